From an optimization exercise on the open Yosys and OpenROAD flow, aimed at small area, a short achievable clock period and few clock cycles per item; shortcuts taken in it are not production practice. Only simulation tests tie the RTL to the original design; equivalence was not proved. The runs stand in the order in which they began. Some may have run side by side, so a run need not build on the results above it, and the first need not be the original design. The series may have gaps, and a smaller design here may also do less where the tests do not look. Power is estimated from default activity; no workload was simulated.

==> flow/design.v <==
package isa_pkg;
  localparam int unsigned XLEN       = 32;
  localparam int unsigned REG_ADDR_W = 5;
  typedef enum logic [6:0] {
    OP_IMM = 7'b0010011,
    OP     = 7'b0110011,
    LUI    = 7'b0110111,
    JAL    = 7'b1101111
  } opcode_e;
  localparam logic [2:0] F3_ADD = 3'b000;
  localparam logic [2:0] F3_XOR = 3'b100;
  localparam logic [2:0] F3_OR  = 3'b110;
  localparam logic [2:0] F3_AND = 3'b111;
  localparam logic [6:0] F7_BASE = 7'b0000000;
  localparam logic [6:0] F7_ALT  = 7'b0100000;
  typedef enum logic [2:0] {
    ALU_ADD,
    ALU_SUB,
    ALU_XOR,
    ALU_OR,
    ALU_AND,
    ALU_PASS_B
  } alu_op_e;
  typedef struct packed {
    alu_op_e                alu_op;
    logic                   use_imm;
    logic                   is_jal;
    logic                   rd_we;
    logic                   illegal;
    logic [REG_ADDR_W-1:0]  rs1;
    logic [REG_ADDR_W-1:0]  rs2;
    logic [REG_ADDR_W-1:0]  rd;
    logic [XLEN-1:0]        imm;
  } decoded_t;
endpackage
package pipe_pkg;
  localparam int unsigned XLEN       = 32;
  localparam int unsigned REG_ADDR_W = 5;
  localparam int unsigned FREE_W = 4;
  typedef struct packed {
    logic                       req;
    logic [XLEN-1:0]   addr;
  } fetch_req_t;
  typedef struct packed {
    logic                       gnt;
    logic                       rvalid;
    logic [XLEN-1:0]   rdata;
  } fetch_rsp_t;
  typedef struct packed {
    logic [XLEN-1:0]   pc;
    logic [XLEN-1:0]   insn;
  } fetch_entry_t;
  typedef struct packed {
    logic                       valid;
    logic [XLEN-1:0]   target;
  } redirect_t;
  typedef struct packed {
    logic                           valid;
    logic [XLEN-1:0]       pc;
    logic [XLEN-1:0]       insn;
    logic [REG_ADDR_W-1:0] rd;
    logic [XLEN-1:0]       rd_wdata;
    logic                           illegal;
  } retire_t;
endpackage
`timescale 1ns/1ps
module fetch_unit #(
  parameter logic [isa_pkg::XLEN-1:0] BootAddr = 32'h0000_0080
) (
  input  logic                          clk,
  input  logic                          rst_ni,
  output pipe_pkg::fetch_req_t          bus_req_o,
  input  pipe_pkg::fetch_rsp_t          bus_rsp_i,
  input  logic [pipe_pkg::FREE_W-1:0]   free_i,
  input  pipe_pkg::redirect_t           redirect_i,
  output logic                          push_o,
  output pipe_pkg::fetch_entry_t        push_entry_o
);
  logic [isa_pkg::XLEN-1:0] pc_q, pc_d;
  logic [isa_pkg::XLEN-1:0] req_addr_q;
  logic [isa_pkg::XLEN-1:0] fetch_addr;
  logic            fetch_en_q;
  logic            out_q, out_d;
  logic            hold_q, hold_d;
  logic            discard_q, discard_d;
  logic            req_ok;
  logic            granted;
  logic            resp_done;
  assign req_ok    = fetch_en_q && !out_q && (free_i != '0);
  assign granted   = req_ok && bus_rsp_i.gnt;
  assign resp_done = out_q && bus_rsp_i.rvalid;
  assign fetch_addr      = hold_q ? req_addr_q : pc_q;
  assign bus_req_o.req   = req_ok;
  assign bus_req_o.addr  = fetch_addr;
  assign push_o            = resp_done && !discard_q && !redirect_i.valid;
  assign push_entry_o.pc   = req_addr_q;
  assign push_entry_o.insn = bus_rsp_i.rdata;
  always_comb begin
    pc_d      = pc_q;
    out_d     = out_q;
    hold_d    = hold_q;
    discard_d = discard_q;
    if (resp_done) begin
      out_d     = 1'b0;
      discard_d = 1'b0;
    end
    if (granted) begin
      out_d  = 1'b1;
      hold_d = 1'b0;
      if (!discard_q) begin
        pc_d = pc_q + isa_pkg::XLEN'(4);
      end
    end else if (req_ok) begin
      hold_d = 1'b1;
    end
    if (redirect_i.valid) begin
      pc_d = redirect_i.target;
      if (req_ok || (out_q && !bus_rsp_i.rvalid)) begin
        discard_d = 1'b1;
      end
    end
  end
  always_ff @(posedge clk or negedge rst_ni) begin
    if (!rst_ni) begin
      fetch_en_q <= 1'b0;
      pc_q       <= BootAddr;
      out_q      <= 1'b0;
      hold_q     <= 1'b0;
      discard_q  <= 1'b0;
    end else begin
      fetch_en_q <= 1'b1;
      pc_q       <= pc_d;
      out_q      <= out_d;
      hold_q     <= hold_d;
      discard_q  <= discard_d;
    end
  end
  always_ff @(posedge clk) begin
    if (req_ok) begin
      req_addr_q <= fetch_addr;
    end
  end
endmodule
`timescale 1ns/1ps
module prefetch_fifo #(
  parameter int unsigned FifoDepth = 4
) (
  input  logic                          clk,
  input  logic                          rst_ni,
  input  logic                          push_i,
  input  pipe_pkg::fetch_entry_t        push_entry_i,
  input  logic                          flush_i,
  output logic [pipe_pkg::FREE_W-1:0]   free_o,
  output logic                          head_valid_o,
  output pipe_pkg::fetch_entry_t        head_o,
  input  logic                          pop_i
);
  localparam int unsigned PtrW = (FifoDepth > 1) ? $clog2(FifoDepth) : 1;
  logic [2*pipe_pkg::XLEN-1:0] mem_q [FifoDepth];
  logic [PtrW-1:0]   wr_ptr_q;
  logic [PtrW-1:0]   rd_ptr_q;
  logic [pipe_pkg::FREE_W-1:0] count_q;
  logic              do_push;
  logic              do_pop;
  assign head_valid_o = (count_q != '0);
  assign head_o       = mem_q[rd_ptr_q];
  assign free_o       = pipe_pkg::FREE_W'(FifoDepth) - count_q;
  assign do_push = push_i && !flush_i;
  assign do_pop  = pop_i && !flush_i;
  always_ff @(posedge clk or negedge rst_ni) begin
    if (!rst_ni) begin
      wr_ptr_q <= '0;
      rd_ptr_q <= '0;
      count_q  <= '0;
    end else if (flush_i) begin
      wr_ptr_q <= '0;
      rd_ptr_q <= '0;
      count_q  <= '0;
    end else begin
      if (do_push) begin
        wr_ptr_q <= wr_ptr_q + PtrW'(1);
      end
      if (do_pop) begin
        rd_ptr_q <= rd_ptr_q + PtrW'(1);
      end
      case ({do_push, do_pop})
        2'b10:   count_q <= count_q + pipe_pkg::FREE_W'(1);
        2'b01:   count_q <= count_q - pipe_pkg::FREE_W'(1);
        default: count_q <= count_q;
      endcase
    end
  end
  always_ff @(posedge clk) begin
    if (do_push) begin
      mem_q[wr_ptr_q] <= push_entry_i;
    end
  end
endmodule
`timescale 1ns/1ps
module exec_decoder (
  input  logic [isa_pkg::XLEN-1:0]  insn_i,
  output isa_pkg::decoded_t         dec_o
);
  isa_pkg::opcode_e         opcode;
  logic [2:0]      funct3;
  logic [6:0]      funct7;
  logic [isa_pkg::XLEN-1:0] imm_i;
  logic [isa_pkg::XLEN-1:0] imm_u;
  logic [isa_pkg::XLEN-1:0] imm_j;
  assign opcode = isa_pkg::opcode_e'(insn_i[6:0]);
  assign funct3 = insn_i[14:12];
  assign funct7 = insn_i[31:25];
  assign imm_i = {{20{insn_i[31]}}, insn_i[31:20]};
  assign imm_u = {insn_i[31:12], 12'b0};
  assign imm_j = {{12{insn_i[31]}}, insn_i[19:12], insn_i[20], insn_i[30:21], 1'b0};
  always_comb begin
    dec_o        = '0;
    dec_o.alu_op = isa_pkg::ALU_PASS_B;
    dec_o.rs1    = insn_i[19:15];
    dec_o.rs2    = insn_i[24:20];
    dec_o.rd     = insn_i[11:7];
    case (opcode)
      isa_pkg::OP_IMM: begin
        dec_o.use_imm = 1'b1;
        dec_o.imm     = imm_i;
        dec_o.rd_we   = 1'b1;
        case (funct3)
          isa_pkg::F3_ADD:  dec_o.alu_op = isa_pkg::ALU_ADD;
          isa_pkg::F3_XOR:  dec_o.alu_op = isa_pkg::ALU_XOR;
          isa_pkg::F3_OR:   dec_o.alu_op = isa_pkg::ALU_OR;
          isa_pkg::F3_AND:  dec_o.alu_op = isa_pkg::ALU_AND;
          default: dec_o.illegal = 1'b1;
        endcase
      end
      isa_pkg::OP: begin
        dec_o.rd_we = 1'b1;
        if (funct7 == isa_pkg::F7_BASE) begin
          case (funct3)
            isa_pkg::F3_ADD:  dec_o.alu_op = isa_pkg::ALU_ADD;
            isa_pkg::F3_XOR:  dec_o.alu_op = isa_pkg::ALU_XOR;
            isa_pkg::F3_OR:   dec_o.alu_op = isa_pkg::ALU_OR;
            isa_pkg::F3_AND:  dec_o.alu_op = isa_pkg::ALU_AND;
            default: dec_o.illegal = 1'b1;
          endcase
        end else if (funct7 == isa_pkg::F7_ALT && funct3 == isa_pkg::F3_ADD) begin
          dec_o.alu_op = isa_pkg::ALU_SUB;
        end else begin
          dec_o.illegal = 1'b1;
        end
      end
      isa_pkg::LUI: begin
        dec_o.use_imm = 1'b1;
        dec_o.imm     = imm_u;
        dec_o.rd_we   = 1'b1;
      end
      isa_pkg::JAL: begin
        dec_o.is_jal = 1'b1;
        dec_o.imm    = imm_j;
        dec_o.rd_we  = 1'b1;
      end
      default: dec_o.illegal = 1'b1;
    endcase
    if (dec_o.illegal) begin
      dec_o.rd_we  = 1'b0;
      dec_o.is_jal = 1'b0;
    end
  end
endmodule
`timescale 1ns/1ps
module exec_stage (
  input  logic                    clk,
  input  logic                    rst_ni,
  input  logic                    head_valid_i,
  input  pipe_pkg::fetch_entry_t  head_i,
  output logic                    pop_o,
  output pipe_pkg::redirect_t     redirect_o,
  output pipe_pkg::retire_t       retire_o
);
  isa_pkg::decoded_t        dec;
  logic [isa_pkg::XLEN-1:0] rf_q [1:31];
  logic [isa_pkg::XLEN-1:0] rs1_data;
  logic [isa_pkg::XLEN-1:0] rs2_data;
  logic [isa_pkg::XLEN-1:0] op_b;
  logic [isa_pkg::XLEN-1:0] alu_res;
  logic [isa_pkg::XLEN-1:0] link_addr;
  logic [isa_pkg::XLEN-1:0] wdata;
  logic            rf_we;
  logic                     retire_valid_q;
  logic [isa_pkg::XLEN-1:0] retire_pc_q;
  logic [isa_pkg::XLEN-1:0] retire_insn_q;
  logic [4:0]               retire_rd_q;
  logic [isa_pkg::XLEN-1:0] retire_wdata_q;
  logic                     retire_illegal_q;
  exec_decoder u_decoder (
    .insn_i ( head_i.insn ),
    .dec_o  ( dec         )
  );
  assign rs1_data = (dec.rs1 == '0) ? '0 : rf_q[dec.rs1];
  assign rs2_data = (dec.rs2 == '0) ? '0 : rf_q[dec.rs2];
  assign op_b     = dec.use_imm ? dec.imm : rs2_data;
  always_comb begin
    case (dec.alu_op)
      isa_pkg::ALU_ADD:    alu_res = rs1_data + op_b;
      isa_pkg::ALU_SUB:    alu_res = rs1_data - op_b;
      isa_pkg::ALU_XOR:    alu_res = rs1_data ^ op_b;
      isa_pkg::ALU_OR:     alu_res = rs1_data | op_b;
      isa_pkg::ALU_AND:    alu_res = rs1_data & op_b;
      isa_pkg::ALU_PASS_B: alu_res = op_b;
      default:    alu_res = '0;
    endcase
  end
  assign link_addr = head_i.pc + isa_pkg::XLEN'(4);
  assign wdata     = dec.is_jal ? link_addr : alu_res;
  assign pop_o = head_valid_i;
  assign rf_we = head_valid_i && dec.rd_we && (dec.rd != '0);
  assign redirect_o.valid  = head_valid_i && dec.is_jal;
  assign redirect_o.target = head_i.pc + dec.imm;
  always_ff @(posedge clk or negedge rst_ni) begin
    if (!rst_ni) begin
      for (int i = 1; i < 32; i++) begin
        rf_q[i] <= '0;
      end
    end else if (rf_we) begin
      rf_q[dec.rd] <= wdata;
    end
  end
  always_ff @(posedge clk or negedge rst_ni) begin
    if (!rst_ni) begin
      retire_valid_q   <= 1'b0;
      retire_pc_q      <= '0;
      retire_insn_q    <= '0;
      retire_rd_q      <= '0;
      retire_wdata_q   <= '0;
      retire_illegal_q <= 1'b0;
    end else begin
      retire_valid_q <= head_valid_i;
      if (head_valid_i) begin
        retire_pc_q      <= head_i.pc;
        retire_insn_q    <= head_i.insn;
        retire_rd_q      <= rf_we ? dec.rd : '0;
        retire_wdata_q   <= rf_we ? wdata : '0;
        retire_illegal_q <= dec.illegal;
      end
    end
  end
  assign retire_o.valid    = retire_valid_q;
  assign retire_o.pc       = retire_pc_q;
  assign retire_o.insn     = retire_insn_q;
  assign retire_o.rd       = retire_rd_q;
  assign retire_o.rd_wdata = retire_wdata_q;
  assign retire_o.illegal  = retire_illegal_q;
endmodule
`timescale 1ns/1ps
module mini_core #(
  parameter logic [isa_pkg::XLEN-1:0] BootAddr  = 32'h0000_0080,
  parameter int unsigned              FifoDepth = 4
) (
  input  logic                  clk,
  input  logic                  rst_ni,
  output pipe_pkg::fetch_req_t  instr_req_o,
  input  pipe_pkg::fetch_rsp_t  instr_rsp_i,
  output pipe_pkg::retire_t     retire_o
);
  logic              push;
  pipe_pkg::fetch_entry_t      push_entry;
  logic [pipe_pkg::FREE_W-1:0] free;
  logic              head_valid;
  pipe_pkg::fetch_entry_t      head;
  logic              pop;
  pipe_pkg::redirect_t         redirect;
  fetch_unit #(
    .BootAddr ( BootAddr )
  ) u_fetch (
    .clk          ( clk         ),
    .rst_ni       ( rst_ni      ),
    .bus_req_o    ( instr_req_o ),
    .bus_rsp_i    ( instr_rsp_i ),
    .free_i       ( free        ),
    .redirect_i   ( redirect    ),
    .push_o       ( push        ),
    .push_entry_o ( push_entry  )
  );
  prefetch_fifo #(
    .FifoDepth ( FifoDepth )
  ) u_fifo (
    .clk          ( clk            ),
    .rst_ni       ( rst_ni         ),
    .push_i       ( push           ),
    .push_entry_i ( push_entry     ),
    .flush_i      ( redirect.valid ),
    .free_o       ( free           ),
    .head_valid_o ( head_valid     ),
    .head_o       ( head           ),
    .pop_i        ( pop            )
  );
  exec_stage u_exec (
    .clk          ( clk        ),
    .rst_ni       ( rst_ni     ),
    .head_valid_i ( head_valid ),
    .head_i       ( head       ),
    .pop_o        ( pop        ),
    .redirect_o   ( redirect   ),
    .retire_o     ( retire_o   )
  );
endmodule
`timescale 1ns/1ps
module mini_core_top (
  input  logic        clk,
  input  logic        rst_ni,
  output logic        instr_req_o,
  output logic [31:0] instr_addr_o,
  input  logic        instr_gnt_i,
  input  logic        instr_rvalid_i,
  input  logic [31:0] instr_rdata_i,
  output logic        retire_valid_o,
  output logic [31:0] retire_pc_o,
  output logic [31:0] retire_insn_o,
  output logic [4:0]  retire_rd_o,
  output logic [31:0] retire_wdata_o,
  output logic        retire_illegal_o
);
  pipe_pkg::fetch_req_t instr_req;
  pipe_pkg::fetch_rsp_t instr_rsp;
  pipe_pkg::retire_t    retire;
  assign instr_rsp.gnt    = instr_gnt_i;
  assign instr_rsp.rvalid = instr_rvalid_i;
  assign instr_rsp.rdata  = instr_rdata_i;
  mini_core #(
    .BootAddr  ( 32'h0000_0080 ),
    .FifoDepth ( 4             )
  ) u_core (
    .clk         ( clk       ),
    .rst_ni      ( rst_ni    ),
    .instr_req_o ( instr_req ),
    .instr_rsp_i ( instr_rsp ),
    .retire_o    ( retire    )
  );
  assign instr_req_o      = instr_req.req;
  assign instr_addr_o     = instr_req.addr;
  assign retire_valid_o   = retire.valid;
  assign retire_pc_o      = retire.pc;
  assign retire_insn_o    = retire.insn;
  assign retire_rd_o      = retire.rd;
  assign retire_wdata_o   = retire.rd_wdata;
  assign retire_illegal_o = retire.illegal;
endmodule
==> flow/run.sh <==
#!/bin/bash
# synth_recipe.tcl (not shown) runs the flow's synth.tcl, then flattens the netlist and writes it again
# the make line also repeats each setting of config.mk as NAME=value (left out here)
make -C /OpenROAD-flow-scripts/flow DESIGN_CONFIG=/design/flow/config.mk WORK_HOME=/design/flow/orfs CLKGATE_MAP_FILE= SYNTH_SCRIPT=/design/flow/synth_recipe.tcl finish
==> flow/config.mk <==
export PLATFORM = sky130hd
export DESIGN_NAME = mini_core_top
export DESIGN_NICKNAME = mini_core_top
export VERILOG_FILES = /design/flow/design.v
export SDC_FILE = /design/flow/constraint.sdc
export NUM_CORES = 4
export LEC_CHECK = 0
export CAP_MARGIN = 20
export CORE_MARGIN = 2
export CORE_UTILIZATION = 25
export PLACE_DENSITY = 0.35
export SLEW_MARGIN = 20
==> flow/constraint.sdc <==
create_clock -name core_clock -period 10.0 [get_ports {clk}]
set_input_delay 2.0000 -clock core_clock [delete_from_list [all_inputs] [get_ports {clk}]]
set_output_delay 2.0000 -clock core_clock [all_outputs]
set_load 0.01 [all_outputs]
==> results of run 1 <==
## state kept, by name (all words and copies together), names as in the netlist, 2 cells and up
signal / cells
u_core.u_exec.rf_q: 992
u_core.u_fifo.mem_q: 256
u_core.u_exec.retire_insn_q: 32
u_core.u_exec.retire_pc_q: 32
u_core.u_exec.retire_wdata_q: 32
u_core.u_fetch.pc_q: 32
u_core.u_fetch.req_addr_q: 32
u_core.u_exec.retire_rd_q: 5
u_core.u_fifo.count_q: 4
u_core.u_fifo.rd_ptr_q: 2
u_core.u_fifo.wr_ptr_q: 2
## final cells by class
cell class	count	area, um^2	share of cell area, %
antenna	15	37.54	0.04335
clock inverter	57	726.9	0.8395
multi-input combinational	5091	33270	38.42
sequential	1427	37160	42.91
timing repair buffer	578	5091	5.879
tap	3781	4731	5.463
clock buffer	260	5157	5.956
inverter	113	424.2	0.4898
## cell families after synthesis
kind of cell | synth area share [%]
AOI/OAI and AO/OA | 18.57
xor gates and xnor gates | 1.688
adders and majority gates | 2.425
buffers and inverters | 3.856
DFF | 51.51
muxes | 6.894
other | 0.005199
and+or+nand+nor | 15.05
## synthesized netlist by cell type, types with 29 or more instances
cell | number | area, um^2
inv_1 | 112 | 420.4
nand4_1 | 127 | 794.5
o21ai_0 | 668 | 3343
ha_1 | 135 | 1689
mux4_2 | 62 | 1396
a22oi_1 | 547 | 4106
edfxtp_1 | 288 | 8648
a31oi_1 | 29 | 181.4
nand3_1 | 163 | 815.8
mux2_2 | 306 | 3446
o21ai_2 | 31 | 271.5
xnor2_1 | 96 | 840.8
a21oi_1 | 155 | 775.7
nand2_1 | 1524 | 5720
a2111oi_0 | 45 | 394.1
buf_1 | 36 | 135.1
a21o_1 | 62 | 465.5
nor3_1 | 52 | 260.3
nor2_1 | 243 | 912.1
a221oi_1 | 122 | 1069
a222oi_1 | 31 | 310.3
clkbuf_1 | 451 | 1693
dfrtp_1 | 1138 | 28480
xor2_1 | 43 | 376.6
buf_2 | 69 | 345.3
and3_1 | 183 | 1145
a22o_1 | 126 | 1104
## worst max-delay path by stage
stage                     slack (ns)                 startpoint                               end
after floorplan                 2.29  u_core.u_fifo.rd_ptr_q[0]  u_core.u_exec.retire_wdata_q[30]
after global placement          0.56  u_core.u_fifo.rd_ptr_q[0]         u_core.u_exec.rf_q[4][30]
after detailed placement        0.61  u_core.u_fifo.rd_ptr_q[0]         u_core.u_exec.rf_q[1][31]
after CTS                       0.56  u_core.u_fifo.rd_ptr_q[0]         u_core.u_exec.rf_q[1][31]
after global routing            0.19  u_core.u_fifo.rd_ptr_q[0]         u_core.u_exec.rf_q[1][31]
final                           0.36  u_core.u_fifo.rd_ptr_q[0]         u_core.u_exec.rf_q[9][31]
## power groups by stage
stage / clock, W / combinational, W / sequential (W)
floorplan: 0 / 0.00493 / 0.00694
global placement: 0 / 0.0102 / 0.00710
detailed placement: 0 / 0.0102 / 0.00710
CTS: 0.00686 / 0.0102 / 0.00700
global route: 0.00708 / 0.0108 / 0.00706
finish: 0.00674 / 0.0105 / 0.00700
## tightest hold or removal path: stages (launching register included)
cell and delay, ns:
dfrtp_1 0.34, nand2_1 0.05, nand2_1 0.05
## metrics by stage
stage	instances	instance area (um^2)	hold slack (ns)	util (%)	power (W)
final	11320	86590	0.4638	30.13	0.02422
after floorplan	7206	72120	0.4418	-	0.01187
after CTS	11310	86530	0.4695	30.11	0.02407
after detailed placement	10990	80640	0.4566	28.06	0.01727
after global placement	10990	80570	0.4527	28.04	0.01727
after global routing	11310	86560	0.4974	30.12	0.02491
## metal layers
metal / up-vias / GRT usage, % / routed length (um) / share of wire, %
met3: 1176 / 8.403 / 45840 / 9.9
met4: 28 / 15.25 / 27610 / 6.0
li1: 26710 / - / - / -
met5: - / 0 / 198 / 0.043
met2: 4353 / 45.59 / 195800 / 42
met1: 34380 / 40.84 / 191900 / 42
==> metrics.md, run 1 <==
| Metric | Value |
|---|---|
| Reg2Reg Capture Point | u_core.u_exec.rf_q[9][31] |
| Post-DP HPWL | 308800 um |
| I/O Buffers | 171 |
| DRT antenna net count | 0 |
| Final Hold Fails | 0 |
| Sequential power share | 28.9% |
| Seq cells post-synth | between 1000 and 1500 |
| Pwr per Cell Area | 279.7 mW/mm^2 |
| Largest net degree at the start of global routing | 150 |
| Sw Share | approximately 44% |
| Nets | between 7000 and 8000 |
| Worst setup SP type | flip-flop |
| Most frequent CP cell | nand4_1 |
| Worst-Margin Slew | 1.313 ns |
| CTS tree | done |
| Peak supply drop | 0.1833 mV |
| Fmax | a little over 100 MHz |
| CTS Hold Buffers Added | 0 |
| Sw power | 0.01077 W |
| Post-synth EDFFs | 288 |
| Die Y | 541.1 um |
| Commonest non-fill, non-tap cell in the layout | nand2_1 |
| Cts bufs inserted | 182 |
| Final setup viols | 0 |
| Syn-to-layout area delta | 20.06% |
| Initial DRC Count | 9933 |
| Die area | 0.2928 mm^2 |
| Syn Area/Cell | 10.01 um^2 |
| Critical path class | reg2reg |
| Clock power frac | 27.8% |
| Slowest CP cell | o221ai_1 |
| Internal | 0.01345 W |
| Core Area | 0.2874 mm^2 |
| Clk buf depth | 4 |
| WL/cell | 40.75 um |
| Worst-path fanout max | 20 |
| Hold Crit Depth | 2 |
| Antenna violations before repair | 46 |
| Delay-heaviest family, CP | simple AND/OR/NAND/NOR gates |
| Post-CTS setup buffer count | 0 |
| Max-Slew Margin vs Limit | 12.48% |
| Seq/Total Area, Yosys | a little over 50% |
| FF-to-FF path depth | 29 |
| Residual DRC count | 0 |
| GP Congestion | 0.9937 |
| Die X | 541.1 um |
| Vias in the first global route | 64040 |
| Crit share post-route | a little over nine tenths |
| Post-place setup slack | 0.6121 ns |
| CTS H-tree lvls | 4 |
| Grt total ovfl | 0 |
| Critical path arrival | 10.35 ns |
| Critical path depth in cells | 29 |
| Max_cap viols | 0 |
| Min cycle time layout | 9.644 ns |
| Asr flop ratio synth | 79.82% |
| Worst reg2reg startpoint | u_core.u_fifo.rd_ptr_q[0] |
| Top FF cell, synth | dfrtp_1 |
| Commonest non-fill, non-tap cells in the layout | nand2_1 (1503), dfrtp_1 (1136), o21ai_0 (656) |
| WP buf/inv | 4 |
| Mapped Cells | roughly 7000 |
| Post-route setup TNS | 0 ns |
| Resized cells post-CTS | 0 |
| CTS Root Cell | clkbuf_16 |
| Via Count | 66650 |
| LEAKAGE | between 30 and 40 nW |
| Clock transition at the registers of the reported paths | 0.06 ns |
| Pins Over Slew Limit | 0 |
| Std cell rows | 197 |
| Worst skew pair latency | 0.92 ns |
| Layout fillers | 29990 |
| Share of cells above drive strength 1 | 17.06% |
| Peak per-stage delay on the critical path | approximately 0.9 ns |
| Status | finished clean |
| Clock skew | about 0.087 ns |
| Setup ws final | 0.3562 ns |
| YS warnings | 5 |
| Initial core utilization | between 20 and 30% |
| Mapped Area | 0.07212 mm^2 |
| Gr usage total | 30.69% |
| Drt pass-1 iters | 7 |
| RSZ-0062 raised after global routing | false |
| Hold_sp | u_core.u_exec.retire_pc_q[20] |
| CTS Sinks | 1427 |
| Worst hold path class | reg2reg |
| Comb power frac | about 43% |
| Vias per Instance | approximately 5.9 |
| WL final | 461400 um |
| R2r setup slk | 0.36 ns |
| First-pass GRT wire length | 611900 um |
| Critical Path RT | 10.71 ns |
| Netlist cell types | 95 |
| I/O pins | 172 |
| Worst hold endpoint | u_core.u_exec.retire_pc_q[20] |
| Worst Setup End Kind | flip-flop |
Testbench counts, summed over its fixed seeds: cycles 87,390, instrs 16,000.
==> inputs of run 2 (changes only) <==
==> flow/design.v (replaced) <==
package isa_pkg;
  localparam int unsigned XLEN       = 32;
  localparam int unsigned REG_ADDR_W = 5;
  function automatic logic [31:0] add32(input logic [31:0] a, input logic [31:0] b,
                                        input logic cin);
    logic [31:0] p, g, gg, pp, gn, pn;
    p  = a ^ b;
    g  = a & b;
    gg = g;
    gg[0] = g[0] | (p[0] & cin);
    pp = p;
    for (int l = 0; l < 5; l++) begin
      gn = gg;
      pn = pp;
      for (int i = 0; i < 32; i++) begin
        if (((i >> l) & 1) == 1) begin
          gn[i] = gg[i] | (pp[i] & gg[((i >> l) << l) - 1]);
          pn[i] = pp[i] & pp[((i >> l) << l) - 1];
        end
      end
      gg = gn;
      pp = pn;
    end
    add32 = p ^ {gg[30:0], cin};
  endfunction
  function automatic logic [31:0] inc4(input logic [31:0] a);
    inc4 = add32(a, 32'd4, 1'b0);
  endfunction
endpackage
package pipe_pkg;
  localparam int unsigned XLEN       = 32;
  localparam int unsigned REG_ADDR_W = 5;
  localparam int unsigned FREE_W = 4;
  typedef struct packed {
    logic                       req;
    logic [XLEN-1:0]   addr;
  } fetch_req_t;
  typedef struct packed {
    logic                       gnt;
    logic                       rvalid;
    logic [XLEN-1:0]   rdata;
  } fetch_rsp_t;
  typedef struct packed {
    logic [XLEN-1:0]   pc;
    logic [XLEN-1:0]   insn;
  } fetch_entry_t;
  typedef struct packed {
    logic                       valid;
    logic [XLEN-1:0]   target;
  } redirect_t;
  typedef struct packed {
    logic                           valid;
    logic [XLEN-1:0]       pc;
    logic [XLEN-1:0]       insn;
    logic [REG_ADDR_W-1:0] rd;
    logic [XLEN-1:0]       rd_wdata;
    logic                           illegal;
  } retire_t;
endpackage
`timescale 1ns/1ps
module fetch_unit #(
  parameter int unsigned MaxOut = 6
) (
  input  logic        clk,
  input  logic        rst_ni,
  output logic        req_o,
  output logic [31:0] addr_o,
  input  logic        gnt_i,
  input  logic        rvalid_i,
  input  logic [31:0] rdata_i,
  output logic        ir_valid_o,
  output logic [31:0] ir_o,
  input  logic [31:0] pc_i,
  input  logic        redirect_i,
  input  logic [31:0] target_i
);
  logic        req_q;
  logic [31:0] addr_q;
  logic        use_pc_q;        
  logic        stale_q;         
  logic [2:0]  out_q;           
  logic [2:0]  disc_q;          
  logic        ir_valid_q;
  logic [31:0] ir_q;
  logic        granted;
  logic        pend;
  logic [2:0]  out_d;
  logic        accept;
  logic        jal_in;
  logic        can_issue;
  assign req_o  = req_q;
  assign addr_o = addr_q;
  assign granted   = req_q & gnt_i;
  assign pend      = req_q & ~gnt_i;
  assign out_d     = out_q + {2'b0, granted} - {2'b0, rvalid_i};
  assign can_issue = (out_d < 3'(MaxOut));
  assign accept = rvalid_i && (disc_q == '0);
  assign jal_in = accept && (rdata_i[6:0] == 7'b1101111);
  always_ff @(posedge clk or negedge rst_ni) begin
    if (!rst_ni) begin
      req_q      <= 1'b0;
      use_pc_q   <= 1'b1;
      stale_q    <= 1'b0;
      out_q      <= '0;
      disc_q     <= '0;
      ir_valid_q <= 1'b0;
    end else begin
      out_q      <= out_d;
      ir_valid_q <= accept;
      if (jal_in) begin
        disc_q <= out_d;
      end else begin
        disc_q <= disc_q - {2'b0, rvalid_i && disc_q != '0} + {2'b0, granted && stale_q};
      end
      if (pend) begin
        if (jal_in) stale_q <= 1'b1;
        if (redirect_i) use_pc_q <= 1'b1;
      end else if (can_issue && !jal_in) begin
        req_q    <= 1'b1;
        stale_q  <= 1'b0;
        use_pc_q <= 1'b0;
      end else begin
        req_q   <= 1'b0;
        stale_q <= 1'b0;
        if (redirect_i) use_pc_q <= 1'b1;
      end
    end
  end
  always_ff @(posedge clk) begin
    if (!pend && can_issue && !jal_in) begin
      addr_q <= redirect_i ? target_i : (use_pc_q ? pc_i : isa_pkg::inc4(addr_q));
    end
    if (accept) begin
      ir_q <= rdata_i;
    end
  end
  assign ir_valid_o = ir_valid_q;
  assign ir_o       = ir_q;
endmodule
`timescale 1ns/1ps
module exec_decoder (
  input  logic [31:0] insn_i,
  output logic        is_jal_o,    
  output logic        use_imm_o,   
  output logic        is_lui_o,    
  output logic        is_sub_o,
  output logic [1:0]  logic_op_o,  
  output logic        rd_we_o,     
  output logic        illegal_o
);
  logic [6:0] opcode;
  logic [2:0] funct3;
  logic [6:0] funct7;
  logic       f3_ok;
  logic       op_imm, op_reg, lui, jal;
  assign opcode = insn_i[6:0];
  assign funct3 = insn_i[14:12];
  assign funct7 = insn_i[31:25];
  assign f3_ok  = (funct3 == 3'b000) || (funct3[2] && (funct3[1] || !funct3[0]));
  assign op_imm = (opcode == 7'b0010011);
  assign op_reg = (opcode == 7'b0110011);
  assign lui    = (opcode == 7'b0110111);
  assign jal    = (opcode == 7'b1101111);
  always_comb begin
    illegal_o = 1'b1;
    if (op_imm && f3_ok) illegal_o = 1'b0;
    if (op_reg && f3_ok && funct7 == 7'b0000000) illegal_o = 1'b0;
    if (op_reg && funct3 == 3'b000 && funct7 == 7'b0100000) illegal_o = 1'b0;
    if (lui || jal) illegal_o = 1'b0;
  end
  assign is_jal_o   = jal;
  assign use_imm_o  = !op_reg;
  assign is_lui_o   = lui;
  assign is_sub_o   = op_reg && funct7[5];
  assign logic_op_o = (funct3 == 3'b100) ? 2'b01 :
                      (funct3 == 3'b110) ? 2'b10 :
                      (funct3 == 3'b111) ? 2'b11 : 2'b00;
  assign rd_we_o    = !illegal_o;
endmodule
`timescale 1ns/1ps
module exec_stage #(
  parameter logic [31:0] BootAddr = 32'h0000_0080
) (
  input  logic        clk,
  input  logic        rst_ni,
  input  logic        valid_i,
  input  logic [31:0] insn_i,
  output logic [31:0] pc_o,
  output logic        redirect_o,
  output logic [31:0] target_o,
  output logic        retire_valid_o,
  output logic [31:0] retire_pc_o,
  output logic [31:0] retire_insn_o,
  output logic [4:0]  retire_rd_o,
  output logic [31:0] retire_wdata_o,
  output logic        retire_illegal_o
);
  logic        is_jal, use_imm, is_lui, is_sub, rd_we, illegal;
  logic [1:0]  logic_op;
  logic [4:0]  rs1, rs2, rd;
  logic [31:0] imm_i, imm_u, imm_j;
  logic [31:0] pc_q;         
  logic [31:0] pc_inc;
  logic [31:0] target;
  logic [31:0] rf_q [32];
  logic [31:0] written_q;    
  logic [31:0] rf_a, rf_b, rd_a, rd_b, a, b, sum, res;
  logic        we;
  logic        wb_we;
  logic        x_valid_q;
  logic [31:0] x_a_q, x_b_q;
  logic        x_fa_q, x_fb_q;    
  logic        x_sub_q;
  logic [1:0]  x_lop_q;
  logic        x_pass_q;          
  logic        x_we_q;
  logic [4:0]  x_rd_q;
  logic        x_ill_q;
  logic [31:0] x_pc_q;
  logic [31:0] x_insn_q;
  logic        retire_valid_q;
  logic [31:0] retire_pc_q;
  logic [31:0] retire_insn_q;
  logic [4:0]  retire_rd_q;
  logic [31:0] retire_wdata_q;
  logic        retire_illegal_q;
  exec_decoder u_dec (
    .insn_i     ( insn_i   ),
    .is_jal_o   ( is_jal   ),
    .use_imm_o  ( use_imm  ),
    .is_lui_o   ( is_lui   ),
    .is_sub_o   ( is_sub   ),
    .logic_op_o ( logic_op ),
    .rd_we_o    ( rd_we    ),
    .illegal_o  ( illegal  )
  );
  assign rs1   = insn_i[19:15];
  assign rs2   = insn_i[24:20];
  assign rd    = insn_i[11:7];
  assign imm_i = {{20{insn_i[31]}}, insn_i[31:20]};
  assign imm_u = {insn_i[31:12], 12'b0};
  assign imm_j = {{12{insn_i[31]}}, insn_i[19:12], insn_i[20], insn_i[30:21], 1'b0};
  assign pc_inc = isa_pkg::inc4(pc_q);
  assign target = isa_pkg::add32(pc_q, imm_j, 1'b0);
  always_ff @(posedge clk or negedge rst_ni) begin
    if (!rst_ni) begin
      pc_q <= BootAddr;
    end else if (valid_i) begin
      pc_q <= is_jal ? target : pc_inc;
    end
  end
  assign pc_o       = pc_q;
  assign redirect_o = valid_i && is_jal;
  assign target_o   = target;
  assign wb_we = retire_valid_q && (retire_rd_q != 5'd0);
  assign rf_a  = written_q[rs1] ? rf_q[rs1] : 32'd0;
  assign rf_b  = written_q[rs2] ? rf_q[rs2] : 32'd0;
  assign rd_a  = (wb_we && retire_rd_q == rs1) ? retire_wdata_q : rf_a;
  assign rd_b  = (wb_we && retire_rd_q == rs2) ? retire_wdata_q : rf_b;
  assign we = rd_we && (rd != 5'd0);
  always_ff @(posedge clk or negedge rst_ni) begin
    if (!rst_ni) begin
      x_valid_q <= 1'b0;
    end else begin
      x_valid_q <= valid_i;
    end
  end
  always_ff @(posedge clk) begin
    if (valid_i) begin
      x_a_q     <= rd_a;
      x_b_q     <= !use_imm ? rd_b : (is_jal ? pc_inc : (is_lui ? imm_u : imm_i));
      x_fa_q    <= x_valid_q && x_we_q && (x_rd_q == rs1);
      x_fb_q    <= x_valid_q && x_we_q && (x_rd_q == rs2) && !use_imm;
      x_sub_q   <= is_sub;
      x_lop_q   <= (is_lui || is_jal) ? 2'b00 : logic_op;
      x_pass_q  <= is_lui || is_jal;
      x_we_q    <= we;
      x_rd_q    <= rd;
      x_ill_q   <= illegal;
      x_pc_q    <= pc_q;
      x_insn_q  <= insn_i;
    end
  end
  assign a   = x_fa_q ? retire_wdata_q : x_a_q;
  assign b   = x_fb_q ? retire_wdata_q : x_b_q;
  assign sum = isa_pkg::add32(a, x_sub_q ? ~b : b, x_sub_q);
  always_comb begin
    case (x_lop_q)
      2'b01:   res = a ^ b;
      2'b10:   res = a | b;
      2'b11:   res = a & b;
      default: res = sum;
    endcase
    if (x_pass_q) res = b;
  end
  assign rf_q[0] = 32'd0;
  for (genvar i = 1; i < 32; i++) begin : g_rf
    always_ff @(posedge clk) begin
      if (wb_we && retire_rd_q == 5'(i)) rf_q[i] <= retire_wdata_q;
    end
  end
  always_ff @(posedge clk or negedge rst_ni) begin
    if (!rst_ni) begin
      written_q <= '0;
    end else if (wb_we) begin
      written_q[retire_rd_q] <= 1'b1;
    end
  end
  always_ff @(posedge clk or negedge rst_ni) begin
    if (!rst_ni) begin
      retire_valid_q <= 1'b0;
    end else begin
      retire_valid_q <= x_valid_q;
    end
  end
  always_ff @(posedge clk) begin
    if (x_valid_q) begin
      retire_pc_q      <= x_pc_q;
      retire_insn_q    <= x_insn_q;
      retire_rd_q      <= x_we_q ? x_rd_q : 5'd0;
      retire_wdata_q   <= x_we_q ? res : 32'd0;
      retire_illegal_q <= x_ill_q;
    end
  end
  assign retire_valid_o   = retire_valid_q;
  assign retire_pc_o      = retire_pc_q;
  assign retire_insn_o    = retire_insn_q;
  assign retire_rd_o      = retire_rd_q;
  assign retire_wdata_o   = retire_wdata_q;
  assign retire_illegal_o = retire_illegal_q;
endmodule
`timescale 1ns/1ps
module mini_core #(
  parameter logic [31:0] BootAddr = 32'h0000_0080
) (
  input  logic        clk,
  input  logic        rst_ni,
  output logic        instr_req_o,
  output logic [31:0] instr_addr_o,
  input  logic        instr_gnt_i,
  input  logic        instr_rvalid_i,
  input  logic [31:0] instr_rdata_i,
  output logic        retire_valid_o,
  output logic [31:0] retire_pc_o,
  output logic [31:0] retire_insn_o,
  output logic [4:0]  retire_rd_o,
  output logic [31:0] retire_wdata_o,
  output logic        retire_illegal_o
);
  logic        ir_valid;
  logic [31:0] ir;
  logic [31:0] pc;
  logic        redirect;
  logic [31:0] target;
  fetch_unit u_fetch (
    .clk        ( clk            ),
    .rst_ni     ( rst_ni         ),
    .req_o      ( instr_req_o    ),
    .addr_o     ( instr_addr_o   ),
    .gnt_i      ( instr_gnt_i    ),
    .rvalid_i   ( instr_rvalid_i ),
    .rdata_i    ( instr_rdata_i  ),
    .ir_valid_o ( ir_valid       ),
    .ir_o       ( ir             ),
    .pc_i       ( pc             ),
    .redirect_i ( redirect       ),
    .target_i   ( target         )
  );
  exec_stage #(
    .BootAddr ( BootAddr )
  ) u_exec (
    .clk              ( clk              ),
    .rst_ni           ( rst_ni           ),
    .valid_i          ( ir_valid         ),
    .insn_i           ( ir               ),
    .pc_o             ( pc               ),
    .redirect_o       ( redirect         ),
    .target_o         ( target           ),
    .retire_valid_o   ( retire_valid_o   ),
    .retire_pc_o      ( retire_pc_o      ),
    .retire_insn_o    ( retire_insn_o    ),
    .retire_rd_o      ( retire_rd_o      ),
    .retire_wdata_o   ( retire_wdata_o   ),
    .retire_illegal_o ( retire_illegal_o )
  );
endmodule
`timescale 1ns/1ps
module mini_core_top (
  input  logic        clk,
  input  logic        rst_ni,
  output logic        instr_req_o,
  output logic [31:0] instr_addr_o,
  input  logic        instr_gnt_i,
  input  logic        instr_rvalid_i,
  input  logic [31:0] instr_rdata_i,
  output logic        retire_valid_o,
  output logic [31:0] retire_pc_o,
  output logic [31:0] retire_insn_o,
  output logic [4:0]  retire_rd_o,
  output logic [31:0] retire_wdata_o,
  output logic        retire_illegal_o
);
  mini_core #(
    .BootAddr ( 32'h0000_0080 )
  ) u_core (
    .clk              ( clk              ),
    .rst_ni           ( rst_ni           ),
    .instr_req_o      ( instr_req_o      ),
    .instr_addr_o     ( instr_addr_o     ),
    .instr_gnt_i      ( instr_gnt_i      ),
    .instr_rvalid_i   ( instr_rvalid_i   ),
    .instr_rdata_i    ( instr_rdata_i    ),
    .retire_valid_o   ( retire_valid_o   ),
    .retire_pc_o      ( retire_pc_o      ),
    .retire_insn_o    ( retire_insn_o    ),
    .retire_rd_o      ( retire_rd_o      ),
    .retire_wdata_o   ( retire_wdata_o   ),
    .retire_illegal_o ( retire_illegal_o )
  );
endmodule
--- a/flow/config.mk
+++ b/flow/config.mk
@@ -7,6 +7,8 @@
 export LEC_CHECK = 0
+export ABC_CLOCK_PERIOD_IN_PS = 3000
 export CAP_MARGIN = 20
 export CORE_MARGIN = 2
-export CORE_UTILIZATION = 25
-export PLACE_DENSITY = 0.35
+export CORE_UTILIZATION = 45
+export PLACE_DENSITY = 0.6
+export SETUP_SLACK_MARGIN = 5
 export SLEW_MARGIN = 20
==> run 2 against run 1 <==
  * Design area fell by 16%
  * Critical path depth fell by 11
  * Still clean on timing, DRC and antenna
  * Core utilization rose by 23 points
  * First-iteration DRC count rose by 22%
  * Synthesized cell count fell by 37%
  * Global-route usage rose by 6.9 points
  * Largest cell class unchanged
  * Worst hold slack got worse by 0.053 ns
  * Critical endpoint is now u_core.u_exec.retire_wdata_q[17]
==> metrics.md, run 2 <==
| Metric | Value |
|---|---|
| Clock transition at the registers of the reported paths | 0.06 ns |
| Status | finished clean |
| Final cell count without fillers | between 6000 and 7000 |
| Gr usage total | 37.64% |
| Peak supply drop | roughly 0.18 mV |
| Final Hold Fails | 0 |
| CTS Root Cell | clkbuf_16 |
| WL final | 274100 um |
| Asr flop ratio synth | approximately 5.5% |
| Max-Slew Margin vs Limit | 7.342% |
| YS warnings | 4 |
| Die Y | 376.8 um |
| Final std cell area, no fill | between 0.07 and 0.08 mm^2 |
| Area leader, netlist | edfxtp_1 |
| Seq/Total Area, Yosys | 65.01% |
| Worst setup SP type | flip-flop |
| Mapped Area | 0.06252 mm^2 |
| Post-place setup slack | between 5 and 6 ns |
| Vias per Instance | 7.530 |
| RSZ-0062 raised after global routing | false |
| Post-DP HPWL | around 150000 um |
| Post-route setup TNS | 0 ns |
| CTS tree | done |
| Critical path class | reg2reg |
| Total area of sequential cells | ~0.04 mm^2 |
| Critical Path RT | 10.51 ns |
| Cts bufs inserted | 150 |
| Die area | 0.1419 mm^2 |
| Core Util, Final | 52.73% |
| Initial core utilization | 45.42% |
| Std cell rows | between 100 and 150 |
| Fmax | between 200 and 250 MHz |
| Share of cells above drive strength 1 | 12.46% |
| WL/cell | 41.17 um |
| Post-synth EDFFs | 1291 |
| I/O Buffers | 169 |
| I/O pins | 172 |
| Seq cells post-synth | 1366 |
| Area share of the largest cell type after synthesis | 62.00% |
| Antenna violations before repair | 16 |
| CTS H-tree lvls | 4 |
| Top reg by flops | u_core.u_exec.rf_q |
| Clk buf depth | 3 |
| Initial DRC Count | 12110 |
| Worst-path fanout max | 32 |
| Pins Over Slew Limit | 0 |
| Crit share post-route | 47.46% |
| First-pass GRT wire length | between 300000 and 400000 um |
| Post-CTS setup buffer count | 0 |
| Worst Setup End Kind | flip-flop |
| Core Area | 0.1377 mm^2 |
| Clock skew | roughly 0.046 ns |
| Die X | 376.8 um |
| Top FF cell, synth | edfxtp_1 |
| Netlist cell types | 83 |
| Via Count | 50140 |
| Area taken by multi-input logic gates | 0.02090 mm^2 |
| Dpl cell area | 0.06732 mm^2 |
| Commonest non-fill, non-tap cell in the layout | edfxtp_1 |
| Critical path arrival | 5.25 ns |
| LEAKAGE | between 20 and 25 nW |
| Mapped Cells | 4513 |
| Commonest non-fill, non-tap cells in the layout | edfxtp_1 (1291), a22oi_1 (332), a221oi_1 (323) |
| Final setup viols | 0 |
| Worst-Margin Slew | 1.379 ns |
| Min cycle time layout | about 4.7 ns |
| Top post-synthesis cells by area | edfxtp_1 (62%), a221oi_1 (4.5%), a22o_1 (4.1%) |
| # placed instances | 6356 |
| Commonest cells in the netlist | edfxtp_1 (1291), a22oi_1 (332), a221oi_1 (323) |
| DRT antenna net count | 0 |
| Largest net degree at the start of global routing | 157 |
| Drt pass-1 iters | 14 |
| Worst skew pair latency | 0.83 ns |
| Pwr per Cell Area | 218.4 mW/mm^2 |
| Syn-to-layout area delta | 16.11% |
| Layout fillers | 11390 |
| Residual DRC count | 0 |
| Grt total ovfl | 0 |
| CTS Sinks | 1366 |
| Max_cap viols | 0 |
| Number of flip-flops in the largest register | 992 |
| Count leader, synth | edfxtp_1 |
| Setup ws final | about 5.3 ns |
| GP Congestion | 0.9487 |
| Vias in the first global route | about 47000 |
| Nets | 4910 |
| Syn Area/Cell | 13.85 um^2 |
| Worst hold path class | reg2reg |
## run 2: changes by cell type in the layout (fill, tap and decap cells not counted), sizes merged, moves of 211 or more
cell and delta:
a22oi -215, buf -211, dfrtp -1065, edfxtp +1003, mux2 -301, nand2 -1320, o21ai -571
## run 2: critical path, stage by stage, from the launching register on
cell      delay (ns)
edfxtp_1        0.32
buf_4           0.54
mux2_2          0.47
nor2_1          0.10
a21oi_1         0.08
fa_1            0.50
a21oi_1         0.22
and4b_1         0.30
nor3_2          0.37
nor2_1          0.16
nand2_1         0.10
nand2_1         0.09
fa_1            0.45
xnor2_1         0.16
nor2_1          0.05
a21oi_1         0.15
nor2_1          0.05
a211oi_1        0.23
a211oi_1        0.08
## run 2: what timing repair did
action	in CTS	in global routing
gates resized for setup	0	1
hold buffers	0	0
endpoints found under the setup margin	0	2
## run 2: kinds of logic (layout without fill, tap and decap cells)
family	Yosys count	in the layout	share of synthesized area (%)
other cells	1	19	0.005998
xor+xnor	159	159	2.249
mux	104	104	2.115
fa+ha+maj	152	152	3.174
buf+inv	420	754	2.772
compound gates	1446	1446	17.93
flops	1366	1366	65.01
simple gates	865	865	6.744
## run 2: final cells by class
cell class                      count  area share [%]
Multi-Input combinational cell   2728           28.79
Tap cell                         1794           3.092
Timing Repair Buffer              367           4.445
Clock inverter                     97           1.651
Inverter                          109          0.5636
Sequential cell                  1366           56.00
Antenna cell                       17         0.05860
Clock buffer                      181           5.401
## run 2: worst paths after layout
check / to / slack [ns] / startpoint / cells past startpoint
hold / removal: u_core.u_exec.retire_insn_q[13] / 0.41 / u_core.u_exec.x_insn_q[13] / 0
min in group asynchronous: u_core.u_fetch.disc_q[0] / 1.15 / rst_ni / 1
setup reg to reg: u_core.u_exec.retire_wdata_q[17] / 5.25 / u_core.u_exec.x_fb_q / 18
setup / recovery: u_core.u_exec.retire_wdata_q[17] / 5.25 / u_core.u_exec.x_fb_q / 18
hold reg to reg: u_core.u_exec.retire_insn_q[13] / 0.41 / u_core.u_exec.x_insn_q[13] / 0
max in group asynchronous: u_core.u_exec.x_valid_q / 7.80 / rst_ni / 2
## run 2: per-stage QoR
stage               hold slack, ns  power [W]
floorplan                   0.4003   0.008771
global placement            0.4011    0.01001
detailed placement          0.4045    0.01005
CTS                         0.4151    0.01575
global route                0.4211    0.01628
finish                      0.4105    0.01586
## run 2: power by group
group	switching (W)	leakage, nW	internal, W
registers	0.000343	12.7	0.00677
logic	0.00188	9.53	0.00108
clock network	0.00246	2.46	0.00333
total	0.00468	24.7	0.0112
## run 2: routing by layer
metal	GRT usage, %	vias to the layer above	wire, um
met4	25.05	14	24050
met1	49.31	24360	95910
met5	0	-	166
met2	51.00	5355	108300
met3	15.28	1437	45740
li1	-	18970	-
Testbench counts for the RTL of run 2, summed over its fixed seeds: cycles 58,354, instrs 16,000.
==> inputs of run 3 (changes only) <==
--- a/flow/design.v
+++ b/flow/design.v
@@ -28,2 +28,13 @@
   endfunction
+  function automatic logic [31:0] jal_target(input logic [31:0] pc, input logic [31:0] insn);
+    logic [20:0] imm;
+    logic [31:0] lo;
+    logic [10:0] hi, hi_p1, hi_m1;
+    imm   = {insn[31], insn[19:12], insn[20], insn[30:21], 1'b0};
+    lo    = add32({11'b0, pc[20:0]}, {11'b0, imm}, 1'b0);
+    hi    = pc[31:21];
+    hi_p1 = add32({21'b0, hi}, 32'd1, 1'b0);
+    hi_m1 = add32({21'b0, hi}, 32'h7ff, 1'b0);
+    jal_target = {(imm[20] ^ lo[21]) ? (lo[21] ? hi_p1 : hi_m1) : hi, lo[20:0]};
+  endfunction
 endpackage
@@ -70,4 +81,4 @@
   input  logic [31:0] rdata_i,
-  output logic        ir_valid_o,
-  output logic [31:0] ir_o,
+  output logic        valid_o,
+  output logic [31:0] insn_o,
   input  logic [31:0] pc_i,
@@ -80,6 +91,5 @@
   logic        stale_q;         
+  logic        fresh_q;         
   logic [2:0]  out_q;           
   logic [2:0]  disc_q;          
-  logic        ir_valid_q;
-  logic [31:0] ir_q;
   logic        granted;
@@ -88,3 +98,2 @@
   logic        accept;
-  logic        jal_in;
   logic        can_issue;
@@ -97,3 +106,2 @@
   assign accept = rvalid_i && (disc_q == '0);
-  assign jal_in = accept && (rdata_i[6:0] == 7'b1101111);
   always_ff @(posedge clk or negedge rst_ni) begin
@@ -103,9 +111,8 @@
       stale_q    <= 1'b0;
+      fresh_q    <= 1'b0;
       out_q      <= '0;
       disc_q     <= '0;
-      ir_valid_q <= 1'b0;
     end else begin
       out_q      <= out_d;
-      ir_valid_q <= accept;
-      if (jal_in) begin
+      if (redirect_i) begin
         disc_q <= out_d;
@@ -115,5 +122,7 @@
       if (pend) begin
-        if (jal_in) stale_q <= 1'b1;
-        if (redirect_i) use_pc_q <= 1'b1;
-      end else if (can_issue && !jal_in) begin
+        if (redirect_i) begin
+          stale_q  <= 1'b1;
+          use_pc_q <= 1'b1;
+        end
+      end else if (can_issue) begin
         req_q    <= 1'b1;
@@ -121,2 +130,3 @@
         use_pc_q <= 1'b0;
+        fresh_q  <= 1'b0;
       end else begin
@@ -124,2 +134,3 @@
         stale_q <= 1'b0;
+        fresh_q <= 1'b1;
         if (redirect_i) use_pc_q <= 1'b1;
@@ -129,11 +140,10 @@
   always_ff @(posedge clk) begin
-    if (!pend && can_issue && !jal_in) begin
-      addr_q <= redirect_i ? target_i : (use_pc_q ? pc_i : isa_pkg::inc4(addr_q));
-    end
-    if (accept) begin
-      ir_q <= rdata_i;
+    if (!pend) begin
+      addr_q <= redirect_i ? target_i :
+                use_pc_q   ? pc_i     :
+                fresh_q    ? addr_q   : isa_pkg::inc4(addr_q);
     end
   end
-  assign ir_valid_o = ir_valid_q;
-  assign ir_o       = ir_q;
+  assign valid_o = accept;
+  assign insn_o  = rdata_i;
 endmodule
@@ -212,4 +222,7 @@
   logic        x_fa_q, x_fb_q;    
-  logic        x_sub_q;
-  logic [1:0]  x_lop_q;
+  logic        x_sub_q;           
+  logic        x_sum_q;           
+  logic        x_xor_q;
+  logic        x_or_q;
+  logic        x_and_q;
   logic        x_pass_q;          
@@ -243,3 +256,3 @@
   assign pc_inc = isa_pkg::inc4(pc_q);
-  assign target = isa_pkg::add32(pc_q, imm_j, 1'b0);
+  assign target = isa_pkg::jal_target(pc_q, insn_i);
   always_ff @(posedge clk or negedge rst_ni) begin
@@ -268,29 +281,26 @@
   always_ff @(posedge clk) begin
-    if (valid_i) begin
-      x_a_q     <= rd_a;
-      x_b_q     <= !use_imm ? rd_b : (is_jal ? pc_inc : (is_lui ? imm_u : imm_i));
-      x_fa_q    <= x_valid_q && x_we_q && (x_rd_q == rs1);
-      x_fb_q    <= x_valid_q && x_we_q && (x_rd_q == rs2) && !use_imm;
-      x_sub_q   <= is_sub;
-      x_lop_q   <= (is_lui || is_jal) ? 2'b00 : logic_op;
-      x_pass_q  <= is_lui || is_jal;
-      x_we_q    <= we;
-      x_rd_q    <= rd;
-      x_ill_q   <= illegal;
-      x_pc_q    <= pc_q;
-      x_insn_q  <= insn_i;
-    end
+    x_a_q     <= rd_a;
+    x_b_q     <= !use_imm ? (is_sub ? ~rd_b : rd_b) : (is_jal ? pc_inc : (is_lui ? imm_u : imm_i));
+    x_fa_q    <= x_valid_q && x_we_q && (x_rd_q == rs1);
+    x_fb_q    <= x_valid_q && x_we_q && (x_rd_q == rs2) && !use_imm;
+    x_sub_q   <= is_sub;
+    x_sum_q   <= we && !is_lui && !is_jal && logic_op == 2'b00;
+    x_xor_q   <= we && !is_lui && !is_jal && logic_op == 2'b01;
+    x_or_q    <= we && !is_lui && !is_jal && logic_op == 2'b10;
+    x_and_q   <= we && !is_lui && !is_jal && logic_op == 2'b11;
+    x_pass_q  <= we && (is_lui || is_jal);
+    x_we_q    <= we;
+    x_rd_q    <= rd;
+    x_ill_q   <= illegal;
+    x_pc_q    <= pc_q;
+    x_insn_q  <= insn_i;
   end
   assign a   = x_fa_q ? retire_wdata_q : x_a_q;
-  assign b   = x_fb_q ? retire_wdata_q : x_b_q;
-  assign sum = isa_pkg::add32(a, x_sub_q ? ~b : b, x_sub_q);
-  always_comb begin
-    case (x_lop_q)
-      2'b01:   res = a ^ b;
-      2'b10:   res = a | b;
-      2'b11:   res = a & b;
-      default: res = sum;
-    endcase
-    if (x_pass_q) res = b;
-  end
+  assign b   = x_fb_q ? (x_sub_q ? ~retire_wdata_q : retire_wdata_q) : x_b_q;
+  assign sum = isa_pkg::add32(a, b, x_sub_q);
+  assign res = ({32{x_sum_q}}  & sum)   |
+               ({32{x_xor_q}}  & (a ^ b)) |
+               ({32{x_or_q}}   & (a | b)) |
+               ({32{x_and_q}}  & (a & b)) |
+               ({32{x_pass_q}} & b);
   assign rf_q[0] = 32'd0;
@@ -316,9 +326,7 @@
   always_ff @(posedge clk) begin
-    if (x_valid_q) begin
-      retire_pc_q      <= x_pc_q;
-      retire_insn_q    <= x_insn_q;
-      retire_rd_q      <= x_we_q ? x_rd_q : 5'd0;
-      retire_wdata_q   <= x_we_q ? res : 32'd0;
-      retire_illegal_q <= x_ill_q;
-    end
+    retire_pc_q      <= x_pc_q;
+    retire_insn_q    <= x_insn_q;
+    retire_rd_q      <= x_we_q ? x_rd_q : 5'd0;
+    retire_wdata_q   <= res;
+    retire_illegal_q <= x_ill_q;
   end
@@ -349,4 +357,4 @@
 );
-  logic        ir_valid;
-  logic [31:0] ir;
+  logic        valid;
+  logic [31:0] insn;
   logic [31:0] pc;
@@ -362,4 +370,4 @@
     .rdata_i    ( instr_rdata_i  ),
-    .ir_valid_o ( ir_valid       ),
-    .ir_o       ( ir             ),
+    .valid_o    ( valid          ),
+    .insn_o     ( insn           ),
     .pc_i       ( pc             ),
@@ -373,4 +381,4 @@
     .rst_ni           ( rst_ni           ),
-    .valid_i          ( ir_valid         ),
-    .insn_i           ( ir               ),
+    .valid_i          ( valid            ),
+    .insn_i           ( insn             ),
     .pc_o             ( pc               ),
==> flow/flow/run.sh (new file) <==
#!/bin/bash
set -o pipefail
bash standard.sh ADDER_MAP_FILE= SETUP_SLACK_MARGIN=6.8 finish > flow_make.log 2>&1
==> flow/standard.sh (new file) <==
#!/bin/bash
# synth_recipe.tcl (not shown) runs the flow's synth.tcl, then flattens the netlist and writes it again
# the make line also repeats each setting of config.mk as NAME=value (left out here)
make -C /OpenROAD-flow-scripts/flow DESIGN_CONFIG=/design/flow/config.mk WORK_HOME=/design/flow/orfs CLKGATE_MAP_FILE= SYNTH_SCRIPT=/design/flow/synth_recipe.tcl "${@:-finish}"
--- a/flow/config.mk
+++ b/flow/config.mk
@@ -7,3 +7,2 @@
 export LEC_CHECK = 0
-export ABC_CLOCK_PERIOD_IN_PS = 3000
 export CAP_MARGIN = 20
@@ -11,4 +10,6 @@
 export CORE_UTILIZATION = 45
+export CTS_CLUSTER_DIAMETER = 70
+export CTS_CLUSTER_SIZE = 25
 export PLACE_DENSITY = 0.6
-export SETUP_SLACK_MARGIN = 5
 export SLEW_MARGIN = 20
+export TNS_END_PERCENT = 0
removed: flow/run.sh
==> run 3 against run 2 <==
  * Global-route usage up 1.9 points
  * Area after synthesis shrank 6.4%
  * Die area is 6.3% lower
  * Via count decreased by 2.1%
  * Worst hold slack got worse by 0.093 ns
  * Register-to-register slack better by 0.38 ns
  * Critical path type is now in2reg
  * Largest cell class unchanged
  * Worst setup slack gained 0.0039 ns
  * Largest power group unchanged
==> metrics.md, run 3 <==
| Metric | Value |
|---|---|
| Largest family of logic cells by synthesized area | compound AO/OA/AOI/OAI gates |
| Seq cells post-synth | 1335 |
| LEAKAGE | between 20 and 25 nW |
| Vias in the first global route | around 45000 |
| Status | finished clean |
| # placed instances | 6311 |
| I/O pins | 172 |
| Fraction of the mapped netlist area in adder cells | 0.3849% |
| Syn-to-layout area delta | 15.53% |
| Post-route setup TNS | 0 ns |
| Xor/xnor share of the synthesized area | ~3.8% |
| Sw Share | a little over a quarter |
| Top post-synthesis cells by area | edfxtp_1 (52%), dfxtp_1 (8.1%), a221oi_1 (4.8%) |
| Mapped Area | 0.05852 mm^2 |
| Top FF cell, synth | edfxtp_1 |
| Max-Slew Margin vs Limit | 19.14% |
| Pwr per Cell Area | about 170 mW/mm^2 |
| Area leader, netlist | edfxtp_1 |
| Seq/Total Area, Yosys | 63.81% |
| First-pass GRT wire length | 363500 um |
| R2r setup slk | 5.63 ns |
| CP Launch Point | instr_rdata_i[21] |
| Vias per Instance | 7.481 |
| Commonest non-fill, non-tap cell in the layout | edfxtp_1 |
| CTS Hold Buffers Added | 0 |
| Worst skew pair latency | 0.74 ns |
| Layout fillers | 10790 |
| Top reg by flops | u_core.u_exec.rf_q |
| Die X | 364.6 um |
| CTS H-tree lvls | 3 |
| Die area | between 0.1 and 0.15 mm^2 |
| Critical path arrival | between 5 and 6 ns |
| Setup crit end | u_core.u_exec.x_b_q[19] |
| WL/cell | 41.20 um |
| Final Hold Fails | 0 |
| Worst-path fanout max | 31 |
| I/O Buffers | 169 |
| Commonest cells in the netlist | edfxtp_1 (1023), a221oi_1 (318), a22oi_1 (312) |
| Share of cells above drive strength 1 | 14.93% |
| Final cell count without fillers | between 6000 and 7000 |
| Comb power frac | a little over a tenth |
| Initial core utilization | 45.25% |
| Crit share post-route | 47.42% |
| CTS Sinks | 1335 |
| Clock skew | 0.06138 ns |
| Pins Over Slew Limit | 0 |
| Final std cell area, no fill | 0.06761 mm^2 |
| RSZ-0062 raised after global routing | true |
| Clock transition at the registers of the reported paths | 0.09 ns |
| Initial DRC Count | 12240 |
| Netlist cell types | 94 |
| WL final | 270300 um |
| YS warnings | 4 |
| GP Congestion | 1.010 |
| Grt total ovfl | 0 |
| Sequential power share | a little over half |
| Worst hold path class | reg2reg |
| Post-synthesis compound-gate area fraction | 19.51% |
| Antenna violations before repair | 16 |
| Worst Setup End Kind | flip-flop |
| DRT antenna net count | 0 |
| Max_cap viols | 0 |
| Commonest non-fill, non-tap cells in the layout | edfxtp_1 (1023), a22oi_1 (312), a221oi_1 (305) |
| Final setup viols | 0 |
| Internal | 0.008481 W |
| Post-DP HPWL | about 150000 um |
| Dpl cell area | 0.06314 mm^2 |
| Area share of the largest cell type after synthesis | 52.50% |
| Number of flip-flops in the largest register | 992 |
| Worst reg2reg startpoint | u_core.u_exec.pc_q[3] |
| Nets | 4782 |
| Core Util, Final | roughly 52% |
| Std cell rows | 132 |
| Asr flop ratio synth | 5.543% |
| Reg2Reg Capture Point | u_core.u_exec.x_b_q[29] |
| Clock power frac | 34.7% |
| Fmax | 210.9 MHz |
| Cts bufs inserted | 85 |
| Count leader, synth | edfxtp_1 |
| Mapped Cells | around 4600 |
| Post-synth EDFFs | 1023 |
| Residual DRC count | 0 |
| Drt pass-1 iters | 13 |
| Post-synthesis mux area share | 1.657% |
| Via Count | 49090 |
| Worst-Margin Slew | 1.210 ns |
| Clk buf depth | 3 |
| Peak supply drop | 0.1423 mV |
| Min cycle time layout | 4.742 ns |
| Die Y | 364.6 um |
| Critical path class | in2reg |
| CTS tree | done |
| Syn Area/Cell | around 13 um^2 |
| FF-to-FF path depth | 11 |
| Critical Path RT | 10.61 ns |
| Gr usage total | 39.58% |
| Simple-gate share of the synthesized area | under 10% |
| CTS Root Cell | clkbuf_16 |
| Largest net degree at the start of global routing | 70 |
| Worst setup SP type | input port |
| Core Area | 0.1293 mm^2 |
| Sw power | roughly 0.0031 W |
## run 3: worst min-delay path by stage
| stage | startpoint | end | slack [ns] | cells past startpoint |
|---|---|---|---|---|
| 5_1_grt | u_core.u_exec.x_insn_q[24] | u_core.u_exec.retire_insn_q[24] | 0.32 | 0 |
| 4_1_cts | u_core.u_exec.x_insn_q[24] | u_core.u_exec.retire_insn_q[24] | 0.32 | 0 |
| 6_report | u_core.u_exec.x_insn_q[16] | u_core.u_exec.retire_insn_q[16] | 0.32 | 0 |
| 3_3_place_gp | u_core.u_exec.x_insn_q[12] | u_core.u_exec.retire_insn_q[12] | 0.31 | 0 |
| 3_5_place_dp | u_core.u_exec.x_insn_q[1] | u_core.u_exec.retire_insn_q[1] | 0.31 | 0 |
| 2_1_floorplan | u_core.u_exec.x_ill_q | u_core.u_exec.retire_illegal_q | 0.31 | 0 |
## run 3: critical path, stage by stage
cell,delay (ns)
buf_6,0.11
buf_12,0.14
buf_4,0.17
or3_1,0.51
nor2_4,0.21
buf_4,0.74
a22oi_1,0.21
nand3_1,0.14
nor3_1,0.06
o21ai_1,0.43
xnor2_1,0.19
nor2_1,0.09
a21oi_1,0.31
## run 3: cells by family after synthesis
family                     after synthesis
and+or+nand+nor                       1006
muxes                                   70
DFF                                   1335
AOI/OAI and AO/OA                     1489
xor gates and xnor gates               254
adders and majority gates               22
buffers and inverters                  382
other                                    1
## run 3: area by class of cell
class | count | area, um^2 | share of cell area (%)
Clock inverter | 53 | 750.7 | 1.110
Antenna cell | 5 | 12.51 | 0.01851
Inverter | 37 | 142.6 | 0.2110
Clock buffer | 103 | 2288 | 3.385
Tap cell | 1742 | 2180 | 3.224
Sequential cell | 1335 | 37340 | 55.23
Multi-Input combinational cell | 2843 | 20790 | 30.75
Timing Repair Buffer | 444 | 4104 | 6.070
## run 3: metrics by stage
stage                     total power [W]  hold WS, ns  setup WS, ns
after global routing              0.01187       0.3188         5.365
after CTS                         0.01152       0.3194         5.289
final                             0.01158       0.3172         5.258
after floorplan                  0.007033       0.3096         4.942
after global placement           0.007565       0.3107         3.580
after detailed placement         0.007573       0.3121         3.576
## run 3: metal layers
layer	global-route usage (%)	vias to the layer above	part of all wire [%]
li1	-	18640	-
met1	49.52	23480	34
met2	54.57	5352	40
met3	18.90	1587	18
met4	25.03	26	8.5
met5	1.489	-	0.16
## run 3: power groups by stage
| stage | clock (W) | sequential (W) | combinational, W |
|---|---|---|---|
| after floorplan | 0 | 0.00638 | 0.000653 |
| after global placement | 0 | 0.00644 | 0.00113 |
| after detailed placement | 0 | 0.00644 | 0.00114 |
| after CTS | 0.00402 | 0.00632 | 0.00119 |
| after global routing | 0.00422 | 0.00634 | 0.00131 |
| final | 0.00401 | 0.00632 | 0.00125 |
## run 3: timing repair
item,CTS,global route
cloned,3,0
pin swaps,19,26
resized for setup,108,78
setup buffers,42,45
endpoints found under the setup margin,450,478
Testbench counts for the RTL of run 3, summed over its fixed seeds: cycles 57,480, instrs 16,000.
==> inputs of run 4 (changes only) <==
--- a/flow/design.v
+++ b/flow/design.v
@@ -28,13 +28,2 @@
   endfunction
-  function automatic logic [31:0] jal_target(input logic [31:0] pc, input logic [31:0] insn);
-    logic [20:0] imm;
-    logic [31:0] lo;
-    logic [10:0] hi, hi_p1, hi_m1;
-    imm   = {insn[31], insn[19:12], insn[20], insn[30:21], 1'b0};
-    lo    = add32({11'b0, pc[20:0]}, {11'b0, imm}, 1'b0);
-    hi    = pc[31:21];
-    hi_p1 = add32({21'b0, hi}, 32'd1, 1'b0);
-    hi_m1 = add32({21'b0, hi}, 32'h7ff, 1'b0);
-    jal_target = {(imm[20] ^ lo[21]) ? (lo[21] ? hi_p1 : hi_m1) : hi, lo[20:0]};
-  endfunction
 endpackage
@@ -81,4 +70,4 @@
   input  logic [31:0] rdata_i,
-  output logic        valid_o,
-  output logic [31:0] insn_o,
+  output logic        ir_valid_o,
+  output logic [31:0] ir_o,
   input  logic [31:0] pc_i,
@@ -94,2 +83,4 @@
   logic [2:0]  disc_q;          
+  logic        ir_valid_q;
+  logic [31:0] ir_q;
   logic        granted;
@@ -98,2 +89,3 @@
   logic        accept;
+  logic        jal_in;
   logic        can_issue;
@@ -106,2 +98,3 @@
   assign accept = rvalid_i && (disc_q == '0);
+  assign jal_in = accept && (rdata_i[6:0] == 7'b1101111);
   always_ff @(posedge clk or negedge rst_ni) begin
@@ -114,5 +107,7 @@
       disc_q     <= '0;
+      ir_valid_q <= 1'b0;
     end else begin
       out_q      <= out_d;
-      if (redirect_i) begin
+      ir_valid_q <= accept;
+      if (jal_in) begin
         disc_q <= out_d;
@@ -122,7 +117,5 @@
       if (pend) begin
-        if (redirect_i) begin
-          stale_q  <= 1'b1;
-          use_pc_q <= 1'b1;
-        end
-      end else if (can_issue) begin
+        if (jal_in) stale_q <= 1'b1;
+        if (redirect_i) use_pc_q <= 1'b1;
+      end else if (can_issue && !jal_in) begin
         req_q    <= 1'b1;
@@ -145,5 +138,6 @@
     end
+    ir_q <= rdata_i;
   end
-  assign valid_o = accept;
-  assign insn_o  = rdata_i;
+  assign ir_valid_o = ir_valid_q;
+  assign ir_o       = ir_q;
 endmodule
@@ -215,3 +209,4 @@
   logic [31:0] rf_q [32];
-  logic [31:0] written_q;    
+  logic [31:1] written_q;    
+  logic [31:0] written;      
   logic [31:0] rf_a, rf_b, rd_a, rd_b, a, b, sum, res;
@@ -256,3 +251,3 @@
   assign pc_inc = isa_pkg::inc4(pc_q);
-  assign target = isa_pkg::jal_target(pc_q, insn_i);
+  assign target = isa_pkg::add32(pc_q, imm_j, 1'b0);
   always_ff @(posedge clk or negedge rst_ni) begin
@@ -268,4 +263,5 @@
   assign wb_we = retire_valid_q && (retire_rd_q != 5'd0);
-  assign rf_a  = written_q[rs1] ? rf_q[rs1] : 32'd0;
-  assign rf_b  = written_q[rs2] ? rf_q[rs2] : 32'd0;
+  assign written = {written_q, 1'b0};
+  assign rf_a  = written[rs1] ? rf_q[rs1] : 32'd0;
+  assign rf_b  = written[rs2] ? rf_q[rs2] : 32'd0;
   assign rd_a  = (wb_we && retire_rd_q == rs1) ? retire_wdata_q : rf_a;
@@ -357,4 +353,4 @@
 );
-  logic        valid;
-  logic [31:0] insn;
+  logic        ir_valid;
+  logic [31:0] ir;
   logic [31:0] pc;
@@ -370,4 +366,4 @@
     .rdata_i    ( instr_rdata_i  ),
-    .valid_o    ( valid          ),
-    .insn_o     ( insn           ),
+    .ir_valid_o ( ir_valid       ),
+    .ir_o       ( ir             ),
     .pc_i       ( pc             ),
@@ -381,4 +377,4 @@
     .rst_ni           ( rst_ni           ),
-    .valid_i          ( valid            ),
-    .insn_i           ( insn             ),
+    .valid_i          ( ir_valid         ),
+    .insn_i           ( ir               ),
     .pc_o             ( pc               ),
==> flow/flow/run.sh (replaced) <==
#!/bin/bash
set -o pipefail
bash standard.sh ADDER_MAP_FILE= SETUP_SLACK_MARGIN=6.3 finish > flow_make.log 2>&1
--- a/flow/config.mk
+++ b/flow/config.mk
@@ -14,2 +14 @@
 export SLEW_MARGIN = 20
-export TNS_END_PERCENT = 0
==> run 4 against run 3 <==
  * Final cell count grew 2.1%
  * Sequential power grew 1%
  * Power grew 6.3%
  * Die area grew 2.5%
  * Core utilization grew 0.62 points
  * Via count grew 3.0%
  * Clock power grew 15%
  * Fmax grew 25%
  * Critical endpoint is now u_core.u_exec.x_b_q[11]
  * Highest routed layer unchanged
==> metrics.md, run 4 <==
| Metric | Value |
|---|---|
| Status | finished clean |
| Residual DRC count | 0 |
| Largest net degree at the start of global routing | 87 |
| Crit share post-route | 38.08% |
| Area leader, netlist | edfxtp_1 |
| Nets | 4892 |
| Asr flop ratio synth | 5.482% |
| Area share of the largest cell type after synthesis | 51.22% |
| I/O pins | 172 |
| WP buf/inv | 2 |
| First-pass GRT wire length | about 370000 um |
| Antenna violations before repair | 13 |
| Xor/xnor share of the synthesized area | under 10% |
| Count leader, synth | edfxtp_1 |
| Worst-Margin Slew | 1.224 ns |
| Min cycle time layout | 3.808 ns |
| Worst-path fanout max | 27 |
| Clk buf depth | 3 |
| Initial core utilization | 45.45% |
| CTS H-tree lvls | 3 |
| Final Hold Fails | 0 |
| CTS Root Cell | clkbuf_16 |
| LEAKAGE | 23.66 nW |
| Post-route setup TNS | 0 ns |
| Seq/Total Area, Yosys | 63.36% |
| Power consumption | approximately 0.012 W |
| Seq cells post-synth | roughly 1400 |
| Slowest CP cell | buf_4 |
| Peak per-stage delay on the critical path | 0.64 ns |
| Cts bufs inserted | 98 |
| CTS Sinks | ~1400 |
| Netlist cell types | 116 |
| Commonest non-fill, non-tap cells in the layout | edfxtp_1 (1023), a22oi_1 (361), a22o_1 (259) |
| Max-Slew Margin vs Limit | roughly 18% |
| Clock skew | 0.06431 ns |
| Commonest cells in the netlist | edfxtp_1 (1023), a22oi_1 (361), nor2_1 (282) |
| CTS Hold Buffers Added | 0 |
| # placed instances | 6437 |
| Pins Over Slew Limit | 0 |
| DRT antenna net count | 0 |
| GP Congestion | 0.9563 |
| Delay-heaviest family, CP | simple AND/OR/NAND/NOR gates |
| Clock transition at the registers of the reported paths | 0.09 ns |
| Worst hold path class | reg2reg |
| Number of flip-flops in the largest register | between 900 and 1000 |
| Vias per Instance | 7.551 |
| Commonest non-fill, non-tap cell in the layout | edfxtp_1 |
| Drt pass-1 iters | 14 |
| Share of cells above drive strength 1 | 15.56% |
| Critical Path RT | about 11 ns |
| YS warnings | 4 |
| Top post-synthesis cells by area | edfxtp_1 (51%), dfxtp_1 (9.0%), a22oi_1 (4.5%) |
| Pwr per Cell Area | 176.4 mW/mm^2 |
| Top reg by flops | u_core.u_exec.rf_q |
| Top FF cell, synth | edfxtp_1 |
| Worst-path cell chain | buf_4, or3b_2, nor2_4, buf_4, a22o_1, a221oi_1, nand3_1, nor3_2, o21ai_0, xnor2_1, a21oi_1 |
| Initial DRC Count | 12450 |
| Simple-gate share of the synthesized area | 8.945% |
| Vias in the first global route | 46360 |
| Layout fillers | 11000 |
| Mapped Cells | around 4700 |
| Syn-to-layout area delta | 16.40% |
| Mapped Area | 0.05998 mm^2 |
| Total area of sequential cells | 0.03810 mm^2 |
| Gr usage total | between 30% and 40% |
| Worst Setup End Kind | flip-flop |
| WL/cell | 40.85 um |
| Fmax | approximately 260 MHz |
| RSZ-0062 raised after global routing | true |
| CTS tree | done |
| Worst setup SP type | flip-flop |
| Fraction of the mapped netlist area in adder cells | less than 1% |
| Final setup viols | 0 |
| Post-synthesis compound-gate area fraction | 19.38% |
| Final cell count without fillers | 6699 |
| Peak supply drop | 0.1456 mV |
| Critical path class | reg2reg |
| Syn Area/Cell | between 10 and 15 um^2 |
| Area taken by multi-input logic gates | 0.02129 mm^2 |
| I/O Buffers | approximately 170 |
| Post-synth EDFFs | between 1000 and 1500 |
| Post-DP HPWL | 146000 um |
| Critical path arrival | 4.44 ns |
| Via Count | 50590 |
| Std cell rows | 133 |
| Post-Route Hold Slack | 0.3150 ns |
| Largest family of logic cells by synthesized area | compound AO/OA/AOI/OAI gates |
| Die area | 0.1362 mm^2 |
| Most frequent CP cell | buf_4 |
| Core Area | 0.1320 mm^2 |
| Die Y | 369.1 um |
| Worst skew pair latency | 0.79 ns |
| Max_cap viols | 0 |
| WL final | 273700 um |
| Grt total ovfl | 0 |
| Die X | between 300 and 400 um |
| Post-synthesis mux area share | approximately 1.8% |
run 4: cell types whose count changed in the layout (fill, tap and decap cells not counted), moves of 24 or more:
cell / delta
clkdlybuf4s50_1: -55
dlygate4sd2_1: +61
buf_4: -31
a22o_1: -39
a22oi_1: +49
nand4_1: +24
nor3_1: +27
a221oi_1: -51
a222oi_1: +26
run 4: power breakdown:
group          total [W]  switching [W]  leakage (nW)  internal, W
clock            0.00460        0.00249          1.77      0.00211
combinational    0.00132       0.000801          9.17     0.000519
sequential       0.00640       0.000158          12.7      0.00624
run 4: logic make-up (layout without fill, tap and decap cells):
logic type / Yosys count / after routing
flip-flops: 1368 / 1368
AO/OA/AOI/OAI: 1504 / 1504
adder cells (fa/ha/maj): 15 / 15
multiplexers: 73 / 73
AND/OR/NAND/NOR: 1094 / 1094
XOR/XNOR: 234 / 234
buffers and inverters: 394 / 647
other: 1 / 9
run 4: worst reg2reg max path: stages, from the launching register on:
cell	delay (ns)
dfxtp_1	0.30
buf_4	0.25
or3b_2	0.64
nor2_4	0.63
buf_4	0.65
a22o_1	0.25
a221oi_1	0.06
nand3_1	0.16
nor3_2	0.10
o21ai_0	0.24
xnor2_1	0.26
a21oi_1	0.12
run 4: what timing repair did:
| item | 4_1_cts | 5_1_grt |
|---|---|---|
| setup buffers | 31 | 24 |
| resized for setup | 221 | 55 |
| gates cloned | 13 | 4 |
| setup endpoints to repair | 132 | 74 |
| endpoints found under the hold margin | 0 | 0 |
| pin swaps | 1 | 9 |
run 4: path summary, 6_finish.rpt:
kind | start | to | slack (ns) | depth (start not counted)
max in group asynchronous | rst_ni | u_core.u_exec.pc_q[2] | 8.14 | 1
min in group asynchronous | rst_ni | u_core.u_fetch.stale_q | 1.27 | 1
worst max register to register | u_core.u_fetch.ir_q[21] | u_core.u_exec.x_b_q[11] | 6.19 | 11
worst min-delay path | u_core.u_exec.x_insn_q[20] | u_core.u_exec.retire_insn_q[20] | 0.32 | 0
worst max-delay path | u_core.u_fetch.ir_q[21] | u_core.u_exec.x_b_q[11] | 6.19 | 11
worst min register to register | u_core.u_exec.x_insn_q[20] | u_core.u_exec.retire_insn_q[20] | 0.32 | 0
run 4: area by class of cell:
type | instances | area share, %
tap | 1755 | 3.145
clock buffer | 103 | 3.570
antenna | 7 | 0.02509
inverter | 41 | 0.2258
sequential | 1368 | 54.58
clock inverter | 78 | 1.697
timing repair buffer | 425 | 6.258
multi-input combinational | 2922 | 30.50
run 4: metal layers:
| layer | up-vias | global-route usage, % | share of wire [%] |
|---|---|---|---|
| li1 | 19190 | - | - |
| met1 | 24180 | 48.85 | 34 |
| met2 | 5594 | 54.05 | 40 |
| met3 | 1613 | 18.32 | 18 |
| met4 | 16 | 22.69 | 7.8 |
| met5 | - | 0.8903 | 0.065 |
run 4: metrics by stage:
stage          worst slack (ns)  util (%)  cell area, um^2
2_1_floorplan             6.333         -            59990
3_3_place_gp              5.741     48.86            64470
3_5_place_dp              5.716     48.86            64470
4_1_cts                   6.173     52.48            69260
5_1_grt                   6.250     52.89            69800
6_report                  6.192     52.90            69810
Testbench counts for the RTL of run 4, summed over its fixed seeds: cycles 58,354, instrs 16,000.
==> inputs of run 5 (changes only) <==
--- a/flow/design.v
+++ b/flow/design.v
@@ -70,4 +70,4 @@
   input  logic [31:0] rdata_i,
-  output logic        ir_valid_o,
-  output logic [31:0] ir_o,
+  output logic        valid_o,
+  output logic [31:0] insn_o,
   input  logic [31:0] pc_i,
@@ -83,4 +83,2 @@
   logic [2:0]  disc_q;          
-  logic        ir_valid_q;
-  logic [31:0] ir_q;
   logic        granted;
@@ -89,3 +87,2 @@
   logic        accept;
-  logic        jal_in;
   logic        can_issue;
@@ -98,3 +95,2 @@
   assign accept = rvalid_i && (disc_q == '0);
-  assign jal_in = accept && (rdata_i[6:0] == 7'b1101111);
   always_ff @(posedge clk or negedge rst_ni) begin
@@ -107,7 +103,5 @@
       disc_q     <= '0;
-      ir_valid_q <= 1'b0;
     end else begin
       out_q      <= out_d;
-      ir_valid_q <= accept;
-      if (jal_in) begin
+      if (redirect_i) begin
         disc_q <= out_d;
@@ -117,5 +111,7 @@
       if (pend) begin
-        if (jal_in) stale_q <= 1'b1;
-        if (redirect_i) use_pc_q <= 1'b1;
-      end else if (can_issue && !jal_in) begin
+        if (redirect_i) begin
+          stale_q  <= 1'b1;
+          use_pc_q <= 1'b1;
+        end
+      end else if (can_issue) begin
         req_q    <= 1'b1;
@@ -138,6 +134,5 @@
     end
-    ir_q <= rdata_i;
   end
-  assign ir_valid_o = ir_valid_q;
-  assign ir_o       = ir_q;
+  assign valid_o = accept;
+  assign insn_o  = rdata_i;
 endmodule
@@ -353,4 +348,4 @@
 );
-  logic        ir_valid;
-  logic [31:0] ir;
+  logic        valid;
+  logic [31:0] insn;
   logic [31:0] pc;
@@ -366,4 +361,4 @@
     .rdata_i    ( instr_rdata_i  ),
-    .ir_valid_o ( ir_valid       ),
-    .ir_o       ( ir             ),
+    .valid_o    ( valid          ),
+    .insn_o     ( insn           ),
     .pc_i       ( pc             ),
@@ -377,4 +372,4 @@
     .rst_ni           ( rst_ni           ),
-    .valid_i          ( ir_valid         ),
-    .insn_i           ( ir               ),
+    .valid_i          ( valid            ),
+    .insn_i           ( insn             ),
     .pc_o             ( pc               ),
==> flow/flow/run.sh (replaced) <==
#!/bin/bash
set -o pipefail
bash standard.sh ADDER_MAP_FILE= SETUP_SLACK_MARGIN=6.0 finish > flow_make.log 2>&1
==> run 5 against run 4 <==
  * Die area shrank 2.2%
  * Synthesized cell count shrank 2.0%
  * Worst setup slack lost 0.42 ns
  * Design area grew 2.7%
  * Final cell count grew 0.43%
  * Via count grew 1.7%
  * Core utilization grew 2.5 points
  * First-iteration DRC count grew 2.3%
  * Sequential share of layout area shrank 2.5 points
  * Critical path type is now in2reg
  * Critical endpoint is now u_core.u_fetch.addr_q[19]
==> metrics.md, run 5 <==
| Metric | Value |
|---|---|
| Syn Area/Cell | 12.78 um^2 |
| Asr flop ratio synth | 5.543% |
| Final setup viols | 0 |
| R2r setup slk | 6.11 ns |
| Min cycle time layout | 4.229 ns |
| Critical Path RT | 10.51 ns |
| Antenna violations before repair | 10 |
| Grt total ovfl | 0 |
| Nets | 4936 |
| Delay-heaviest family, CP | adder cells |
| Layout fillers | roughly 11000 |
| Final std cell area, no fill | 0.07168 mm^2 |
| Critical path depth in cells | 14 |
| Post-route setup TNS | 0 ns |
| Peak per-stage delay on the critical path | between 0.3 and 0.4 ns |
| Reg2Reg Capture Point | u_core.u_exec.retire_wdata_q[31] |
| Critical path arrival | between 4 and 5 ns |
| WP buf/inv | 2 |
| Std cell rows | 132 |
| Peak supply drop | 0.1710 mV |
| Slowest CP cell | maj3_2 |
| Critical path class | in2reg |
| Post-DP HPWL | 154000 um |
| Initial DRC Count | roughly 13000 |
| Worst-Margin Slew | 1.190 ns |
| I/O pins | approximately 170 |
| Vias in the first global route | ~47000 |
| I/O Buffers | approximately 170 |
| Pins Over Slew Limit | 0 |
| CTS H-tree lvls | 3 |
| Status | finished clean |
| Via Count | between 50000 and 60000 |
| CP Launch Point | instr_rdata_i[22] |
| DRT antenna net count | 0 |
| Seq cells post-synth | 1335 |
| Clk buf depth | 3 |
| Top FF cell, synth | edfxtp_1 |
| Max_cap viols | 0 |
| Residual DRC count | 0 |
| RSZ-0062 raised after global routing | true |
| Max-Slew Margin vs Limit | 20.50% |
| Fmax | ~240 MHz |
| Worst-path cell chain | buf_8, buf_12, a31oi_4, o31ai_4, nor3_2, a211oi_2, maj3_2, o221ai_2, nand2_2, maj3_2, maj3_2, xor2_2, a32o_2, a21oi_2 |
| Dpl cell area | 0.06387 mm^2 |
| Core Util, Final | 55.35% |
| Die X | ~360 um |
| Worst skew pair latency | 0.78 ns |
| Syn-to-layout area delta | 22.22% |
| Power consumption | 0.01224 W |
| Number of flip-flops in the largest register | slightly below 1000 |
| Setup crit end | u_core.u_fetch.addr_q[19] |
| Worst hold path class | reg2reg |
| Die Y | 365.0 um |
| Commonest non-fill, non-tap cells in the layout | edfxtp_1 (1023), a22oi_1 (348), a22o_1 (279) |
| YS warnings | 4 |
| GP Congestion | about 1.0 |
| Core Area | ~0.13 mm^2 |
| Post-Route Hold Slack | ~0.30 ns |
| Worst setup SP type | input port |
| CTS Sinks | 1335 |
| CTS tree | done |
| Count leader, synth | edfxtp_1 |
| Die area | 0.1332 mm^2 |
| Pwr per Cell Area | 170.7 mW/mm^2 |
| CTS Root Cell | clkbuf_16 |
| Share of cells above drive strength 1 | between 20% and 30% |
| Cts bufs inserted | 93 |
| Worst-path fanout max | 4 |
| Top reg by flops | u_core.u_exec.rf_q |
| FF-to-FF path depth | 13 |
| Post-synth EDFFs | ~1000 |
| WL final | roughly 290000 um |
| Seq/Total Area, Yosys | between 60% and 70% |
| Largest net degree at the start of global routing | 75 |
| Clock transition at the registers of the reported paths | 0.08 ns |
| Mapped Cells | ~4600 |
| Area taken by multi-input logic gates | 0.02226 mm^2 |
| WL/cell | 42.72 um |
| Initial core utilization | 45.29% |
| Area leader, netlist | edfxtp_1 |
| Drt pass-1 iters | 17 |
| Commonest cells in the netlist | edfxtp_1 (1023), a22oi_1 (355), a221oi_1 (304) |
| Area share of the largest cell type after synthesis | around 52% |
| Vias per Instance | 7.645 |
| First-pass GRT wire length | 382500 um |
| Top post-synthesis cells by area | edfxtp_1 (52%), dfxtp_1 (8.1%), a22oi_1 (4.5%) |
| Mapped Area | between 0.05 and 0.06 mm^2 |
| Clock skew | 0.06272 ns |
| Hold Crit Depth | 0 |
| Commonest non-fill, non-tap cell in the layout | edfxtp_1 |
| Most frequent CP cell | maj3_2 |
| Total area of sequential cells | 0.03736 mm^2 |
| Final Hold Fails | 0 |
| Netlist cell types | 93 |
| Worst Setup End Kind | flip-flop |
| Gr usage total | 41.79% |
| LEAKAGE | 23.85 nW |
| Crit share post-route | between 40% and 50% |
| Worst reg2reg startpoint | u_core.u_exec.x_fa_q |
-- run 5: cell count changes after synthesis, moves of 16 or more --
cell       previous run  this run
a221oi_1            256       304
clkbuf_1            238       283
buf_2                57        15
o21ai_0             135       172
dfxtp_1             270       238
nor3_1               82        50
a222oi_1             90        64
a22o_1              259       281
nand4_1             116        94
o41ai_1               0        21
a2111oi_0            18         1
xor2_1               53        69
-- run 5: layout make-up --
| type | instances | area share, % |
|---|---|---|
| Inverter | 28 | 0.1571 |
| Clock inverter | 71 | 1.500 |
| Tap cell | 1742 | 3.041 |
| Sequential cell | 1335 | 52.13 |
| Timing Repair Buffer | 560 | 8.707 |
| Multi-Input combinational cell | 2882 | 31.06 |
| Clock buffer | 102 | 3.383 |
| Antenna cell | 8 | 0.02793 |
-- run 5: logic make-up after synthesis --
| logic type | after synthesis | synth area share, % |
|---|---|---|
| compound gates | 1527 | 19.81 |
| flops | 1335 | 63.67 |
| simple gates | 1004 | 8.118 |
| buf+inv | 375 | 2.573 |
| xor+xnor | 254 | 3.793 |
| mux | 70 | 1.630 |
| fa+ha+maj | 23 | 0.4032 |
| other cells | 1 | 0.006395 |
-- run 5: worst register-to-register path, stage by stage (launching register included) --
cell and delay [ns]:
dfxtp_2 0.34, buf_6 0.26, buf_16 0.32, mux2_4 0.41, xnor2_1 0.14, mux2i_2 0.27
nand4_1 0.21, or4_1 0.56, nor4_4 0.32, a21oi_4 0.15, o31ai_4 0.40, mux2i_1 0.14
o31ai_1 0.24, nand2_1 0.07
-- run 5: how the worst min path moves through the flow --
stage | slack, ns | startpoint | end
6_report | 0.30 | u_core.u_exec.x_insn_q[21] | u_core.u_exec.retire_insn_q[21]
5_1_grt | 0.29 | u_core.u_exec.x_insn_q[21] | u_core.u_exec.retire_insn_q[21]
4_1_cts | 0.30 | u_core.u_exec.x_insn_q[21] | u_core.u_exec.retire_insn_q[21]
3_5_place_dp | 0.31 | u_core.u_exec.x_insn_q[18] | u_core.u_exec.retire_insn_q[18]
3_3_place_gp | 0.31 | u_core.u_exec.x_pc_q[14] | u_core.u_exec.retire_pc_q[14]
2_1_floorplan | 0.31 | u_core.u_exec.x_ill_q | u_core.u_exec.retire_illegal_q
-- run 5: timing repair --
item                                    4_1_cts  5_1_grt
pin swaps                                    92      108
setup buffers                               136       44
endpoints found under the setup margin      159      129
gates resized for setup                     364      223
hold buffers                                  0        0
cloned                                       11        7
-- run 5: layer usage --
layer | up-vias | share of wire [%] | track usage (%)
li1 | 19120 | - | -
met1 | 24650 | 33 | 51.18
met2 | 5850 | 39 | 57.25
met3 | 1796 | 19 | 21.78
met4 | 21 | 9.0 | 26.92
met5 | - | 0.090 | 1.779
-- run 5: stage by stage --
stage / cells / worst slack [ns]
after detailed placement: 6348 / 3.974
after global routing: 6723 / 5.728
final: 6728 / 5.771
after floorplan: 4590 / 5.394
after CTS: 6668 / 5.854
after global placement: 6348 / 3.892
-- run 5: power by group --
part / switching (W) / internal [W]
logic: 0.000822 / 0.000653
clock network: 0.00235 / 0.00208
registers: 0.000221 / 0.00611
total: 0.00339 / 0.00885
Testbench counts for the RTL of run 5, summed over its fixed seeds: cycles 57,480, instrs 16,000.

[afterwards: timing with drivers on the ports]
The flow's constraints put no driver on any port. The routed layouts listed below were extracted and timed again, unchanged, in two steps. Step 1, drivers: a clkbuf_16 drives clk and a buf_2 each remaining input, both assumed. Step 2 moves the port delays by t, midway between the first and last clock arrival at a register: inputs arrive t later, outputs are due t later. That takes back most of the time a late clock gives input paths. a / b / c = ideal / step 1 / step 2; a / b = the first two.
run	shift t [ns]	setup slack, ns	worst setup path at the end
run 1	0.977	0.356 / 0.356 / 0.356	register to register
run 2	0.877	5.254 / 5.237 / 5.024	input to register
run 3	0.787	5.258 / 5.302 / 4.515	input to register
run 4	0.835	6.192 / 6.192 / 6.116	input to register
run 5	0.828	5.771 / 5.806 / 4.978	input to register
After both steps setup and hold are still met in every run listed. The setup slack of run 5, which loses most, moves by +0.035 ns with the drivers and by -0.793 ns with both steps.
